What follows belongs to an exercise in optimizing a design on an open flow for small area, a short achievable clock period and few clock cycles per item; a production flow would make more cautious choices. RTL that was checked went through simulation tests only; none was proved equivalent to the original. Runs are listed by start time; runs that overlapped did not see each other's results, and the first one shown may already differ from the original design. Not every run is shown, and edits may drop behaviour that the tests do not exercise. Function not checked in runs 1 to 4, 6 and 7: the RTL went through the layout flow alone. No activity file was given, so power comes from the tool's default toggle rates.

==> flow/design.v <==
package merge_pkg;
  parameter int NUM_BLK_W = 2;
  parameter int KEY_W = 6;
  parameter int PAY_W = 16;
  parameter int BASE_W = 8;
  parameter int FIFO_AW = 4;
  parameter int NFR = 3;
endpackage
`timescale 1ns/1ps
module blk_writer #(
  parameter int NUM_BLK_W = merge_pkg::NUM_BLK_W,
  parameter int BASE_W    = merge_pkg::BASE_W,
  parameter int NFR       = merge_pkg::NFR
) (
  input  logic                    clk,
  input  logic                    rst,
  input  logic                    in_valid_i,
  input  logic                    in_last_i,
  input  logic [BASE_W-1:0]       in_base_i,
  input  logic [2**NUM_BLK_W-1:0] f15_i,
  input  logic [2**NUM_BLK_W-1:0] f16_i,
  input  logic                    frame_end_i,   
  output logic                    in_ready_o,
  output logic [2**NUM_BLK_W-1:0] wen_o,
  output logic [2**NUM_BLK_W-1:0] push_o,
  output logic [BASE_W-1:0]       base_o         
);
  localparam int NB = 2**NUM_BLK_W;
  localparam int PW = $clog2(NFR);
  logic [NUM_BLK_W-1:0] blk;
  logic                 first_q;    
  logic                 rdy_q;
  logic [PW-1:0]        bwp;
  logic [PW-1:0]        brp;
  logic [PW:0]          nfr;        
  logic [BASE_W-1:0]    bq [NFR];
  logic                 xfer;
  logic                 xlast;
  logic [NUM_BLK_W-1:0] blk_n;
  logic                 first_n;
  logic [PW:0]          nfr_n;
  logic                 full_n;
  assign in_ready_o = rdy_q;
  assign xfer       = in_valid_i && rdy_q;
  assign xlast      = xfer && in_last_i;
  for (genvar g = 0; g < NB; g++) begin : g_w
    assign wen_o[g]  = rdy_q && (blk == NUM_BLK_W'(g));
    assign push_o[g] = xfer && (blk == NUM_BLK_W'(g));
  end
  assign base_o = bq[brp];
  assign blk_n   = xlast ? blk + 1'b1 : blk;
  assign first_n = xfer ? (in_last_i && (&blk)) : first_q;
  assign nfr_n   = nfr + (PW+1)'(xfer && first_q);
  assign full_n  = f16_i[blk_n] || (f15_i[blk_n] && push_o[blk_n]);
  always_ff @(posedge clk or posedge rst) begin
    if (rst) begin
      blk     <= '0;
      first_q <= 1'b1;
      rdy_q   <= 1'b1;
      bwp     <= '0;
      brp     <= '0;
      nfr     <= '0;
    end else begin
      blk     <= blk_n;
      first_q <= first_n;
      rdy_q   <= !full_n && !(first_n && (nfr_n >= (PW+1)'(NFR)));
      if (xfer && first_q)
        bwp <= (bwp == PW'(NFR-1)) ? '0 : bwp + 1'b1;
      if (frame_end_i)
        brp <= (brp == PW'(NFR-1)) ? '0 : brp + 1'b1;
      nfr <= nfr + (PW+1)'(xfer && first_q) - (PW+1)'(frame_end_i);
    end
  end
  always_ff @(posedge clk) begin
    if (rdy_q && first_q)
      bq[bwp] <= in_base_i;
  end
endmodule
`timescale 1ns/1ps
module blk_fifo #(
  parameter int FIFO_AW = merge_pkg::FIFO_AW,
  parameter int W       = 1 + merge_pkg::KEY_W + merge_pkg::PAY_W
) (
  input  logic         clk,
  input  logic         rst,
  input  logic         wen_i,    
  input  logic         push_i,   
  input  logic [W-1:0] din_i,
  input  logic         pop_i,    
  output logic [W-1:0] head_o,
  output logic         hv_o,     
  output logic         f15_o,    
  output logic         f16_o     
);
  localparam int DEPTH = 2**FIFO_AW;
  logic [W-1:0]       mem [DEPTH];
  logic [FIFO_AW:0]   wp;
  logic [FIFO_AW:0]   rp;
  logic [FIFO_AW:0]   occ;
  logic               nonempty;
  logic               hen;
  assign occ      = wp - rp;
  assign nonempty = (wp != rp);
  assign f15_o    = (occ == (FIFO_AW+1)'(DEPTH-1));
  assign f16_o    = occ[FIFO_AW];
  assign hen      = !hv_o || pop_i;
  always_ff @(posedge clk) begin
    if (wen_i)
      mem[wp[FIFO_AW-1:0]] <= din_i;
  end
  always_ff @(posedge clk) begin
    if (hen)
      head_o <= mem[rp[FIFO_AW-1:0]];
  end
  always_ff @(posedge clk or posedge rst) begin
    if (rst) begin
      wp   <= '0;
      rp   <= '0;
      hv_o <= 1'b0;
    end else begin
      if (push_i)
        wp <= wp + 1'b1;
      if (hen) begin
        hv_o <= nonempty;
        if (nonempty)
          rp <= rp + 1'b1;
      end
    end
  end
endmodule
`timescale 1ns/1ps
module merge_select #(
  parameter int NUM_BLK_W = merge_pkg::NUM_BLK_W,
  parameter int KEY_W     = merge_pkg::KEY_W,
  parameter int PAY_W     = merge_pkg::PAY_W
) (
  input  logic                                    clk,
  input  logic                                    rst,
  input  logic [2**NUM_BLK_W*(1+KEY_W+PAY_W)-1:0] head_i,   
  input  logic [2**NUM_BLK_W-1:0]                 hv_i,
  input  logic                                    sel_ready_i,
  output logic [2**NUM_BLK_W-1:0]                 pop_o,
  output logic                                    sel_valid_o,
  output logic [KEY_W-1:0]                        sel_key_o,
  output logic [NUM_BLK_W-1:0]                    sel_blk_o,
  output logic [PAY_W-1:0]                        sel_pay_o,
  output logic                                    sel_last_o,
  output logic                                    frame_end_o
);
  localparam int NB = 2**NUM_BLK_W;
  localparam int DW = 1 + KEY_W + PAY_W;
  logic [NB-1:0]    done_q;
  logic [NB-1:0]    elig;
  logic [NB-1:0]    win;
  logic [KEY_W-1:0] key_a [NB];
  logic [PAY_W-1:0] pay_a [NB];
  logic [NB-1:0]    lst_a;
  logic [NB-1:0]    endf;    
  logic             go;
  always_comb begin
    for (int i = 0; i < NB; i++) begin
      lst_a[i] = head_i[i*DW+KEY_W+PAY_W];
      key_a[i] = head_i[i*DW+PAY_W +: KEY_W];
      pay_a[i] = head_i[i*DW +: PAY_W];
    end
  end
  assign elig = hv_i & ~done_q;
  assign go   = elig[NB-1] || (done_q[NB-1] && (|elig));
  always_comb begin
    for (int i = 0; i < NB; i++) begin
      win[i] = elig[i];
      for (int j = 0; j < NB; j++) begin
        if (j < i)
          win[i] = win[i] && !(elig[j] && key_a[j] <= key_a[i]);
        else if (j > i)
          win[i] = win[i] && !(elig[j] && key_a[j] < key_a[i]);
      end
    end
  end
  always_comb begin
    sel_key_o = '0;
    sel_blk_o = '0;
    sel_pay_o = '0;
    sel_last_o = 1'b0;
    for (int i = 0; i < NB; i++) begin
      endf[i] = lst_a[i] && ((done_q | (NB'(1) << i)) == '1);
      if (win[i]) begin
        sel_key_o  = sel_key_o | key_a[i];
        sel_blk_o  = sel_blk_o | NUM_BLK_W'(i);
        sel_pay_o  = sel_pay_o | pay_a[i];
        sel_last_o = sel_last_o | endf[i];
      end
    end
  end
  assign sel_valid_o = go;
  assign pop_o       = (go && sel_ready_i) ? win : '0;
  assign frame_end_o = go && sel_ready_i && sel_last_o;
  always_ff @(posedge clk or posedge rst) begin
    if (rst) begin
      done_q <= '0;
    end else if (go && sel_ready_i) begin
      if (sel_last_o)
        done_q <= '0;
      else
        done_q <= done_q | (win & lst_a);
    end
  end
endmodule
`timescale 1ns/1ps
module out_stage #(
  parameter int NUM_BLK_W = merge_pkg::NUM_BLK_W,
  parameter int KEY_W     = merge_pkg::KEY_W,
  parameter int PAY_W     = merge_pkg::PAY_W,
  parameter int BASE_W    = merge_pkg::BASE_W
) (
  input  logic                    clk,
  input  logic                    rst,
  input  logic [BASE_W-1:0]       base_i,
  input  logic                    sel_valid_i,
  input  logic [KEY_W-1:0]        sel_key_i,
  input  logic [NUM_BLK_W-1:0]    sel_blk_i,
  input  logic [PAY_W-1:0]        sel_pay_i,
  input  logic                    sel_last_i,
  input  logic                    out_ready_i,
  output logic                    sel_ready_o,
  output logic                    out_valid_o,
  output logic [BASE_W+KEY_W-1:0] out_time_o,
  output logic [NUM_BLK_W-1:0]    out_blk_o,
  output logic [PAY_W-1:0]        out_pay_o,
  output logic                    out_last_o
);
  logic vld_q;
  assign sel_ready_o = !vld_q || out_ready_i;   
  assign out_valid_o = vld_q;
  always_ff @(posedge clk or posedge rst) begin
    if (rst)
      vld_q <= 1'b0;
    else if (sel_ready_o)
      vld_q <= sel_valid_i;
  end
  always_ff @(posedge clk) begin
    if (sel_ready_o) begin
      out_time_o <= {base_i, sel_key_i};
      out_blk_o  <= sel_blk_i;
      out_pay_o  <= sel_pay_i;
      out_last_o <= sel_last_i;
    end
  end
endmodule
`timescale 1ns/1ps
module merge_ram_top #(
  parameter int NUM_BLK_W = merge_pkg::NUM_BLK_W,
  parameter int KEY_W     = merge_pkg::KEY_W,
  parameter int PAY_W     = merge_pkg::PAY_W,
  parameter int BASE_W    = merge_pkg::BASE_W,
  parameter int FIFO_AW   = merge_pkg::FIFO_AW
) (
  input  logic                    clk,
  input  logic                    rst,
  input  logic                    in_valid_i,
  input  logic                    in_last_i,
  input  logic [BASE_W-1:0]       in_base_i,
  input  logic [KEY_W-1:0]        in_key_i,
  input  logic [PAY_W-1:0]        in_pay_i,
  output logic                    in_ready_o,
  output logic                    out_valid_o,
  output logic [BASE_W+KEY_W-1:0] out_time_o,
  output logic [NUM_BLK_W-1:0]    out_blk_o,
  output logic [PAY_W-1:0]        out_pay_o,
  output logic                    out_last_o,
  input  logic                    out_ready_i
);
  localparam int NB = 2**NUM_BLK_W;
  localparam int DW = 1 + KEY_W + PAY_W;   
  logic [NB-1:0]        wen;
  logic [NB-1:0]        push;
  logic [NB-1:0]        f15;
  logic [NB-1:0]        f16;
  logic [NB-1:0]        pop;
  logic [NB-1:0]        hv;
  logic [NB*DW-1:0]     heads;
  logic [BASE_W-1:0]    base;
  logic                 frame_end;
  logic                 sel_valid;
  logic                 sel_ready;
  logic [KEY_W-1:0]     sel_key;
  logic [NUM_BLK_W-1:0] sel_blk;
  logic [PAY_W-1:0]     sel_pay;
  logic                 sel_last;
  blk_writer #(.NUM_BLK_W(NUM_BLK_W), .BASE_W(BASE_W)) u_writer (
    .clk, .rst, .in_valid_i, .in_last_i, .in_base_i, .f15_i(f15), .f16_i(f16),
    .frame_end_i(frame_end), .in_ready_o, .wen_o(wen), .push_o(push), .base_o(base)
  );
  for (genvar g = 0; g < NB; g++) begin : g_fifo
    blk_fifo #(.FIFO_AW(FIFO_AW), .W(DW)) u_fifo (
      .clk, .rst, .wen_i(wen[g]), .push_i(push[g]), .din_i({in_last_i, in_key_i, in_pay_i}),
      .pop_i(pop[g]), .head_o(heads[g*DW +: DW]), .hv_o(hv[g]), .f15_o(f15[g]), .f16_o(f16[g])
    );
  end
  merge_select #(.NUM_BLK_W(NUM_BLK_W), .KEY_W(KEY_W), .PAY_W(PAY_W)) u_sel (
    .clk, .rst, .head_i(heads), .hv_i(hv), .sel_ready_i(sel_ready), .pop_o(pop),
    .sel_valid_o(sel_valid), .sel_key_o(sel_key), .sel_blk_o(sel_blk), .sel_pay_o(sel_pay),
    .sel_last_o(sel_last), .frame_end_o(frame_end)
  );
  out_stage #(.NUM_BLK_W(NUM_BLK_W), .KEY_W(KEY_W), .PAY_W(PAY_W), .BASE_W(BASE_W)) u_out (
    .clk, .rst, .base_i(base), .sel_valid_i(sel_valid), .sel_key_i(sel_key),
    .sel_blk_i(sel_blk), .sel_pay_i(sel_pay), .sel_last_i(sel_last), .out_ready_i,
    .sel_ready_o(sel_ready), .out_valid_o, .out_time_o, .out_blk_o, .out_pay_o, .out_last_o
  );
endmodule
==> flow/run.sh <==
#!/bin/bash
# synth_recipe.tcl (not shown) runs the flow's synth.tcl, then flattens the netlist and writes it again
# the make line also repeats each setting of config.mk as NAME=value (left out here)
make -C /OpenROAD-flow-scripts/flow DESIGN_CONFIG=/design/flow/config.mk WORK_HOME=/design/flow/orfs CLKGATE_MAP_FILE= SYNTH_SCRIPT=/design/flow/synth_recipe.tcl finish
==> flow/config.mk <==
export PLATFORM = sky130hd
export DESIGN_NAME = merge_ram_top
export DESIGN_NICKNAME = merge_ram_top
export VERILOG_FILES = /design/flow/design.v
export SDC_FILE = /design/flow/constraint.sdc
export NUM_CORES = 4
export LEC_CHECK = 0
export CAP_MARGIN = 20
export CORE_MARGIN = 2
export CORE_UTILIZATION = 40
export SLEW_MARGIN = 20
==> flow/constraint.sdc <==
create_clock -name core_clock -period 9.0 [get_ports {clk}]
set_input_delay 1.8000 -clock core_clock [delete_from_list [all_inputs] [get_ports {clk}]]
set_output_delay 1.8000 -clock core_clock [all_outputs]
set_load 0.01 [all_outputs]
==> results of run 1 <==
==> power by group through the flow <==
stage	clock network (uW)	registers, uW	logic [uW]
5_1_grt	6970	9820	5950
3_5_place_dp	0	9930	5650
3_3_place_gp	0	9900	5530
4_1_cts	6680	9770	5670
2_1_floorplan	0	9520	4150
6_report	6540	9750	5560
==> cell families after synthesis <==
family	after synthesis
AOI/OAI and AO/OA	114
xor gates and xnor gates	51
adders and majority gates	82
buffers and inverters	193
DFF	1662
muxes	471
other	1
and+or+nand+nor	242
==> worst paths after layout <==
check	start	endpoint	cells after the start
hold / removal	u_writer.bq[0][1]	u_out.out_time_o[7]	0
min in group asynchronous	rst	g_fifo[2].u_fifo.wp[3]	3
hold reg to reg	u_writer.bq[0][1]	u_out.out_time_o[7]	0
setup / recovery	u_writer.rdy_q	in_ready_o	1
setup reg to reg	g_fifo[2].u_fifo.rp[0]	g_fifo[2].u_fifo.head_o[5]	4
max in group asynchronous	rst	g_fifo[3].u_fifo.rp[0]	3
==> state kept, by name, indices dropped and copies added, names as in the netlist, 3 cells and up <==
signal                flops
u_out.out_pay_o          16
u_sel.done_q              4
g_fifo.u_fifo.head_o     92
u_out.out_time_o         14
g_fifo.u_fifo.mem      1472
g_fifo.u_fifo.hv_o        4
u_writer.nfr              3
g_fifo.u_fifo.rp         20
u_writer.bq               8
g_fifo.u_fifo.wp         20
==> final cells by class <==
class / instances / area, um2
sequential: 1662 / 49700
clock inverter: 94 / 661
inverter: 62 / 234
timing repair buffer: 177 / 1410
fill: 13200 / 87000
antenna: 4 / 10.0
clock buffer: 212 / 4490
multi-input combinational: 961 / 14200
tap: 2160 / 2700
==> through the flow <==
stage	cells	hold WS (ns)
final	5332	0.422
after global routing	5328	0.428
after CTS	5328	0.426
after detailed placement	5022	0.409
after global placement	5021	0.413
after floorplan	2816	0.400
==> cells in the mapped netlist (all sizes together) (2+ instances only) <==
cell / count
dfstp: 2
nand3b: 3
a211o: 2
mux2: 10
mux4: 460
a31o: 4
nor2b: 5
o31ai: 2
xnor2: 32
nand4: 10
o21ai: 8
a221o: 21
nor2: 74
inv: 62
ha: 78
a41oi: 2
xor2: 19
nand2b: 20
nand3: 29
fa: 4
edfxtp: 1604
nor4: 5
a22o: 21
and3: 7
a21o: 6
a21oi: 33
nand2: 57
nor3b: 5
clkbuf: 59
nor3: 20
buf: 72
and2: 2
o21bai: 5
dfrtp: 56
==> cell usage in the layout, fill, tap and decap left out, types with 29 or more instances in the layout <==
cell type / n
nand3_1: 29
nor2_2: 48
buf_4: 108
clkbuf_16: 173
xnor2_1: 32
a21oi_1: 32
inv_1: 57
clkbuf_1: 38
clkdlybuf4s50_1: 45
ha_1: 78
clkinv_2: 32
dfrtp_1: 47
clkinv_1: 42
edfxtp_1: 1604
nand2_1: 56
mux4_2: 460
==> routing by layer <==
layer / global-route usage [%] / part of all wire [%] / vias to the layer above
met4: 4.51 / 1.8 / 2
met5: 0 / 0.0067 / -
li1: - / - / 12300
met3: 3.18 / 6.2 / 202
met2: 30.2 / 49 / 969
met1: 25.7 / 43 / 16000
==> metrics.md, run 1 <==
| Metric | Value |
|---|---|
| Die X | `405 um` |
| Total CTS buffers | `167` |
| Final setup viols | `0` |
| Avg Inst Size Synth | `22.9 um2` |
| Fin worst setup slack | `4.73 ns` |
| Synthesized Nets | `2933` |
| Yosys reg bits | `1662` |
| Cell variety after synth | `62` |
| Register area share after synthesis | `77.0%` |
| Sw Share | `28.4%` |
| Final Critical Period | `4.27 ns` |
| CP delay by family, top | `flip-flops` |
| Prevailing post-synth register cell | `edfxtp_1` |
| Complex-gate fraction of the synthesized area | `1.33%` |
| Num ports | `70` |
| Cts hold-fix bufs | `0` |
| Net Switching | `6210 uW` |
| PortBufs | `68` |
| Routed Wire Length | `150 mm` |
| CTS tree | `built` |
| Slowest CP cell | `dfstp_2` |
| Synth area leader | `edfxtp_1` |
| CTS Root Cell | `clkbuf_16` |
| Global placement routability congestion | `0.872` |
| Final Cycle Share | `47.5%` |
| Outcome | `finished clean` |
| Mean number of vias per cell | `5.52` |
| Worst-path clk slew | `0.06 ns` |
| TritonRoute pass-1 iters | `5` |
| Syn-to-layout area delta | `13.8%` |
| Vias in the first global route | `31000` |
| Die area | `164000 um2` |
| Pwr/cell area | `298 nW/um2` |
| Clock Latency Late Sink | `0.79 ns` |
| XOR/XNOR share of the synthesized area | `0.693%` |
| Worst slew pin tran | `1.15 ns` |
| Critical path capture point type | `output pin` |
| Synth warn | `6` |
| RSZ-0062 raised after global routing | `no` |
| Final antenna-violating net count | `0` |
| Design Area, Final | `73400 um2` |
| Final-report hold violation count | `0` |
| Post-synthesis adder-cell area fraction | `1.64%` |
| Crit-path max cell delay | `0.87 ns` |
| Critical Path RT | `7.20 ns` |
| Reg power frac | `44.6%` |
| Die Span Y | `405 um` |
| Power share of the combinational group | `25.4%` |
| Drt wl/cell | `28.1 um` |
| Internal | `15600 uW` |
| Largest family of logic cells by synthesized area | `multiplexers` |
| Mapped Cells | `2816` |
| Largest net degree at the start of global routing | `69` |
| Tot GR Track Use | `18.4%` |
| Highest clock rate | `234 MHz` |
| Mapped cell area | `64500 um2` |
| Final Max Slew Viols | `0` |
| DRT iter0 DRCs | `3337` |
| Synth area leaders | `edfxtp_1 75%, mux4_2 16%, dfrtp_1 2.2%` |
| Worst-path cell chain | `clkdlybuf4s50_1` |
| DP HPWL | `82.7 mm` |
| Async S/R FF share, synth | `3.49%` |
| Ratio of cells with drive above 1 in the final layout | `28.9%` |
| Initial Utilization | `40.2%` |
| Core footprint | `160000 um2` |
| Post-CTS Resized | `0` |
| Simple-Gate Fraction of Synth Area | `1.81%` |
| Area after DPL | `68200 um2` |
| Reg2reg setup slack | `5.32 ns` |
| Maximum VDD drop | `0.196 mV` |
| Max Cap Violations | `0` |
| Row cnt | `147` |
| Layout Nets | `3148` |
| Slew Limit Headroom | `23.5%` |
| Hold Crit Class | `reg -> reg` |
| Grt ovf | `0` |
| Part of the power in the clock network | `29.9%` |
| Via Count | `29400` |
| Top cell type's share of synthesized area | `74.7%` |
| Clock skew | `0.0304 ns` |
| Crit Path Category | `reg -> out` |
| Largest buffer count on any clock path | `3` |
| Worst path bufs/invs | `1` |
| Setup TNS | `0 ns` |
| Leakage Power | `0.0233 uW` |
| Worst Path Max Fanout | `24` |
| Post-CTS Setup Bufs | `0` |
| First-pass GRT wire length | `216 mm` |
| Nature of the critical path startpoint | `register` |
| Total Power | `21900 uW` |
| Antenna violations before repair | `5` |
| Number of synthesized flops with an enable pin | `1604` |
| Place WS | `4.25 ns` |
| Drt drc | `0` |
| Post-synthesis mux area share | `16.3%` |
| CP arrival | `2.47 ns` |
| # clock sinks | `1662` |
| H-Tree Depth | `4` |
| Final core utilization | `45.7%` |
==> inputs of run 2 (changes only) <==
--- a/flow/design.v
+++ b/flow/design.v
@@ -79,6 +79,7 @@
 `timescale 1ns/1ps
 module blk_fifo #(
   parameter int FIFO_AW = merge_pkg::FIFO_AW,
+  parameter int DEPTH   = 2**FIFO_AW - 1,   
   parameter int W       = 1 + merge_pkg::KEY_W + merge_pkg::PAY_W
 ) (
   input  logic         clk,
@@ -92,39 +93,45 @@
   output logic         f15_o,    
   output logic         f16_o     
 );
-  localparam int DEPTH = 2**FIFO_AW;
-  logic [W-1:0]       mem [DEPTH];
-  logic [FIFO_AW:0]   wp;
-  logic [FIFO_AW:0]   rp;
-  logic [FIFO_AW:0]   occ;
-  logic               nonempty;
-  logic               hen;
-  assign occ      = wp - rp;
-  assign nonempty = (wp != rp);
-  assign f15_o    = (occ == (FIFO_AW+1)'(DEPTH-1));
-  assign f16_o    = occ[FIFO_AW];
+  localparam int AW = $clog2(DEPTH);
+  localparam int CW = $clog2(DEPTH + 1);
+  logic [W-1:0]  mem [DEPTH];
+  logic [AW-1:0] wp;
+  logic [AW-1:0] rp;
+  logic [CW-1:0] occ;
+  logic          nonempty;
+  logic          hen;
+  logic          rd;
+  assign nonempty = (occ != '0);
+  assign f15_o    = (occ == CW'(DEPTH-1));   
+  assign f16_o    = (occ == CW'(DEPTH));     
   assign hen      = !hv_o || pop_i;
+  assign rd       = hen && nonempty;
   always_ff @(posedge clk) begin
     if (wen_i)
-      mem[wp[FIFO_AW-1:0]] <= din_i;
+      mem[wp] <= din_i;
   end
   always_ff @(posedge clk) begin
     if (hen)
-      head_o <= mem[rp[FIFO_AW-1:0]];
+      head_o <= mem[rp];
   end
   always_ff @(posedge clk or posedge rst) begin
     if (rst) begin
       wp   <= '0;
       rp   <= '0;
+      occ  <= '0;
       hv_o <= 1'b0;
     end else begin
       if (push_i)
-        wp <= wp + 1'b1;
-      if (hen) begin
+        wp <= (wp == AW'(DEPTH-1)) ? '0 : wp + 1'b1;
+      if (rd)
+        rp <= (rp == AW'(DEPTH-1)) ? '0 : rp + 1'b1;
+      if (push_i && !rd)
+        occ <= occ + 1'b1;
+      else if (rd && !push_i)
+        occ <= occ - 1'b1;
+      if (hen)
         hv_o <= nonempty;
-        if (nonempty)
-          rp <= rp + 1'b1;
-      end
     end
   end
 endmodule
--- a/flow/config.mk
+++ b/flow/config.mk
@@ -8,4 +8,5 @@
 export CAP_MARGIN = 20
 export CORE_MARGIN = 2
 export CORE_UTILIZATION = 40
+export SETUP_SLACK_MARGIN = 5
 export SLEW_MARGIN = 20
==> metrics.md, run 2 <==
| Metric | Value |
|---|---|
| Outcome | `finished clean` |
| Avg Inst Size Synth | `21.0 um2 (-8.3%)` |
| Final antenna-violating net count | `0 (unchanged)` |
| Reg2reg setup slack | `5.28 ns (-0.04 ns)` |
| Synth warn | `6 (unchanged)` |
| Final setup viols | `0 (unchanged)` |
| Final Max Slew Viols | `0 (unchanged)` |
| Core footprint | `152000 um2 (-5.2%)` |
| Worst path bufs/invs | `3 (+2)` |
| Worst slew pin tran | `1.11 ns (-0.0344 ns)` |
| Worst Reg-to-Reg Cells | `16 (+12)` |
| TritonRoute pass-1 iters | `5 (unchanged)` |
| Commonest non-fill, non-tap cell in the layout | `edfxtp_1` |
| Max reg flops | `1380 (-6.3%)` |
| Highest clock rate | `259 MHz (+11%)` |
| DRT iter0 DRCs | `2961 (-11%)` |
| Area after DPL | `64900 um2 (-4.8%)` |
| CP Launch Point | `in_valid_i` |
| Slew Limit Headroom | `25.7% (+2.1 points)` |
| Nature of the critical path startpoint | `input pin` |
| Mean number of vias per cell | `5.48 (-0.71%)` |
| Routing usage on met1 | `25.6% (-0.087 points)` |
| Mapped Cells | `2920 (+3.7%)` |
| Async S/R FF share, synth | `4.18% (+0.69 points)` |
| Drt wl/cell | `27.3 um (-2.8%)` |
| Via Count | `28900 (-1.7%)` |
| Vias in the first global route | `29200 (-5.8%)` |
| M3 GR Usage | `4.09% (+0.91 points)` |
| Top post-synthesis cells by count | `1512 x edfxtp_1, 368 x mux4_2, 165 x nand2_1, 125 x o21ai_0, 94 x mux2i_1` |
| First-pass GRT wire length | `207 mm (-4.3%)` |
| CP Depth | `12 (+11)` |
| Die area | `156000 um2 (-4.9%)` |
| Drt drc | `0 (unchanged)` |
| Final Critical Period | `3.86 ns (-0.412 ns)` |
| Mapped cell area | `61300 um2 (-4.9%)` |
| Total CTS buffers | `158 (-5.4%)` |
| CTS Root Cell | `clkbuf_16` |
| Busiest metal layer after global routing | `met2` |
| Final Cycle Share | `42.9% (-4.6 points)` |
| Top cell type's share of synthesized area | `74.1% (-0.63 points)` |
| Crit Path Category | `in -> reg` |
| Synth area leaders | `edfxtp_1 74%, mux4_2 14%, dfrtp_1 2.6%` |
| Routed Wire Length | `144 mm (-3.8%)` |
| Number of synthesized flops with an enable pin | `1512 (-5.7%)` |
| H-Tree Depth | `4 (unchanged)` |
| Layout filler cell count | `12700 (-3.5%)` |
| CP arrival | `4.52 ns (+2.05 ns)` |
| Die X | `395 um (-2.5%)` |
| Met2 Use GR | `28.9% (-1.2 points)` |
| Crit-path max cell delay | `0.49 ns (-0.38 ns)` |
| Setup TNS | `0 ns (unchanged)` |
| Hold Crit Class | `reg -> reg` |
| Leakage Power | `0.0223 uW (-4.4%)` |
| Cts hold-fix bufs | `0 (unchanged)` |
| # clock sinks | `1578 (-5.1%)` |
| Max Cap Violations | `0 (unchanged)` |
| Worst reg2reg startpoint | `g_fifo[3].u_fifo.head_o[19]` |
| Critical Path RT | `9.66 ns (+2.46 ns)` |
| Count leader, synth | `edfxtp_1` |
| Final-report hold violation count | `0 (unchanged)` |
| Num ports | `70 (unchanged)` |
| Antenna violations before repair | `5 (unchanged)` |
| Ratio of cells with drive above 1 in the final layout | `25.7% (-3.3 points)` |
| CTS tree | `built` |
| Die Span Y | `395 um (-2.5%)` |
| Register area share after synthesis | `76.8% (-0.19 points)` |
| Worst Path Max Fanout | `7 (-71%)` |
| Largest buffer count on any clock path | `3 (unchanged)` |
| Largest net degree at the start of global routing | `80 (+16%)` |
| Multi-input gate area | `13800 um2 (-3.2%)` |
| Design Area, Final | `70100 um2 (-4.5%)` |
| R2R Path End | `g_fifo[0].u_fifo.occ[3]` |
| Cell variety after synth | `70 (+13%)` |
| Synthesized Nets | `3013 (+2.7%)` |
| Prevailing post-synth register cell | `edfxtp_1` |
| Worst-path clk slew | `0.06 ns (about the same)` |
| Layout Nets | `3212 (+2.0%)` |
| Row cnt | `143 (-2.7%)` |
| CP delay by family, top | `simple AND/OR/NAND/NOR gates` |
| Worst-path cell chain | `clkdlybuf4s50_1 > and2_1 > nand2_1 > inv_1 > ha_1 > inv_1 > ha_1 > a21o_1 > a21oi_1 > xnor2_1 > nor2_1 > xor2_1` |
| Pwr/cell area | `305 nW/um2 (+2.5%)` |
| PortBufs | `68 (unchanged)` |
| Slowest CP cell | `clkdlybuf4s50_1` |
| Tot GR Track Use | `18.4% (about the same)` |
| Clock skew | `0.0289 ns (-0.00153 ns)` |
| Syn-to-layout area delta | `14.3%` |
| Grt ovf | `0 (unchanged)` |
| Yosys reg bits | `1578 (-5.1%)` |
| Initial Utilization | `40.3% (+0.10 points)` |
| Most frequent cells in the layout | `1512 x edfxtp_1, 368 x mux4_2, 165 x nand2_1` |
| RSZ-0062 raised after global routing | `no` |
| Global placement routability congestion | `0.872 (about the same)` |
| Critical path capture point type | `register` |
| Maximum VDD drop | `0.207 mV (+5.5%)` |
| Synth area leader | `edfxtp_1` |
| Total area of sequential cells | `47100 um2 (-5.1%)` |
| Clock Latency Late Sink | `0.79 ns (about the same)` |
| Worst setup path endpoint | `g_fifo[0].u_fifo.occ[3]` |
| DP HPWL | `77.4 mm (-6.4%)` |
[run 2: cell count changes after synthesis, moves of 17 or more]
| cell | before | now |
|---|---|---|
| a22oi_1 | 1 | 44 |
| mux2i_1 | 1 | 94 |
| a22o_1 | 21 | 1 |
| a221o_1 | 21 | 0 |
| nand3_1 | 29 | 12 |
| nand2_1 | 57 | 165 |
| o21ai_0 | 5 | 125 |
| xnor2_1 | 32 | 13 |
| nor2_1 | 73 | 56 |
| ha_1 | 78 | 54 |
| edfxtp_1 | 1604 | 1512 |
| mux4_2 | 460 | 368 |
[run 2: logic make-up after synthesis]
group | Yosys count | share of synthesized area [%]
and+or+nand+nor | 323 | 2.40
muxes | 472 | 15.2
DFF | 1578 | 76.8
xor gates and xnor gates | 18 | 0.257
AOI/OAI and AO/OA | 280 | 2.81
buffers and inverters | 190 | 1.28
adders and majority gates | 58 | 1.23
other | 1 | 0.00612
[run 2: repair_timing]
item,in CTS,in global routing
cloned,1,2
endpoints found under the hold margin,0,0
setup endpoints to repair,15,3
pin swaps,0,1
setup buffers,2,10
resized for setup,3,6
[run 2: how the worst min path moves through the flow]
stage,from,to,cells after the start
CTS,u_writer.bq[0][3],u_out.out_time_o[9],0
global route,u_writer.bq[0][7],u_out.out_time_o[13],0
global placement,u_writer.bq[0][5],u_out.out_time_o[11],0
floorplan,u_writer.bq[0][4],u_out.out_time_o[10],0
finish,u_writer.bq[0][3],u_out.out_time_o[9],0
detailed placement,u_writer.bq[0][3],u_out.out_time_o[9],0
[run 2: cell type report]
class / instances / area share [%]
Sequential cell: 1578 / 67.2
Tap cell: 2030 / 3.63
Timing Repair Buffer: 183 / 2.08
Inverter: 44 / 0.257
Clock buffer: 202 / 6.06
Timing Repair inverter: 1 / 0.00714
Antenna cell: 2 / 0.00714
Multi-Input combinational cell: 1153 / 19.7
Clock inverter: 86 / 1.07
[run 2: power by group]
group | switching, uW | internal (uW) | total (uW)
registers | 762 | 8920 | 9680
clock network | 2760 | 3640 | 6390
logic | 2800 | 2510 | 5310
total | 6320 | 15100 | 21400
[run 2: routing by layer]
layer / up-vias / part of all wire [%] / routed length (um)
li1: 12400 / - / -
met1: 15400 / 43 / 61700
met2: 884 / 48 / 68700
met3: 183 / 7.0 / 10100
met4: 2 / 2.3 / 3280
met5: - / 0.13 / 181
[run 2: worst reg2reg max path, cell delays in order (launching register included)]
cell       delay [ns]
edfxtp_1         0.48
buf_4            0.19
ha_1             0.29
nand4_1          0.14
o21bai_1         0.12
o2111ai_1        0.12
o2111a_1         0.14
buf_4            0.23
a31oi_1          0.51
ha_1             0.30
inv_1            0.10
ha_1             0.28
a21o_1           0.18
a21oi_1          0.18
xnor2_1          0.13
nor2_1           0.06
xor2_1           0.14
[run 2: through the flow]
stage	power (uW)	hold WS [ns]	cells	utilization [%]	setup slack, ns
4_1_cts	21600	0.419	5265	46.0	5.08
2_1_floorplan	13200	0.400	2920	-	4.83
3_3_place_gp	15100	0.402	4973	42.7	3.49
6_report	21400	0.419	5279	46.1	5.14
5_1_grt	22300	0.424	5277	46.1	5.04
3_5_place_dp	15200	0.405	4974	42.7	3.49
==> inputs of run 3 (changes only) <==
--- a/flow/config.mk
+++ b/flow/config.mk
@@ -7,6 +7,6 @@
 export LEC_CHECK = 0
 export CAP_MARGIN = 20
 export CORE_MARGIN = 2
-export CORE_UTILIZATION = 40
+export CORE_UTILIZATION = 60
 export SETUP_SLACK_MARGIN = 5
 export SLEW_MARGIN = 20
==> metrics.md, run 3 <==
| Metric | Value |
|---|---|
| Power share of the combinational group | `24.5% (-0.3 points)` |
| Cts hold-fix bufs | `0 (unchanged)` |
| Count leader, synth | `edfxtp_1` |
| CTS Root Cell | `clkbuf_16` |
| Layout Nets | `3184 (-0.87%)` |
| Net Switching | `6190 uW (-2.0%)` |
| Highest clock rate | `250 MHz (-3.3%)` |
| DRT iter0 DRCs | `3285 (+11%)` |
| Tot GR Track Use | `27.4% (+9.0 points)` |
| Mapped cell area | `61300 um2 (unchanged)` |
| Crit Path Category | `in -> reg` |
| Largest buffer count on any clock path | `3 (unchanged)` |
| Routed Wire Length | `140 mm (-2.6%)` |
| Die X | `324 um (-18%)` |
| WHS | `0.418 ns (-0.00106 ns)` |
| Worst slew pin tran | `1.15 ns (+0.0409 ns)` |
| Avg Inst Size Synth | `21.0 um2 (unchanged)` |
| Register area share after synthesis | `76.8% (unchanged)` |
| Core footprint | `102000 um2 (-33%)` |
| Drt drc | `0 (unchanged)` |
| Final Cycle Share | `44.4% (+1.5 points)` |
| CP arrival | `4.63 ns (+0.11 ns)` |
| Row cnt | `117 (-18%)` |
| Fin worst setup slack | `5.01 ns (-0.133 ns)` |
| Syn-to-layout area delta | `12.7%` |
| Async S/R FF share, synth | `4.18% (unchanged)` |
| Number of synthesized flops with an enable pin | `1512 (unchanged)` |
| # clock sinks | `1578 (unchanged)` |
| Yosys reg bits | `1578 (unchanged)` |
| Final Critical Period | `3.99 ns (+0.133 ns)` |
| Max Cap Violations | `0 (unchanged)` |
| Vias in the first global route | `29600 (+1.5%)` |
| Hold Path Cell Cnt | `0 (unchanged)` |
| Antenna violations before repair | `4 (-1)` |
| Most frequent cells in the layout | `1512 x edfxtp_1, 368 x mux4_2, 165 x nand2_1` |
| Hold Crit Class | `reg -> reg` |
| Critical path capture point type | `register` |
| Reg power frac | `45.7% (+0.4 points)` |
| Die area | `105000 um2 (-33%)` |
| Slew Limit Headroom | `23.2% (-2.5 points)` |
| Mean number of vias per cell | `6.39 (+17%)` |
| Setup TNS | `0 ns (unchanged)` |
| Sw Share | `29.1% (-0.44 points)` |
| Final setup viols | `0 (unchanged)` |
| Grt ovf | `0 (unchanged)` |
| Layout filler cell count | `6487 (-49%)` |
| Multi-input gate area | `13800 um2 (about the same)` |
| R2R Path End | `g_fifo[3].u_fifo.occ[3]` |
| Synthesized Nets | `3013 (unchanged)` |
| Drt wl/cell | `30.5 um (+12%)` |
| Worst-path clk slew | `0.06 ns (about the same)` |
| Worst min-delay path endpoint | `u_out.out_time_o[11]` |
| Pwr/cell area | `308 nW/um2 (+0.95%)` |
| Initial Utilization | `60.3% (+20 points)` |
| Final-report hold violation count | `0 (unchanged)` |
| Critical Path RT | `9.64 ns (-0.02 ns)` |
| Mapped Cells | `2920 (unchanged)` |
| Place WS | `3.72 ns (+0.233 ns)` |
| H-Tree Depth | `4 (unchanged)` |
| Top cell type's share of synthesized area | `74.1% (unchanged)` |
| Internal | `15100 uW (+0.16%)` |
| Final Max Slew Viols | `0 (unchanged)` |
| Synth area leaders | `edfxtp_1 74%, mux4_2 14%, dfrtp_1 2.6%` |
| Outcome | `finished clean` |
| Cell variety after synth | `70 (unchanged)` |
| RSZ-0062 raised after global routing | `yes` |
| Worst reg2reg startpoint | `g_fifo[3].u_fifo.head_o[21]` |
| Synth warn | `6 (unchanged)` |
| Total Power | `21300 uW (-0.47%)` |
| Total CTS buffers | `157 (-0.63%)` |
| Worst Reg-to-Reg Cells | `17 (+1)` |
| Clock Latency Late Sink | `0.77 ns (-0.02 ns)` |
| Global placement routability congestion | `0.922 (+5.8%)` |
| Prevailing post-synth register cell | `edfxtp_1` |
| Maximum VDD drop | `0.228 mV (+10%)` |
| Leakage Power | `0.0222 uW (-0.55%)` |
| Top post-synthesis cells by count | `1512 x edfxtp_1, 368 x mux4_2, 165 x nand2_1, 125 x o21ai_0, 94 x mux2i_1` |
| DP HPWL | `76.5 mm (-1.1%)` |
| Synth area leader | `edfxtp_1` |
| Clock skew | `0.0272 ns (-0.00171 ns)` |
| TritonRoute pass-1 iters | `6 (+1)` |
| Via Count | `29300 (+1.4%)` |
| CTS tree | `built` |
| Die Span Y | `324 um (-18%)` |
| Final antenna-violating net count | `0 (unchanged)` |
| First-pass GRT wire length | `202 mm (-2.3%)` |
| Hold Crit Start | `u_writer.bq[0][5]` |
| Reg2reg setup slack | `5.16 ns (-0.12 ns)` |
| Part of the power in the clock network | `29.8% (about the same)` |
| Worst Path Max Fanout | `8 (+1)` |
| PortBufs | `68 (unchanged)` |
| Max reg flops | `1380 (unchanged)` |
| Commonest non-fill, non-tap cell in the layout | `edfxtp_1` |
| Largest net degree at the start of global routing | `78 (-2.5%)` |
| Ratio of cells with drive above 1 in the final layout | `25.3% (-0.37 points)` |
| Nature of the critical path startpoint | `input pin` |
| Total area of sequential cells | `47100 um2 (about the same)` |
| Num ports | `70 (unchanged)` |
==> run 3: cell count changes in the layout (fill, tap and decap cells not counted), moves of 4 or more <==
cell      change
buf_2        -14
buf_4        -11
clkinv_2      +4
inv_16        -5
clkinv_1      -8
diode_2       +4
==> run 3: worst max-delay path by stage <==
stage,start,end,slack [ns],cells past startpoint
final,out_ready_i,g_fifo[0].u_fifo.occ[3],5.01,13
after detailed placement,out_ready_i,g_fifo[3].u_fifo.occ[3],3.72,15
after global placement,out_ready_i,g_fifo[3].u_fifo.occ[3],3.75,15
after CTS,u_writer.rdy_q,in_ready_o,5.00,1
after floorplan,out_ready_i,g_fifo[3].u_fifo.occ[3],4.83,14
after global routing,out_ready_i,g_fifo[3].u_fifo.occ[3],4.92,15
==> run 3: power by group through the flow <==
stage               clock network, uW  registers, uW  logic [uW]
global placement                    0           9860        5100
detailed placement                  0           9900        5210
global route                     6750           9820        5550
finish                           6350           9720        5220
CTS                              6450           9760        5250
floorplan                           0           9270        3880
==> run 3: worst max-delay path: stages <==
cell	delay, ns
clkdlybuf4s50_1	0.47
nand2b_4	0.19
o21ai_2	0.11
nor2_4	0.11
a31oi_1	0.48
ha_1	0.30
inv_1	0.10
ha_1	0.29
a21o_1	0.18
a21oi_1	0.21
xnor2_1	0.15
nor2_1	0.07
xor2_1	0.14
==> run 3: kinds of logic (layout without fill, tap and decap cells) <==
logic type	Yosys count	in the layout	share of synthesized area, %
muxes	472	472	15.2
xor gates and xnor gates	18	18	0.257
adders and majority gates	58	58	1.23
DFF	1578	1578	76.8
AOI/OAI and AO/OA	280	280	2.81
buffers and inverters	190	489	1.28
and+or+nand+nor	323	324	2.40
other	1	7	0.00612
==> run 3: repair_timing <==
action,4_1_cts,5_1_grt
setup buffers,1,2
pin swaps,0,2
cloned,1,0
endpoints found under the setup margin,11,5
gates resized for setup,4,2
hold endpoints to repair,0,0
==> run 3: routing by layer <==
layer | share of wire, % | vias up | global-route usage [%]
met5 | 0 | - | 0
met4 | 2.3 | 0 | 7.72
met3 | 7.3 | 204 | 5.02
met2 | 49 | 1093 | 43.6
met1 | 42 | 15600 | 39.9
li1 | - | 12400 | -
==> run 3: final cells by class <==
| cell class | count | share of cell area, % |
|---|---|---|
| antenna | 6 | 0.0217 |
| clock buffer | 206 | 6.18 |
| clock inverter | 82 | 1.06 |
| inverter | 44 | 0.248 |
| multi-input combinational | 1153 | 19.9 |
| sequential | 1578 | 68.2 |
| tap | 1368 | 2.48 |
| timing repair buffer | 157 | 1.87 |
==> run 3: per-stage QoR <==
| stage | area (um2) | cells | utilization, % |
|---|---|---|---|
| 2_1_floorplan | 61400 | 2920 | - |
| 3_3_place_gp | 63900 | 4296 | 62.9 |
| 3_5_place_dp | 63900 | 4296 | 62.9 |
| 4_1_cts | 69000 | 4586 | 67.9 |
| 5_1_grt | 69000 | 4588 | 68.0 |
| 6_report | 69100 | 4594 | 68.0 |
==> inputs of run 4 (changes only) <==
--- a/flow/design.v
+++ b/flow/design.v
@@ -5,66 +5,98 @@
   parameter int BASE_W = 8;
   parameter int FIFO_AW = 4;
   parameter int NFR = 3;
+  parameter int NFR_W = 2;   
 endpackage
 `timescale 1ns/1ps
 module blk_writer #(
   parameter int NUM_BLK_W = merge_pkg::NUM_BLK_W,
   parameter int BASE_W    = merge_pkg::BASE_W,
-  parameter int NFR       = merge_pkg::NFR
+  parameter int NFR       = merge_pkg::NFR,
+  parameter int CW        = merge_pkg::FIFO_AW
 ) (
-  input  logic                    clk,
-  input  logic                    rst,
-  input  logic                    in_valid_i,
-  input  logic                    in_last_i,
-  input  logic [BASE_W-1:0]       in_base_i,
-  input  logic [2**NUM_BLK_W-1:0] f15_i,
-  input  logic [2**NUM_BLK_W-1:0] f16_i,
-  input  logic                    frame_end_i,   
-  output logic                    in_ready_o,
-  output logic [2**NUM_BLK_W-1:0] wen_o,
-  output logic [2**NUM_BLK_W-1:0] push_o,
-  output logic [BASE_W-1:0]       base_o         
+  input  logic                              clk,
+  input  logic                              rst,
+  input  logic                              in_valid_i,
+  input  logic                              in_last_i,
+  input  logic [BASE_W-1:0]                 in_base_i,
+  input  logic [2**NUM_BLK_W*CW-1:0]        occ_i,
+  input  logic [2**NUM_BLK_W-1:0]           f15_i,
+  input  logic [2**NUM_BLK_W-1:0]           f16_i,
+  input  logic                              frame_end_i,   
+  output logic                              in_ready_o,
+  output logic [2**NUM_BLK_W-1:0]           wen_o,
+  output logic [2**NUM_BLK_W-1:0]           push_o,
+  output logic [BASE_W-1:0]                 base_o,        
+  output logic [2**NUM_BLK_W*NUM_BLK_W-1:0] bmap_o         
 );
   localparam int NB = 2**NUM_BLK_W;
-  localparam int PW = $clog2(NFR);
-  logic [NUM_BLK_W-1:0] blk;
+  localparam int PW = merge_pkg::NFR_W;
+  logic [NUM_BLK_W-1:0] blk;        
+  logic [NUM_BLK_W-1:0] cur;        
+  logic [NB-1:0]        used;       
   logic                 first_q;    
   logic                 rdy_q;
-  logic [PW-1:0]        bwp;
-  logic [PW-1:0]        brp;
+  logic [PW-1:0]        bwp;        
+  logic [PW-1:0]        brp;        
   logic [PW:0]          nfr;        
   logic [BASE_W-1:0]    bq [NFR];
+  logic [NUM_BLK_W-1:0] bmap [NFR][NB];
   logic                 xfer;
   logic                 xlast;
-  logic [NUM_BLK_W-1:0] blk_n;
+  logic                 fend;       
+  logic [NB-1:0]        avail;
+  logic [NUM_BLK_W-1:0] pick;
+  logic [NUM_BLK_W-1:0] cur_n;
   logic                 first_n;
   logic [PW:0]          nfr_n;
   logic                 full_n;
+  logic [CW-1:0]        occ_a [NB];
   assign in_ready_o = rdy_q;
   assign xfer       = in_valid_i && rdy_q;
   assign xlast      = xfer && in_last_i;
+  assign fend       = xlast && (&blk);
   for (genvar g = 0; g < NB; g++) begin : g_w
-    assign wen_o[g]  = rdy_q && (blk == NUM_BLK_W'(g));
-    assign push_o[g] = xfer && (blk == NUM_BLK_W'(g));
+    assign occ_a[g]  = occ_i[g*CW +: CW];
+    assign wen_o[g]  = rdy_q && (cur == NUM_BLK_W'(g));
+    assign push_o[g] = xfer && (cur == NUM_BLK_W'(g));
+    assign bmap_o[g*NUM_BLK_W +: NUM_BLK_W] = bmap[brp][g];
+  end
+  assign avail = (&blk) ? '1 : ~used;
+  always_comb begin
+    logic found;
+    found = 1'b0;
+    pick  = '0;
+    for (int i = 0; i < NB; i++) begin
+      if (avail[i] && (!found || occ_a[i] < occ_a[pick])) begin
+        found = 1'b1;
+        pick  = NUM_BLK_W'(i);
+      end
+    end
   end
   assign base_o = bq[brp];
-  assign blk_n   = xlast ? blk + 1'b1 : blk;
-  assign first_n = xfer ? (in_last_i && (&blk)) : first_q;
+  assign cur_n   = xlast ? pick : cur;
+  assign first_n = xfer ? fend : first_q;
   assign nfr_n   = nfr + (PW+1)'(xfer && first_q);
-  assign full_n  = f16_i[blk_n] || (f15_i[blk_n] && push_o[blk_n]);
+  assign full_n  = f16_i[cur_n] || (f15_i[cur_n] && push_o[cur_n]);
   always_ff @(posedge clk or posedge rst) begin
     if (rst) begin
       blk     <= '0;
+      cur     <= '0;
+      used    <= 4'b0001;
       first_q <= 1'b1;
       rdy_q   <= 1'b1;
       bwp     <= '0;
       brp     <= '0;
       nfr     <= '0;
     end else begin
-      blk     <= blk_n;
+      if (xlast) begin
+        blk  <= blk + 1'b1;
+        used <= ((&blk) ? '0 : used) | (NB'(1) << pick);
+      end
+      cur     <= cur_n;
       first_q <= first_n;
       rdy_q   <= !full_n && !(first_n && (nfr_n >= (PW+1)'(NFR)));
-      if (xfer && first_q)
+      if (fend)
         bwp <= (bwp == PW'(NFR-1)) ? '0 : bwp + 1'b1;
       if (frame_end_i)
         brp <= (brp == PW'(NFR-1)) ? '0 : brp + 1'b1;
@@ -74,37 +106,38 @@
   always_ff @(posedge clk) begin
     if (rdy_q && first_q)
       bq[bwp] <= in_base_i;
+    if (rdy_q)
+      bmap[bwp][cur] <= blk;
   end
 endmodule
 `timescale 1ns/1ps
 module blk_fifo #(
-  parameter int FIFO_AW = merge_pkg::FIFO_AW,
-  parameter int DEPTH   = 2**FIFO_AW - 1,   
-  parameter int W       = 1 + merge_pkg::KEY_W + merge_pkg::PAY_W
+  parameter int DEPTH = 2**merge_pkg::FIFO_AW - 1,
+  parameter int W     = 1 + merge_pkg::KEY_W + merge_pkg::PAY_W,
+  parameter int AW    = merge_pkg::FIFO_AW,   
+  parameter int CW    = merge_pkg::FIFO_AW    
 ) (
-  input  logic         clk,
-  input  logic         rst,
-  input  logic         wen_i,    
-  input  logic         push_i,   
-  input  logic [W-1:0] din_i,
-  input  logic         pop_i,    
-  output logic [W-1:0] head_o,
-  output logic         hv_o,     
-  output logic         f15_o,    
-  output logic         f16_o     
+  input  logic          clk,
+  input  logic          rst,
+  input  logic          wen_i,    
+  input  logic          push_i,   
+  input  logic [W-1:0]  din_i,
+  input  logic          pop_i,    
+  output logic [W-1:0]  head_o,
+  output logic          hv_o,     
+  output logic [CW-1:0] occ_o,    
+  output logic          f15_o,    
+  output logic          f16_o     
 );
-  localparam int AW = $clog2(DEPTH);
-  localparam int CW = $clog2(DEPTH + 1);
   logic [W-1:0]  mem [DEPTH];
   logic [AW-1:0] wp;
   logic [AW-1:0] rp;
-  logic [CW-1:0] occ;
   logic          nonempty;
   logic          hen;
   logic          rd;
-  assign nonempty = (occ != '0);
-  assign f15_o    = (occ == CW'(DEPTH-1));   
-  assign f16_o    = (occ == CW'(DEPTH));     
+  assign nonempty = (occ_o != '0);
+  assign f15_o    = (occ_o == CW'(DEPTH-1));
+  assign f16_o    = (occ_o == CW'(DEPTH));
   assign hen      = !hv_o || pop_i;
   assign rd       = hen && nonempty;
   always_ff @(posedge clk) begin
@@ -117,19 +150,19 @@
   end
   always_ff @(posedge clk or posedge rst) begin
     if (rst) begin
-      wp   <= '0;
-      rp   <= '0;
-      occ  <= '0;
-      hv_o <= 1'b0;
+      wp    <= '0;
+      rp    <= '0;
+      occ_o <= '0;
+      hv_o  <= 1'b0;
     end else begin
       if (push_i)
         wp <= (wp == AW'(DEPTH-1)) ? '0 : wp + 1'b1;
       if (rd)
         rp <= (rp == AW'(DEPTH-1)) ? '0 : rp + 1'b1;
       if (push_i && !rd)
-        occ <= occ + 1'b1;
+        occ_o <= occ_o + 1'b1;
       else if (rd && !push_i)
-        occ <= occ - 1'b1;
+        occ_o <= occ_o - 1'b1;
       if (hen)
         hv_o <= nonempty;
     end
@@ -145,6 +178,7 @@
   input  logic                                    rst,
   input  logic [2**NUM_BLK_W*(1+KEY_W+PAY_W)-1:0] head_i,   
   input  logic [2**NUM_BLK_W-1:0]                 hv_i,
+  input  logic [2**NUM_BLK_W*NUM_BLK_W-1:0]       bmap_i,   
   input  logic                                    sel_ready_i,
   output logic [2**NUM_BLK_W-1:0]                 pop_o,
   output logic                                    sel_valid_o,
@@ -156,44 +190,45 @@
 );
   localparam int NB = 2**NUM_BLK_W;
   localparam int DW = 1 + KEY_W + PAY_W;
-  logic [NB-1:0]    done_q;
-  logic [NB-1:0]    elig;
-  logic [NB-1:0]    win;
-  logic [KEY_W-1:0] key_a [NB];
-  logic [PAY_W-1:0] pay_a [NB];
-  logic [NB-1:0]    lst_a;
-  logic [NB-1:0]    endf;    
-  logic             go;
+  logic [NB-1:0]        done_q;
+  logic [NB-1:0]        elig;
+  logic [NB-1:0]        win;
+  logic [KEY_W-1:0]     key_a [NB];
+  logic [PAY_W-1:0]     pay_a [NB];
+  logic [NUM_BLK_W-1:0] blk_a [NB];
+  logic [NB-1:0]        lst_a;
+  logic [NB-1:0]        endf;    
+  logic                 go;
   always_comb begin
     for (int i = 0; i < NB; i++) begin
       lst_a[i] = head_i[i*DW+KEY_W+PAY_W];
       key_a[i] = head_i[i*DW+PAY_W +: KEY_W];
       pay_a[i] = head_i[i*DW +: PAY_W];
+      blk_a[i] = bmap_i[i*NUM_BLK_W +: NUM_BLK_W];
     end
   end
   assign elig = hv_i & ~done_q;
-  assign go   = elig[NB-1] || (done_q[NB-1] && (|elig));
+  assign go   = &(hv_i | done_q);
   always_comb begin
     for (int i = 0; i < NB; i++) begin
       win[i] = elig[i];
       for (int j = 0; j < NB; j++) begin
-        if (j < i)
-          win[i] = win[i] && !(elig[j] && key_a[j] <= key_a[i]);
-        else if (j > i)
-          win[i] = win[i] && !(elig[j] && key_a[j] < key_a[i]);
+        if (j != i)
+          win[i] = win[i] && !(elig[j] && (key_a[j] < key_a[i] ||
+                                           (key_a[j] == key_a[i] && blk_a[j] < blk_a[i])));
       end
     end
   end
   always_comb begin
-    sel_key_o = '0;
-    sel_blk_o = '0;
-    sel_pay_o = '0;
+    sel_key_o  = '0;
+    sel_blk_o  = '0;
+    sel_pay_o  = '0;
     sel_last_o = 1'b0;
     for (int i = 0; i < NB; i++) begin
       endf[i] = lst_a[i] && ((done_q | (NB'(1) << i)) == '1);
       if (win[i]) begin
         sel_key_o  = sel_key_o | key_a[i];
-        sel_blk_o  = sel_blk_o | NUM_BLK_W'(i);
+        sel_blk_o  = sel_blk_o | blk_a[i];
         sel_pay_o  = sel_pay_o | pay_a[i];
         sel_last_o = sel_last_o | endf[i];
       end
@@ -279,33 +314,38 @@
 );
   localparam int NB = 2**NUM_BLK_W;
   localparam int DW = 1 + KEY_W + PAY_W;   
-  logic [NB-1:0]        wen;
-  logic [NB-1:0]        push;
-  logic [NB-1:0]        f15;
-  logic [NB-1:0]        f16;
-  logic [NB-1:0]        pop;
-  logic [NB-1:0]        hv;
-  logic [NB*DW-1:0]     heads;
-  logic [BASE_W-1:0]    base;
-  logic                 frame_end;
-  logic                 sel_valid;
-  logic                 sel_ready;
-  logic [KEY_W-1:0]     sel_key;
-  logic [NUM_BLK_W-1:0] sel_blk;
-  logic [PAY_W-1:0]     sel_pay;
-  logic                 sel_last;
-  blk_writer #(.NUM_BLK_W(NUM_BLK_W), .BASE_W(BASE_W)) u_writer (
-    .clk, .rst, .in_valid_i, .in_last_i, .in_base_i, .f15_i(f15), .f16_i(f16),
-    .frame_end_i(frame_end), .in_ready_o, .wen_o(wen), .push_o(push), .base_o(base)
+  localparam int CW = FIFO_AW;             
+  logic [NB-1:0]           wen;
+  logic [NB-1:0]           push;
+  logic [NB*CW-1:0]        occ;
+  logic [NB-1:0]           f15;
+  logic [NB-1:0]           f16;
+  logic [NB-1:0]           pop;
+  logic [NB-1:0]           hv;
+  logic [NB*DW-1:0]        heads;
+  logic [NB*NUM_BLK_W-1:0] bmap;
+  logic [BASE_W-1:0]       base;
+  logic                    frame_end;
+  logic                    sel_valid;
+  logic                    sel_ready;
+  logic [KEY_W-1:0]        sel_key;
+  logic [NUM_BLK_W-1:0]    sel_blk;
+  logic [PAY_W-1:0]        sel_pay;
+  logic                    sel_last;
+  blk_writer #(.NUM_BLK_W(NUM_BLK_W), .BASE_W(BASE_W), .CW(CW)) u_writer (
+    .clk, .rst, .in_valid_i, .in_last_i, .in_base_i, .occ_i(occ), .f15_i(f15), .f16_i(f16),
+    .frame_end_i(frame_end), .in_ready_o, .wen_o(wen), .push_o(push), .base_o(base),
+    .bmap_o(bmap)
   );
   for (genvar g = 0; g < NB; g++) begin : g_fifo
-    blk_fifo #(.FIFO_AW(FIFO_AW), .W(DW)) u_fifo (
+    blk_fifo #(.DEPTH(2**FIFO_AW - 1), .W(DW), .AW(FIFO_AW), .CW(CW)) u_fifo (
       .clk, .rst, .wen_i(wen[g]), .push_i(push[g]), .din_i({in_last_i, in_key_i, in_pay_i}),
-      .pop_i(pop[g]), .head_o(heads[g*DW +: DW]), .hv_o(hv[g]), .f15_o(f15[g]), .f16_o(f16[g])
+      .pop_i(pop[g]), .head_o(heads[g*DW +: DW]), .hv_o(hv[g]), .occ_o(occ[g*CW +: CW]),
+      .f15_o(f15[g]), .f16_o(f16[g])
     );
   end
   merge_select #(.NUM_BLK_W(NUM_BLK_W), .KEY_W(KEY_W), .PAY_W(PAY_W)) u_sel (
-    .clk, .rst, .head_i(heads), .hv_i(hv), .sel_ready_i(sel_ready), .pop_o(pop),
+    .clk, .rst, .head_i(heads), .hv_i(hv), .bmap_i(bmap), .sel_ready_i(sel_ready), .pop_o(pop),
     .sel_valid_o(sel_valid), .sel_key_o(sel_key), .sel_blk_o(sel_blk), .sel_pay_o(sel_pay),
     .sel_last_o(sel_last), .frame_end_o(frame_end)
   );
==> flow/flow/run.sh (new file) <==
#!/bin/bash
set -euo pipefail
MARGIN=${MARGIN:-6.5}
bash standard.sh SETUP_SLACK_MARGIN=$MARGIN "BUFFER_PORTS_ARGS=-buffer_cell sky130_fd_sc_hd__buf_2" finish > make.log 2>&1
==> flow/standard.sh (new file) <==
#!/bin/bash
# synth_recipe.tcl (not shown) runs the flow's synth.tcl, then flattens the netlist and writes it again
# the make line also repeats each setting of config.mk as NAME=value (left out here)
make -C /OpenROAD-flow-scripts/flow DESIGN_CONFIG=/design/flow/config.mk WORK_HOME=/design/flow/orfs CLKGATE_MAP_FILE= SYNTH_SCRIPT=/design/flow/synth_recipe.tcl "${@:-finish}"
--- a/flow/config.mk
+++ b/flow/config.mk
@@ -7,6 +7,5 @@
 export LEC_CHECK = 0
 export CAP_MARGIN = 20
 export CORE_MARGIN = 2
-export CORE_UTILIZATION = 60
-export SETUP_SLACK_MARGIN = 5
+export CORE_UTILIZATION = 40
 export SLEW_MARGIN = 20
removed: flow/run.sh
==> metrics.md, run 4 <==
| Metric | Value |
|---|---|
| Clock skew | `0.0272 ns (+0.00000250 ns)` |
| Global placement routability congestion | `0.919 (-0.31%)` |
| Top post-synthesis cells by count | `1520 x edfxtp_1, 368 x mux4_2, 168 x o21ai_0, 160 x nand2_1, 93 x mux2i_1` |
| Worst Reg-to-Reg Cells | `23 (+6)` |
| Final-report hold violation count | `0 (unchanged)` |
| Final Cycle Share | `48.3% (+3.9 points)` |
| Yosys reg bits | `1592 (+0.89%)` |
| Mean number of vias per cell | `5.71 (-11%)` |
| CTS tree | `built` |
| Largest buffer count on any clock path | `3 (unchanged)` |
| TritonRoute pass-1 iters | `10 (+4)` |
| Worst slew pin tran | `1.25 ns (+0.0983 ns)` |
| Synth warn | `8 (+2)` |
| Ratio of cells with drive above 1 in the final layout | `35.7% (+10 points)` |
| R2R Path End | `u_writer.rdy_q` |
| Met2 Use GR | `31.8% (-12 points)` |
| CTS Root Cell | `clkbuf_16` |
| Drt drc | `0 (unchanged)` |
| Setup TNS | `0 ns (unchanged)` |
| Pwr/cell area | `319 nW/um2 (+3.5%)` |
| Die area | `160000 um2 (+53%)` |
| Hold Crit Class | `reg -> reg` |
| Critical path capture point type | `register` |
| Layout Nets | `3635 (+14%)` |
| Row cnt | `145 (+24%)` |
| Mapped Cells | `3078 (+5.4%)` |
| Placed Cells | `5149 (+20%)` |
| Max reg flops | `1380 (unchanged)` |
| Outcome | `finished clean` |
| Final Critical Period | `4.35 ns (+0.352 ns)` |
| Critical Path RT | `9.73 ns (+0.09 ns)` |
| Max Cap Violations | `0 (unchanged)` |
| DP HPWL | `84.5 mm (+10%)` |
| H-Tree Depth | `4 (unchanged)` |
| Worst Path Max Fanout | `7 (-1)` |
| Reg2reg setup slack | `4.65 ns (-0.51 ns)` |
| DRT iter0 DRCs | `4371 (+33%)` |
| Maximum VDD drop | `0.200 mV (-12%)` |
| Worst min-delay path endpoint | `u_out.out_time_o[8]` |
| Largest net degree at the start of global routing | `83 (+6.4%)` |
| Fin worst setup slack | `4.65 ns (-0.352 ns)` |
| Synthesized Nets | `3189 (+5.8%)` |
| Avg Inst Size Synth | `20.3 um2 (-3.1%)` |
| Grt ovf | `0 (unchanged)` |
| Synth area leaders | `edfxtp_1 73%, mux4_2 13%, dfrtp_1 2.8%` |
| Initial Utilization | `40.2% (-20 points)` |
| Clock Latency Late Sink | `0.81 ns (+0.04 ns)` |
| First-pass GRT wire length | `234 mm (+16%)` |
| Final antenna-violating net count | `0 (unchanged)` |
| M3 GR Usage | `3.66% (-1.4 points)` |
| RSZ-0062 raised after global routing | `yes` |
| Worst reg2reg startpoint | `g_fifo[0].u_fifo.occ_o[1]` |
| Final setup viols | `0 (unchanged)` |
| Tot GR Track Use | `20.6% (-6.9 points)` |
| Synth area leader | `edfxtp_1` |
| Top cell type's share of synthesized area | `72.9% (-1.2 points)` |
| Vias in the first global route | `32100 (+8.5%)` |
| Via Count | `32600 (+11%)` |
| PortBufs | `68 (unchanged)` |
| Crit Path Category | `reg -> reg` |
| Final Max Slew Viols | `0 (unchanged)` |
| Highest clock rate | `230 MHz (-8.1%)` |
| Total CTS buffers | `163 (+3.8%)` |
| Routed Wire Length | `166 mm (+18%)` |
| Slew Limit Headroom | `15.8% (-7.3 points)` |
| Commonest non-fill, non-tap cell in the layout | `edfxtp_1` |
| Number of synthesized flops with an enable pin | `1520 (+0.53%)` |
| Nature of the critical path startpoint | `register` |
| Die X | `400 um (+24%)` |
| Die Span Y | `400 um (+24%)` |
| Num ports | `70 (unchanged)` |
| Busiest metal layer after global routing | `met2` |
| Count leader, synth | `edfxtp_1` |
| Mapped cell area | `62600 um2 (+2.2%)` |
| Non-filler cells, final | `5709 (+24%)` |
| WHS | `0.417 ns (-0.00120 ns)` |
| Hold Crit Start | `u_writer.bq[0][2]` |
| Register area share after synthesis | `75.8% (-1.0 points)` |
| Cts hold-fix bufs | `0 (unchanged)` |
| Core footprint | `156000 um2 (+53%)` |
| Async S/R FF share, synth | `4.52% (+0.34 points)` |
| Drt wl/cell | `29.0 um (-4.9%)` |
| Hold Path Cell Cnt | `0 (unchanged)` |
| Cell variety after synth | `79 (+13%)` |
| CP arrival | `5.07 ns (+0.44 ns)` |
| # clock sinks | `1592 (+0.89%)` |
| Syn-to-layout area delta | `21.8%` |
| Total Power | `24300 uW (+14%)` |
| Place WS | `4.31 ns (+0.590 ns)` |
| Leakage Power | `0.0249 uW (+12%)` |
| Antenna violations before repair | `14 (+10)` |
| Routing usage on met1 | `30.2% (-9.7 points)` |
| Prevailing post-synth register cell | `edfxtp_1` |
| Worst-path clk slew | `0.07 ns (about the same)` |
| Most frequent cells in the layout | `1520 x edfxtp_1, 368 x mux4_2, 171 x clkbuf_16` |
run 4: area by class of cell:
type	instances	area (um2)
antenna	2	5.00
clock buffer	220	4440
clock inverter	70	714
fill	12400	79600
inverter	62	250
multi-input combinational	1285	16200
sequential	1592	47500
tap	2058	2570
timing repair buffer	419	4630
timing repair inverter	1	7.51
run 4: critical path, stage by stage, from the launching register on:
cell and delay, ns:
dfrtp_2 0.41, inv_2 0.08, ha_4 0.20, o211ai_1 0.25, o21ai_1 0.11, a21oi_2 0.16
buf_6 0.17, nor2_4 0.04, a21oi_4 0.14, ha_4 0.24, a2111oi_4 0.45, a31oi_4 0.17
nand2_1 0.10, o21ai_1 0.07, ha_1 0.38, buf_6 0.12, nand3_2 0.07, a31oi_1 0.15
o21ai_1 0.14, a22oi_2 0.26, nand2_1 0.11, buf_4 0.17, nor4_4 0.16, o32ai_2 0.11
run 4: per-layer routing:
metal,wire length (um),vias up
met5,48,-
met4,3700,8
met3,13600,246
met2,77600,1334
met1,70600,17400
li1,-,13600
run 4: power breakdown:
group	switching (uW)	total, uW	internal [uW]
Clock	2830	6560	3730
Combinational	4350	8180	3820
Sequential	609	9590	8980
run 4: timing repair:
action / CTS / global route
gates cloned: 23 / 7
setup buffers: 184 / 54
pin swaps: 119 / 66
gates resized for setup: 324 / 179
endpoints found under the setup margin: 944 / 996
run 4: through the flow:
stage	instance area (um2)	util [%]
floorplan	63100	-
global placement	66200	42.5
detailed placement	66300	42.5
CTS	74900	48.1
global route	76300	48.9
finish	76300	48.9
run 4: logic make-up (layout without fill, tap and decap cells):
kind of cell	after synthesis	count (layout)	share of synthesized area (%)
and+or+nand+nor	382	396	2.83
DFF	1592	1592	75.8
adders and majority gates	76	76	1.57
muxes	471	471	14.9
AOI/OAI and AO/OA	323	323	3.33
other	1	3	0.00599
buffers and inverters	215	772	1.36
xor gates and xnor gates	18	18	0.252
run 4: worst max-delay path by stage:
stage                                         start                        end  slack, ns  cells past startpoint
after floorplan                         out_ready_i  g_fifo[3].u_fifo.occ_o[3]       4.26                     12
after global placement                  out_ready_i  g_fifo[1].u_fifo.occ_o[3]       4.36                     13
after detailed placement  g_fifo[0].u_fifo.occ_o[1]             u_writer.rdy_q       4.31                     21
after CTS                 g_fifo[0].u_fifo.occ_o[1]             u_writer.rdy_q       4.75                     21
after global routing      g_fifo[0].u_fifo.occ_o[1]             u_writer.rdy_q       4.34                     24
final                     g_fifo[0].u_fifo.occ_o[1]             u_writer.rdy_q       4.65                     23
==> inputs of run 5 (changes only) <==
--- a/flow/design.v
+++ b/flow/design.v
@@ -39,13 +39,14 @@
   logic [PW-1:0]        bwp;        
   logic [PW-1:0]        brp;        
   logic [PW:0]          nfr;        
-  logic [BASE_W-1:0]    bq [NFR];
-  logic [NUM_BLK_W-1:0] bmap [NFR][NB];
+  logic [NFR-1:0][BASE_W-1:0]            bq;
+  logic [NFR-1:0][NB-1:0][NUM_BLK_W-1:0] bmap;
   logic                 xfer;
   logic                 xlast;
   logic                 fend;       
   logic [NB-1:0]        avail;
   logic [NUM_BLK_W-1:0] pick;
+  logic [NB-1:0]        pick_oh;
   logic [NUM_BLK_W-1:0] cur_n;
   logic                 first_n;
   logic [PW:0]          nfr_n;
@@ -59,7 +60,12 @@
     assign occ_a[g]  = occ_i[g*CW +: CW];
     assign wen_o[g]  = rdy_q && (cur == NUM_BLK_W'(g));
     assign push_o[g] = xfer && (cur == NUM_BLK_W'(g));
-    assign bmap_o[g*NUM_BLK_W +: NUM_BLK_W] = bmap[brp][g];
+    always_comb begin
+      bmap_o[g*NUM_BLK_W +: NUM_BLK_W] = '0;
+      for (int k = 0; k < NFR; k++)
+        if (brp == PW'(k))
+          bmap_o[g*NUM_BLK_W +: NUM_BLK_W] = bmap[k][g];
+    end
   end
   assign avail = (&blk) ? '1 : ~used;
   always_comb begin
@@ -73,7 +79,15 @@
       end
     end
   end
-  assign base_o = bq[brp];
+  for (genvar g = 0; g < NB; g++) begin : g_oh
+    assign pick_oh[g] = (pick == NUM_BLK_W'(g));
+  end
+  always_comb begin
+    base_o = '0;
+    for (int k = 0; k < NFR; k++)
+      if (brp == PW'(k))
+        base_o = bq[k];
+  end
   assign cur_n   = xlast ? pick : cur;
   assign first_n = xfer ? fend : first_q;
   assign nfr_n   = nfr + (PW+1)'(xfer && first_q);
@@ -91,7 +105,7 @@
     end else begin
       if (xlast) begin
         blk  <= blk + 1'b1;
-        used <= ((&blk) ? '0 : used) | (NB'(1) << pick);
+        used <= ((&blk) ? '0 : used) | pick_oh;
       end
       cur     <= cur_n;
       first_q <= first_n;
@@ -103,11 +117,17 @@
       nfr <= nfr + (PW+1)'(xfer && first_q) - (PW+1)'(frame_end_i);
     end
   end
-  always_ff @(posedge clk) begin
-    if (rdy_q && first_q)
-      bq[bwp] <= in_base_i;
-    if (rdy_q)
-      bmap[bwp][cur] <= blk;
+  for (genvar k = 0; k < NFR; k++) begin : g_slot
+    always_ff @(posedge clk) begin
+      if (rdy_q && first_q && bwp == PW'(k))
+        bq[k] <= in_base_i;
+    end
+    for (genvar g = 0; g < NB; g++) begin : g_map
+      always_ff @(posedge clk) begin
+        if (rdy_q && bwp == PW'(k) && cur == NUM_BLK_W'(g))
+          bmap[k][g] <= blk;
+      end
+    end
   end
 endmodule
 `timescale 1ns/1ps
@@ -129,24 +149,32 @@
   output logic          f15_o,    
   output logic          f16_o     
 );
-  logic [W-1:0]  mem [DEPTH];
+  logic [DEPTH-1:0][W-1:0] mem;
   logic [AW-1:0] wp;
   logic [AW-1:0] rp;
   logic          nonempty;
   logic          hen;
   logic          rd;
+  logic [W-1:0]  rdata;
   assign nonempty = (occ_o != '0);
   assign f15_o    = (occ_o == CW'(DEPTH-1));
   assign f16_o    = (occ_o == CW'(DEPTH));
   assign hen      = !hv_o || pop_i;
   assign rd       = hen && nonempty;
-  always_ff @(posedge clk) begin
-    if (wen_i)
-      mem[wp] <= din_i;
+  for (genvar i = 0; i < DEPTH; i++) begin : g_mem
+    always_ff @(posedge clk) begin
+      if (wen_i && wp == AW'(i))
+        mem[i] <= din_i;
+    end
+  end
+  always_comb begin
+    rdata = '0;
+    for (int i = 0; i < DEPTH; i++)
+      rdata = rdata | (mem[i] & {W{rp == AW'(i)}});
   end
   always_ff @(posedge clk) begin
     if (hen)
-      head_o <= mem[rp];
+      head_o <= rdata;
   end
   always_ff @(posedge clk or posedge rst) begin
     if (rst) begin
@@ -225,7 +253,10 @@
     sel_pay_o  = '0;
     sel_last_o = 1'b0;
     for (int i = 0; i < NB; i++) begin
-      endf[i] = lst_a[i] && ((done_q | (NB'(1) << i)) == '1);
+      endf[i] = lst_a[i];
+      for (int j = 0; j < NB; j++)
+        if (j != i)
+          endf[i] = endf[i] && done_q[j];
       if (win[i]) begin
         sel_key_o  = sel_key_o | key_a[i];
         sel_blk_o  = sel_blk_o | blk_a[i];
==> flow/run.sh (new file) <==
#!/bin/bash
# synth_recipe.tcl (not shown) runs the flow's synth.tcl, then flattens the netlist and writes it again
# the make line also repeats each setting of config.mk as NAME=value (left out here)
make -C /OpenROAD-flow-scripts/flow DESIGN_CONFIG=/design/flow/config.mk WORK_HOME=/design/flow/orfs CLKGATE_MAP_FILE= SYNTH_SCRIPT=/design/flow/synth_recipe.tcl finish
--- a/flow/config.mk
+++ b/flow/config.mk
@@ -8,4 +8,5 @@
 export CAP_MARGIN = 20
 export CORE_MARGIN = 2
 export CORE_UTILIZATION = 40
+export SETUP_SLACK_MARGIN = 5
 export SLEW_MARGIN = 20
removed: flow/flow/run.sh
removed: flow/standard.sh
==> metrics.md, run 5 <==
| Metric | Value |
|---|---|
| Outcome | `finished clean` |
| Worst Reg-to-Reg Cells | `21 (-8.7%)` |
| Final antenna-violating net count | `0 (unchanged)` |
| Internal | `15600 uW (-5.6%)` |
| Synth area leader | `edfxtp_1` |
| Final setup viols | `0 (unchanged)` |
| Worst Path Max Fanout | `7 (unchanged)` |
| Final Cycle Share | `48.6% (+0.31 points)` |
| Register area share after synthesis | `79.5% (+3.7 points)` |
| H-Tree Depth | `4 (unchanged)` |
| Highest clock rate | `229 MHz (-0.65%)` |
| Core footprint | `152000 um2 (-2.6%)` |
| Final Critical Period | `4.37 ns (+0.0283 ns)` |
| Critical Path RT | `9.71 ns (-0.02 ns)` |
| CP delay by family, top | `compound AO/OA/AOI/OAI gates` |
| Die X | `395 um (-1.3%)` |
| R2R Path End | `u_writer.rdy_q` |
| Die Span Y | `395 um (-1.3%)` |
| Top cell type's share of synthesized area | `76.4% (+3.6 points)` |
| Sw Share | `34.0% (+2.0 points)` |
| Clock Latency Late Sink | `0.79 ns (-0.02 ns)` |
| Synth warn | `8 (unchanged)` |
| CTS tree | `built` |
| CTS Root Cell | `clkbuf_16` |
| Slew Limit Headroom | `23.1% (+7.3 points)` |
| Pwr/cell area | `333 nW/um2 (+4.3%)` |
| Worst-path clk slew | `0.06 ns (about the same)` |
| Mapped cell area | `61000 um2 (-2.6%)` |
| Synthesized Nets | `3607 (+13%)` |
| Drt wl/cell | `30.1 um (+3.9%)` |
| DP HPWL | `95.3 mm (+13%)` |
| Most frequent cells in the layout | `1553 x edfxtp_1, 371 x a22oi_1, 189 x buf_4` |
| Top post-synthesis cells by count | `1553 x edfxtp_1, 372 x a22oi_1, 165 x clkbuf_1, 148 x nand2_1, 120 x nor2_1` |
| Reg power frac | `43.2% (+3.8 points)` |
| Nature of the critical path startpoint | `register` |
| First-pass GRT wire length | `251 mm (+7.3%)` |
| Commonest non-fill, non-tap cell in the layout | `edfxtp_1` |
| Drt drc | `0 (unchanged)` |
| Mapped Cells | `3494 (+14%)` |
| Crit-path max cell delay | `0.44 ns (about the same)` |
| Worst min-delay path endpoint | `u_writer.used[2]` |
| Worst path bufs/invs | `1 (-3)` |
| TritonRoute pass-1 iters | `7 (-3)` |
| Routed Wire Length | `178 mm (+7.5%)` |
| Row cnt | `143 (-1.4%)` |
| Grt ovf | `0 (unchanged)` |
| Via Count | `36000 (+11%)` |
| Yosys reg bits | `1627 (+2.2%)` |
| Antenna violations before repair | `8 (-6)` |
| Clock skew | `0.0437 ns (+0.0165 ns)` |
| Prevailing post-synth register cell | `edfxtp_1` |
| Largest buffer count on any clock path | `3 (unchanged)` |
| Initial Utilization | `40.2% (about the same)` |
| Maximum VDD drop | `0.236 mV (+18%)` |
| Hold Path Cell Cnt | `1 (+1)` |
| Cts hold-fix bufs | `0 (unchanged)` |
| Part of the power in the clock network | `27.8% (+0.8 points)` |
| Cell variety after synth | `82 (+3.8%)` |
| Global placement routability congestion | `0.873 (-5.1%)` |
| Syn-to-layout area delta | `16.6%` |
| CP Depth | `21 (-8.7%)` |
| Net Switching | `8060 uW (+3.3%)` |
| Leakage Power | `0.0228 uW (-8.5%)` |
| RSZ-0062 raised after global routing | `yes` |
| Setup TNS | `0 ns (unchanged)` |
| Place WS | `3.39 ns (-0.920 ns)` |
| Layout Nets | `3860 (+6.2%)` |
| DRT iter0 DRCs | `4975 (+14%)` |
| Avg Inst Size Synth | `17.5 um2 (-14%)` |
| Largest net degree at the start of global routing | `63 (-24%)` |
| Reg2reg setup slack | `4.63 ns (-0.03 ns)` |
| Slowest CP cell | `dfrtp_2` |
| Total CTS buffers | `163 (unchanged)` |
| # clock sinks | `1627 (+2.2%)` |
| Final Max Slew Viols | `0 (unchanged)` |
| Ratio of cells with drive above 1 in the final layout | `17.4% (-18 points)` |
| Synth area leaders | `edfxtp_1 76%, a22oi_1 4.6%, dfrtp_1 2.9%` |
| Worst slew pin tran | `1.15 ns (-0.0976 ns)` |
| CP arrival | `5.08 ns (about the same)` |
| Max Cap Violations | `0 (unchanged)` |
| Power share of the combinational group | `29.1% (-4.5 points)` |
| Layout filler cell count | `12800 (+3.4%)` |
| Worst-path cell chain | `ha_4 > or3b_4 > a21oi_2 > o21a_4 > nor2_4 > a21oi_4 > ha_4 > a2111oi_4 > a21o_1 > nand2_2 > buf_6 > nand2_2 > o21ai_2 > ha_1 > nand3_2 > a41oi_2 > o22ai_2 > o22ai_4 > a31oi_4 > mux2_4 > and3_1` |
| Number of synthesized flops with an enable pin | `1553 (+2.2%)` |
| Num ports | `70 (unchanged)` |
| Crit Path Category | `reg -> reg` |
| Worst reg2reg startpoint | `g_fifo[1].u_fifo.occ_o[1]` |
| Count leader, synth | `edfxtp_1` |
| Max reg flops | `1380 (unchanged)` |
| PortBufs | `69 (+1.5%)` |
| Die area | `156000 um2 (-2.6%)` |
| Tot GR Track Use | `22.3% (+1.7 points)` |
| Hold Crit Start | `u_writer.used[2]` |
| Final-report hold violation count | `0 (unchanged)` |
| Hold Crit Class | `reg -> reg` |
| Fin worst setup slack | `4.63 ns (-0.0283 ns)` |
| Async S/R FF share, synth | `4.55% (+0.026 points)` |
| Mean number of vias per cell | `6.10 (+6.8%)` |
| Critical path capture point type | `register` |
| Vias in the first global route | `34100 (+6.2%)` |
## run 5: cell types whose count changed after synthesis, moves of 39 or more
cell	before	now
mux4_2	368	0
nand4_1	5	101
and3_1	6	102
nor2_1	81	120
o21ai_0	168	64
a22o_1	0	93
a222oi_1	24	114
mux2i_1	93	17
clkbuf_1	80	165
a221oi_1	0	96
a22oi_1	2	372
## run 5: worst max path at each step
| stage | startpoint | slack (ns) | end |
|---|---|---|---|
| after global placement | out_ready_i | 3.40 | g_fifo[1].u_fifo.occ_o[3] |
| final | g_fifo[1].u_fifo.occ_o[1] | 4.63 | u_writer.rdy_q |
| after global routing | g_fifo[1].u_fifo.occ_o[1] | 4.48 | u_writer.rdy_q |
| after CTS | g_fifo[1].u_fifo.occ_o[1] | 4.67 | u_writer.rdy_q |
| after detailed placement | out_ready_i | 3.39 | g_fifo[1].u_fifo.occ_o[3] |
| after floorplan | out_ready_i | 4.37 | g_fifo[0].u_fifo.occ_o[3] |
## run 5: logic make-up (layout without fill, tap and decap cells)
kind of cell | after synthesis | count (layout) | synth area share [%]
AO/OA/AOI/OAI | 861 | 863 | 11.1
other | 0 | 1 | 0
buffers and inverters | 236 | 614 | 1.49
AND/OR/NAND/NOR | 646 | 648 | 5.51
adder cells (fa/ha/maj) | 78 | 78 | 1.65
XOR/XNOR | 19 | 19 | 0.273
flip-flops | 1627 | 1627 | 79.5
multiplexers | 27 | 27 | 0.463
## run 5: layout make-up
| class | instances | area [um2] | share of cell area [%] |
|---|---|---|---|
| repair buffers | 265 | 2140 | 3.01 |
| inverters | 55 | 213 | 0.299 |
| clock buffers | 215 | 4370 | 6.14 |
| clock inverters | 79 | 766 | 1.08 |
| diodes | 1 | 2.50 | 0.00352 |
| flip-flops and latches | 1627 | 48500 | 68.2 |
| well taps | 2030 | 2540 | 3.57 |
| multi-input cells | 1635 | 12600 | 17.7 |
## run 5: repair_timing
| action | 4_1_cts | 5_1_grt |
|---|---|---|
| setup buffers | 28 | 28 |
| gates cloned | 4 | 2 |
| endpoints found under the setup margin | 94 | 40 |
| resized for setup | 49 | 71 |
| pin swaps | 21 | 31 |
## run 5: per-layer routing
layer / global-route usage, % / part of all wire (%)
met2: 34.1 / 46
met5: 0 / 0.017
met1: 32.6 / 41
met3: 4.59 / 11
met4: 5.66 / 2.3
## run 5: per-stage QoR
step,hold slack [ns],instances,cell area [um2],total power (uW),utilization (%)
after floorplan,0.446,3494,61100,13500,-
after global placement,0.463,5550,65000,16300,42.9
after detailed placement,0.479,5550,65000,16400,42.9
after CTS,0.497,5876,70600,23200,46.5
after global routing,0.513,5906,71100,24500,46.9
final,0.506,5907,71100,23700,46.9
## run 5: power by group through the flow
stage | combinational (uW) | clock (uW) | sequential [uW]
floorplan | 3580 | 0 | 9890
global placement | 5930 | 0 | 10300
global route | 7280 | 6940 | 10300
CTS | 6390 | 6640 | 10200
finish | 6880 | 6580 | 10200
detailed placement | 6010 | 0 | 10400
## run 5: worst register-to-register path: stages, from the launching register on
cell	delay, ns
dfrtp_2	0.44
ha_4	0.17
or3b_4	0.38
a21oi_2	0.15
o21a_4	0.22
nor2_4	0.05
a21oi_4	0.17
ha_4	0.24
a2111oi_4	0.34
a21o_1	0.20
nand2_2	0.12
buf_6	0.17
nand2_2	0.06
o21ai_2	0.05
ha_1	0.30
nand3_2	0.09
a41oi_2	0.19
o22ai_2	0.12
o22ai_4	0.23
a31oi_4	0.14
mux2_4	0.33
and3_1	0.14
Testbench counts for the RTL of run 5, summed over its fixed seeds: cycles 7,328, items 6,596.
==> inputs of run 6 (changes only) <==
--- a/flow/design.v
+++ b/flow/design.v
@@ -44,9 +44,16 @@
   logic                 xfer;
   logic                 xlast;
   logic                 fend;       
-  logic [NB-1:0]        avail;
-  logic [NUM_BLK_W-1:0] pick;
+  logic [NUM_BLK_W-1:0] pick_q;     
   logic [NB-1:0]        pick_oh;
+  logic [NB-1:0]        avail_a;
+  logic [NB-1:0]        avail_b;
+  logic [NUM_BLK_W-1:0] pick_a;
+  logic [NB-1:0]        best_a;
+  logic [NB-1:0]        best_b;
+  logic [NB-1:0][NB-1:0] le;
+  logic                 fe_q;       
+  logic [NUM_BLK_W-1:0] pick_b;
   logic [NUM_BLK_W-1:0] cur_n;
   logic                 first_n;
   logic [PW:0]          nfr_n;
@@ -67,20 +74,40 @@
           bmap_o[g*NUM_BLK_W +: NUM_BLK_W] = bmap[k][g];
     end
   end
-  assign avail = (&blk) ? '1 : ~used;
+  assign avail_a = (&blk) ? '1 : ~used;
+  assign avail_b = (blk == NUM_BLK_W'(NB-2)) ? '1 : ~(((&blk) ? '0 : used) | pick_oh);
   always_comb begin
-    logic found;
-    found = 1'b0;
-    pick  = '0;
+    le = '0;
+    for (int i = 0; i < NB; i++)
+      for (int j = i + 1; j < NB; j++) begin
+        le[i][j] = 1'b1;
+        for (int k = 0; k < CW; k++)
+          le[i][j] = (!occ_a[i][k] && occ_a[j][k]) || (!(occ_a[i][k] ^ occ_a[j][k]) && le[i][j]);
+      end
+  end
+  always_comb begin
+    pick_a = '0;
+    pick_b = '0;
     for (int i = 0; i < NB; i++) begin
-      if (avail[i] && (!found || occ_a[i] < occ_a[pick])) begin
-        found = 1'b1;
-        pick  = NUM_BLK_W'(i);
+      best_a[i] = avail_a[i];
+      best_b[i] = avail_b[i];
+      for (int j = 0; j < NB; j++) begin
+        if (j > i) begin
+          best_a[i] = best_a[i] && (!avail_a[j] || le[i][j]);
+          best_b[i] = best_b[i] && (!avail_b[j] || le[i][j]);
+        end else if (j < i) begin
+          best_a[i] = best_a[i] && (!avail_a[j] || !le[j][i]);
+          best_b[i] = best_b[i] && (!avail_b[j] || !le[j][i]);
+        end
       end
+      if (best_a[i])
+        pick_a = pick_a | NUM_BLK_W'(i);
+      if (best_b[i])
+        pick_b = pick_b | NUM_BLK_W'(i);
     end
   end
   for (genvar g = 0; g < NB; g++) begin : g_oh
-    assign pick_oh[g] = (pick == NUM_BLK_W'(g));
+    assign pick_oh[g] = (pick_q == NUM_BLK_W'(g));
   end
   always_comb begin
     base_o = '0;
@@ -88,33 +115,41 @@
       if (brp == PW'(k))
         base_o = bq[k];
   end
-  assign cur_n   = xlast ? pick : cur;
+  assign cur_n   = xlast ? pick_q : cur;
   assign first_n = xfer ? fend : first_q;
   assign nfr_n   = nfr + (PW+1)'(xfer && first_q);
-  assign full_n  = f16_i[cur_n] || (f15_i[cur_n] && push_o[cur_n]);
+  assign full_n  = xlast ? f16_i[pick_q] : (f16_i[cur] || (f15_i[cur] && xfer));
   always_ff @(posedge clk or posedge rst) begin
     if (rst) begin
       blk     <= '0;
       cur     <= '0;
-      used    <= 4'b0001;
+      pick_q  <= NUM_BLK_W'(1);
+      used    <= NB'(1);
       first_q <= 1'b1;
       rdy_q   <= 1'b1;
       bwp     <= '0;
       brp     <= '0;
       nfr     <= '0;
+      fe_q    <= 1'b0;
     end else begin
       if (xlast) begin
         blk  <= blk + 1'b1;
         used <= ((&blk) ? '0 : used) | pick_oh;
       end
       cur     <= cur_n;
+      pick_q  <= xlast ? pick_b : pick_a;
       first_q <= first_n;
       rdy_q   <= !full_n && !(first_n && (nfr_n >= (PW+1)'(NFR)));
       if (fend)
         bwp <= (bwp == PW'(NFR-1)) ? '0 : bwp + 1'b1;
       if (frame_end_i)
         brp <= (brp == PW'(NFR-1)) ? '0 : brp + 1'b1;
-      nfr <= nfr + (PW+1)'(xfer && first_q) - (PW+1)'(frame_end_i);
+      fe_q <= frame_end_i;
+      case ({xfer && first_q, fe_q})
+        2'b10:   nfr <= nfr + 1'b1;
+        2'b01:   nfr <= nfr - 1'b1;
+        default: nfr <= nfr;
+      endcase
     end
   end
   for (genvar k = 0; k < NFR; k++) begin : g_slot
@@ -144,6 +179,8 @@
   input  logic [W-1:0]  din_i,
   input  logic          pop_i,    
   output logic [W-1:0]  head_o,
+  output logic [W-1:0]  next_o,   
+  output logic          hen_o,    
   output logic          hv_o,     
   output logic [CW-1:0] occ_o,    
   output logic          f15_o,    
@@ -152,14 +189,19 @@
   logic [DEPTH-1:0][W-1:0] mem;
   logic [AW-1:0] wp;
   logic [AW-1:0] rp;
+  logic          ww;         
+  logic          rw;
   logic          nonempty;
   logic          hen;
   logic          rd;
   logic [W-1:0]  rdata;
+  assign occ_o    = wp - rp - CW'(ww != rw);
   assign nonempty = (occ_o != '0);
   assign f15_o    = (occ_o == CW'(DEPTH-1));
   assign f16_o    = (occ_o == CW'(DEPTH));
   assign hen      = !hv_o || pop_i;
+  assign hen_o    = hen;
+  assign next_o   = rdata;
   assign rd       = hen && nonempty;
   for (genvar i = 0; i < DEPTH; i++) begin : g_mem
     always_ff @(posedge clk) begin
@@ -180,17 +222,20 @@
     if (rst) begin
       wp    <= '0;
       rp    <= '0;
-      occ_o <= '0;
+      ww    <= 1'b0;
+      rw    <= 1'b0;
       hv_o  <= 1'b0;
     end else begin
-      if (push_i)
+      if (push_i) begin
         wp <= (wp == AW'(DEPTH-1)) ? '0 : wp + 1'b1;
-      if (rd)
+        if (wp == AW'(DEPTH-1))
+          ww <= !ww;
+      end
+      if (rd) begin
         rp <= (rp == AW'(DEPTH-1)) ? '0 : rp + 1'b1;
-      if (push_i && !rd)
-        occ_o <= occ_o + 1'b1;
-      else if (rd && !push_i)
-        occ_o <= occ_o - 1'b1;
+        if (rp == AW'(DEPTH-1))
+          rw <= !rw;
+      end
       if (hen)
         hv_o <= nonempty;
     end
@@ -205,6 +250,8 @@
   input  logic                                    clk,
   input  logic                                    rst,
   input  logic [2**NUM_BLK_W*(1+KEY_W+PAY_W)-1:0] head_i,   
+  input  logic [2**NUM_BLK_W*(1+KEY_W+PAY_W)-1:0] next_i,   
+  input  logic [2**NUM_BLK_W-1:0]                 hen_i,    
   input  logic [2**NUM_BLK_W-1:0]                 hv_i,
   input  logic [2**NUM_BLK_W*NUM_BLK_W-1:0]       bmap_i,   
   input  logic                                    sel_ready_i,
@@ -221,7 +268,13 @@
   logic [NB-1:0]        done_q;
   logic [NB-1:0]        elig;
   logic [NB-1:0]        win;
+  logic [NB-1:0][NB-1:0] prec;
   logic [KEY_W-1:0]     key_a [NB];
+  logic [KEY_W-1:0]     nkey_a [NB];
+  logic [NB-1:0][NB-1:0] klt_q;    
+  logic [NB-1:0][NB-1:0] keq_q;    
+  logic [NB-1:0][NB-1:0] klt_n;
+  logic [NB-1:0][NB-1:0] keq_n;
   logic [PAY_W-1:0]     pay_a [NB];
   logic [NUM_BLK_W-1:0] blk_a [NB];
   logic [NB-1:0]        lst_a;
@@ -231,6 +284,7 @@
     for (int i = 0; i < NB; i++) begin
       lst_a[i] = head_i[i*DW+KEY_W+PAY_W];
       key_a[i] = head_i[i*DW+PAY_W +: KEY_W];
+      nkey_a[i] = next_i[i*DW+PAY_W +: KEY_W];
       pay_a[i] = head_i[i*DW +: PAY_W];
       blk_a[i] = bmap_i[i*NUM_BLK_W +: NUM_BLK_W];
     end
@@ -238,12 +292,53 @@
   assign elig = hv_i & ~done_q;
   assign go   = &(hv_i | done_q);
   always_comb begin
+    logic [KEY_W-1:0] a [3];
+    logic [KEY_W-1:0] b [3];
+    logic [2:0]       lt, eq;
+    klt_n = klt_q;
+    keq_n = keq_q;
+    for (int i = 0; i < NB; i++)
+      for (int j = i + 1; j < NB; j++) begin
+        a[0] = nkey_a[i];
+        b[0] = key_a[j];
+        a[1] = key_a[i];
+        b[1] = nkey_a[j];
+        a[2] = nkey_a[i];
+        b[2] = nkey_a[j];
+        for (int c = 0; c < 3; c++) begin
+          lt[c] = 1'b0;
+          eq[c] = 1'b1;
+          for (int k = 0; k < KEY_W; k++) begin
+            lt[c] = (!a[c][k] && b[c][k]) || (!(a[c][k] ^ b[c][k]) && lt[c]);
+            eq[c] = eq[c] && !(a[c][k] ^ b[c][k]);
+          end
+        end
+        case ({hen_i[i], hen_i[j]})
+          2'b10: begin klt_n[i][j] = lt[0]; keq_n[i][j] = eq[0]; end
+          2'b01: begin klt_n[i][j] = lt[1]; keq_n[i][j] = eq[1]; end
+          2'b11: begin klt_n[i][j] = lt[2]; keq_n[i][j] = eq[2]; end
+          default: ;
+        endcase
+      end
+  end
+  always_ff @(posedge clk) begin
+    klt_q <= klt_n;
+    keq_q <= keq_n;
+  end
+  always_comb begin
+    prec = '0;
+    for (int i = 0; i < NB; i++)
+      for (int j = i + 1; j < NB; j++)
+        prec[i][j] = klt_q[i][j] || (keq_q[i][j] && blk_a[i] < blk_a[j]);
+  end
+  always_comb begin
     for (int i = 0; i < NB; i++) begin
       win[i] = elig[i];
       for (int j = 0; j < NB; j++) begin
-        if (j != i)
-          win[i] = win[i] && !(elig[j] && (key_a[j] < key_a[i] ||
-                                           (key_a[j] == key_a[i] && blk_a[j] < blk_a[i])));
+        if (j > i)
+          win[i] = win[i] && (!elig[j] || prec[i][j]);
+        else if (j < i)
+          win[i] = win[i] && (!elig[j] || !prec[j][i]);
       end
     end
   end
@@ -354,6 +449,8 @@
   logic [NB-1:0]           pop;
   logic [NB-1:0]           hv;
   logic [NB*DW-1:0]        heads;
+  logic [NB*DW-1:0]        nexts;
+  logic [NB-1:0]           hen;
   logic [NB*NUM_BLK_W-1:0] bmap;
   logic [BASE_W-1:0]       base;
   logic                    frame_end;
@@ -371,12 +468,12 @@
   for (genvar g = 0; g < NB; g++) begin : g_fifo
     blk_fifo #(.DEPTH(2**FIFO_AW - 1), .W(DW), .AW(FIFO_AW), .CW(CW)) u_fifo (
       .clk, .rst, .wen_i(wen[g]), .push_i(push[g]), .din_i({in_last_i, in_key_i, in_pay_i}),
-      .pop_i(pop[g]), .head_o(heads[g*DW +: DW]), .hv_o(hv[g]), .occ_o(occ[g*CW +: CW]),
+      .pop_i(pop[g]), .head_o(heads[g*DW +: DW]), .next_o(nexts[g*DW +: DW]), .hen_o(hen[g]), .hv_o(hv[g]), .occ_o(occ[g*CW +: CW]),
       .f15_o(f15[g]), .f16_o(f16[g])
     );
   end
   merge_select #(.NUM_BLK_W(NUM_BLK_W), .KEY_W(KEY_W), .PAY_W(PAY_W)) u_sel (
-    .clk, .rst, .head_i(heads), .hv_i(hv), .bmap_i(bmap), .sel_ready_i(sel_ready), .pop_o(pop),
+    .clk, .rst, .head_i(heads), .next_i(nexts), .hen_i(hen), .hv_i(hv), .bmap_i(bmap), .sel_ready_i(sel_ready), .pop_o(pop),
     .sel_valid_o(sel_valid), .sel_key_o(sel_key), .sel_blk_o(sel_blk), .sel_pay_o(sel_pay),
     .sel_last_o(sel_last), .frame_end_o(frame_end)
   );
==> flow/flow/run.sh (new file) <==
#!/bin/bash
set -euo pipefail
bash standard.sh "BUFFER_PORTS_ARGS=-buffer_cell sky130_fd_sc_hd__buf_2" SETUP_SLACK_MARGIN=5.7 finish > make.log 2>&1
==> flow/standard.sh (new file) <==
#!/bin/bash
# synth_recipe.tcl (not shown) runs the flow's synth.tcl, then flattens the netlist and writes it again
# the make line also repeats each setting of config.mk as NAME=value (left out here)
make -C /OpenROAD-flow-scripts/flow DESIGN_CONFIG=/design/flow/config.mk WORK_HOME=/design/flow/orfs CLKGATE_MAP_FILE= SYNTH_SCRIPT=/design/flow/synth_recipe.tcl "${@:-finish}"
--- a/flow/config.mk
+++ b/flow/config.mk
@@ -8,5 +8,4 @@
 export CAP_MARGIN = 20
 export CORE_MARGIN = 2
 export CORE_UTILIZATION = 40
-export SETUP_SLACK_MARGIN = 5
 export SLEW_MARGIN = 20
removed: flow/run.sh
==> metrics.md, run 6 <==
| Metric | Value |
|---|---|
| Synth area leader | `edfxtp_1` |
| Leakage Power | `0.0263 uW (+15%)` |
| Total area of sequential cells | `48800 um2 (+0.53%)` |
| Highest clock rate | `292 MHz (+28%)` |
| Sw Share | `36.5% (+2.4 points)` |
| Commonest non-fill, non-tap cell in the layout | `edfxtp_1` |
| Part of the power in the clock network | `23.4% (-4.4 points)` |
| Worst-path clk slew | `0.06 ns (about the same)` |
| Ratio of cells with drive above 1 in the final layout | `25.2% (+7.8 points)` |
| Outcome | `finished clean` |
| Clock Latency Late Sink | `0.82 ns (+0.03 ns)` |
| RSZ-0062 raised after global routing | `yes` |
| Cell variety after synth | `84 (+2.4%)` |
| Final Max Slew Viols | `0 (unchanged)` |
| Antenna violations before repair | `12 (+4)` |
| Nature of the critical path startpoint | `register` |
| Synthesized Nets | `3969 (+10%)` |
| Tot GR Track Use | `24.0% (+1.7 points)` |
| CP delay by family, top | `compound AO/OA/AOI/OAI gates` |
| Global placement routability congestion | `0.882 (+1.1%)` |
| Worst slew pin tran | `1.01 ns (-0.139 ns)` |
| Die area | `162000 um2 (+4.0%)` |
| Crit-path max cell delay | `0.43 ns (about the same)` |
| Die Span Y | `402 um (+2.0%)` |
| Worst Path Max Fanout | `5 (-2)` |
| CTS tree | `built` |
| Die X | `402 um (+2.0%)` |
| Layout Nets | `4487 (+16%)` |
| Grt ovf | `0 (unchanged)` |
| Mean number of vias per cell | `6.14 (+0.69%)` |
| Avg Inst Size Synth | `16.8 um2 (-3.9%)` |
| Clock skew | `0.0433 ns (-0.000450 ns)` |
| Non-filler cells, final | `6506 (+10%)` |
| Placed Cells | `5877 (+5.9%)` |
| Async S/R FF share, synth | `4.22% (-0.33 points)` |
| Count leader, synth | `edfxtp_1` |
| Internal | `18200 uW (+17%)` |
| Yosys reg bits | `1634 (+0.43%)` |
| Routed Wire Length | `202 mm (+13%)` |
| Layout filler cell count | `12800 (-0.54%)` |
| Syn-to-layout area delta | `23.4%` |
| Num ports | `70 (unchanged)` |
| Crit Path Category | `reg -> reg` |
| Final Critical Period | `3.43 ns (-0.945 ns)` |
| Setup TNS | `0 ns (unchanged)` |
| Critical Path RT | `9.54 ns (-0.17 ns)` |
| Maximum VDD drop | `0.252 mV (+6.7%)` |
| Largest buffer count on any clock path | `3 (unchanged)` |
| Hold Crit Class | `reg -> reg` |
| TritonRoute pass-1 iters | `9 (+2)` |
| Top cell type's share of synthesized area | `74.1% (-2.4 points)` |
| Number of synthesized flops with an enable pin | `1565 (+0.77%)` |
| Worst path bufs/invs | `6 (+5)` |
| Max reg flops | `1380 (unchanged)` |
| PortBufs | `69 (unchanged)` |
| Total CTS buffers | `166 (+1.8%)` |
| CP arrival | `3.97 ns (-1.11 ns)` |
| Critical path capture point type | `register` |
| Top post-synthesis cells by count | `1565 x edfxtp_1, 391 x a22oi_1, 174 x nand2_1, 165 x clkbuf_1, 145 x ha_1` |
| # clock sinks | `1634 (+0.43%)` |
| Register area share after synthesis | `76.8% (-2.7 points)` |
| Mapped cell area | `63400 um2 (+4.0%)` |
| Final-report hold violation count | `0 (unchanged)` |
| Worst-path cell chain | `buf_4 > buf_4 > nand2_4 > nor3_4 > buf_12 > a22oi_1 > nand4_1 > or2_4 > clkinvlp_4 > buf_12 > buf_6 > ha_4 > a21o_1 > a21o_1 > a21oi_1 > nor2_1 > a211oi_2 > a21oi_1 > o2bb2ai_1` |
| Final Cycle Share | `38.1% (-10 points)` |
| Initial Utilization | `40.2% (-0.058 points)` |
| Final antenna-violating net count | `0 (unchanged)` |
| DRT iter0 DRCs | `5733 (+15%)` |
| Drt drc | `0 (unchanged)` |
| Max Cap Violations | `0 (unchanged)` |
| Vias in the first global route | `37500 (+9.9%)` |
| Cts hold-fix bufs | `0 (unchanged)` |
| Slew Limit Headroom | `32.2% (+9.1 points)` |
| Pwr/cell area | `366 nW/um2 (+9.9%)` |
| Prevailing post-synth register cell | `edfxtp_1` |
| Most frequent cells in the layout | `1565 x edfxtp_1, 384 x a22oi_1, 320 x buf_4` |
| Core footprint | `158000 um2 (+4.1%)` |
| Synth warn | `11 (+3)` |
| First-pass GRT wire length | `278 mm (+11%)` |
| CTS Root Cell | `clkbuf_16` |
| Mapped Cells | `3780 (+8.2%)` |
| Synth area leaders | `edfxtp_1 74%, a22oi_1 4.6%, ha_1 2.9%` |
| Row cnt | `146 (+2.1%)` |
| Final setup viols | `0 (unchanged)` |
| DP HPWL | `105 mm (+10%)` |
| Via Count | `40000 (+11%)` |
| Slowest CP cell | `dfrtp_2` |
| Reg power frac | `35.6% (-7.6 points)` |
| Multi-input gate area | `15600 um2 (+24%)` |
| Power share of the combinational group | `40.9% (+12 points)` |
| Drt wl/cell | `31.0 um (+3.0%)` |
| H-Tree Depth | `4 (unchanged)` |
| Net Switching | `10400 uW (+30%)` |
| Largest net degree at the start of global routing | `61 (-3.2%)` |
## run 6: changes by cell type in the layout (fill, tap and decap cells not counted), sizes merged, moves of 18 or more
| cell | delta |
|---|---|
| nand2 | +25 |
| buf | +274 |
| nand3 | +18 |
| a22oi | +20 |
| bufbuf | +23 |
| a21o | +31 |
| inv | +35 |
| ha | +71 |
| and3 | -22 |
| clkbuf | +24 |
| a221oi | -20 |
| clkdlybuf4s50 | -44 |
## run 6: final cells by class
cell class	instances	area share (%)
antenna	5	0.0160
clock buffer	228	5.77
clock inverter	71	0.925
inverter	97	0.553
multi-input combinational	1870	20.0
sequential	1634	62.3
tap	2072	3.31
timing repair buffer	527	7.19
timing repair inverter	2	0.0192
## run 6: cell families after synthesis
logic type                 share of synthesized area, %
AOI/OAI and AO/OA                                  11.6
and+or+nand+nor                                    5.83
buffers and inverters                              1.72
xor gates and xnor gates                          0.456
muxes                                             0.432
adders and majority gates                          3.14
DFF                                                76.8
## run 6: final timing paths
path / startpoint / end / slack [ns] / cells after the start
min in group asynchronous: rst / g_fifo[0].u_fifo.rp[2] / 0.93 / 2
hold reg to reg: u_writer.nfr[2] / u_writer.nfr[2] / 0.49 / 1
max in group asynchronous: rst / g_fifo[3].u_fifo.rp[3] / 6.76 / 3
hold / removal: u_writer.nfr[2] / u_writer.nfr[2] / 0.49 / 1
setup / recovery: g_fifo[0].u_fifo.rp[2] / u_sel.klt_q[3] / 5.57 / 19
setup reg to reg: g_fifo[0].u_fifo.rp[2] / u_sel.klt_q[3] / 5.57 / 19
## run 6: metal layers
metal / GRT usage, % / vias to the layer above / part of all wire (%) / wire length [um]
met5: 0 / - / 0.0035 / 7
met4: 8.16 / 2 / 3.1 / 6330
met3: 5.23 / 325 / 12 / 23600
met2: 35.7 / 2444 / 44 / 89300
met1: 34.9 / 20500 / 41 / 82700
li1: - / 16600 / - / -
## run 6: power by group through the flow
| stage | combinational, uW | sequential [uW] | clock [uW] |
|---|---|---|---|
| after floorplan | 5370 | 9930 | 0 |
| after global placement | 8310 | 10300 | 0 |
| after detailed placement | 8410 | 10300 | 0 |
| after CTS | 10400 | 10200 | 6790 |
| after global routing | 12500 | 10300 | 7070 |
| final | 11700 | 10200 | 6720 |
## run 6: per-stage QoR
step	instance area, um2	util, %	hold slack [ns]	setup slack [ns]	power (uW)
2_1_floorplan	63800	-	0.458	5.20	15300
3_5_place_dp	67400	42.7	0.477	4.27	18800
6_report	78300	49.6	0.486	5.57	28600
5_1_grt	78300	49.6	0.507	5.45	29800
3_3_place_gp	67400	42.7	0.472	4.36	18600
4_1_cts	76400	48.4	0.489	5.56	27300
## run 6: what timing repair did
action                                  4_1_cts  5_1_grt
gates resized for setup                     350      169
setup buffers                               180      100
pin swaps                                    82      107
endpoints found under the setup margin      250      196
cloned                                       29       14
==> inputs of run 7 (changes only) <==
==> flow/flow/run.sh (replaced) <==
#!/bin/bash
set -euo pipefail
bash standard.sh "BUFFER_PORTS_ARGS=-buffer_cell sky130_fd_sc_hd__buf_2" SETUP_SLACK_MARGIN=5.4 finish > make.log 2>&1
--- a/flow/config.mk
+++ b/flow/config.mk
@@ -7,5 +7,8 @@
 export LEC_CHECK = 0
 export CAP_MARGIN = 20
 export CORE_MARGIN = 2
-export CORE_UTILIZATION = 40
+export CORE_UTILIZATION = 60
+export CTS_BUF_LIST = sky130_fd_sc_hd__clkbuf_8
+export CTS_CLUSTER_DIAMETER = 50
+export CTS_CLUSTER_SIZE = 20
 export SLEW_MARGIN = 20
==> metrics.md, run 7 <==
| Metric | Value |
|---|---|
| Worst-path clk slew | `0.09 ns (+0.03 ns)` |
| Die Span Y | `329 um (-18%)` |
| Avg Inst Size Synth | `16.8 um2 (unchanged)` |
| Critical path capture point type | `register` |
| Mapped Cells | `3780 (unchanged)` |
| Slowest CP cell | `dfrtp_2` |
| Largest net degree at the start of global routing | `70 (+15%)` |
| Final-report hold violation count | `0 (unchanged)` |
| Async S/R FF share, synth | `4.22% (unchanged)` |
| Syn-to-layout area delta | `12.5%` |
| Final Critical Period | `3.55 ns (+0.121 ns)` |
| Routed Wire Length | `188 mm (-6.9%)` |
| Synth area leaders | `edfxtp_1 74%, a22oi_1 4.6%, ha_1 2.9%` |
| Top cell type's share of synthesized area | `74.1% (unchanged)` |
| Prevailing post-synth register cell | `edfxtp_1` |
| Hold Crit Class | `reg -> reg` |
| Synth warn | `11 (unchanged)` |
| Final Cycle Share | `39.4% (+1.3 points)` |
| Initial Utilization | `60.4% (+20 points)` |
| CP arrival | `4.16 ns (+0.19 ns)` |
| Final antenna-violating net count | `0 (unchanged)` |
| Highest clock rate | `282 MHz (-3.4%)` |
| Mapped cell area | `63400 um2 (unchanged)` |
| Num ports | `70 (unchanged)` |
| Total area of sequential cells | `48800 um2 (about the same)` |
| Outcome | `finished clean` |
| Die area | `108000 um2 (-33%)` |
| First-pass GRT wire length | `263 mm (-5.5%)` |
| Number of synthesized flops with an enable pin | `1565 (unchanged)` |
| Largest buffer count on any clock path | `3 (unchanged)` |
| Final setup viols | `0 (unchanged)` |
| Synth area leader | `edfxtp_1` |
| Grt ovf | `0 (unchanged)` |
| Antenna violations before repair | `15 (+3)` |
| Global placement routability congestion | `0.915 (+3.7%)` |
| Commonest non-fill, non-tap cell in the layout | `edfxtp_1` |
| Max reg flops | `1380 (unchanged)` |
| Drt drc | `0 (unchanged)` |
| H-Tree Depth | `4 (unchanged)` |
| RSZ-0062 raised after global routing | `yes` |
| Cell variety after synth | `84 (unchanged)` |
| Placed Cells | `5186 (-12%)` |
| Top post-synthesis cells by count | `1565 x edfxtp_1, 391 x a22oi_1, 174 x nand2_1, 165 x clkbuf_1, 145 x ha_1` |
| Clock Latency Late Sink | `0.89 ns (+0.07 ns)` |
| Clock skew | `0.0673 ns (+0.0240 ns)` |
| Total CTS buffers | `135 (-19%)` |
| Drt wl/cell | `33.7 um (+8.7%)` |
| Leakage Power | `0.0237 uW (-9.9%)` |
| DRT iter0 DRCs | `5971 (+4.2%)` |
| TritonRoute pass-1 iters | `9 (unchanged)` |
| Crit Path Category | `reg -> reg` |
| Ratio of cells with drive above 1 in the final layout | `20.1% (-5.1 points)` |
| PortBufs | `69 (unchanged)` |
| Core footprint | `105000 um2 (-33%)` |
| Cts hold-fix bufs | `0 (unchanged)` |
| CTS Root Cell | `clkbuf_8` |
| Vias in the first global route | `37000 (-1.2%)` |
| DP HPWL | `104 mm (-1.3%)` |
| Nature of the critical path startpoint | `register` |
| CTS tree | `built` |
| # clock sinks | `1634 (unchanged)` |
| Synthesized Nets | `3969 (unchanged)` |
| Non-filler cells, final | `5573 (-14%)` |
| Die X | `329 um (-18%)` |
| Worst Path Max Fanout | `23 (+18)` |
| Critical Path RT | `9.61 ns (+0.07 ns)` |
| Multi-input gate area | `14800 um2 (-5.2%)` |
| Max Cap Violations | `0 (unchanged)` |
| Register area share after synthesis | `76.8% (unchanged)` |
| Final Max Slew Viols | `0 (unchanged)` |
| Layout filler cell count | `7080 (-45%)` |
| Most frequent cells in the layout | `1565 x edfxtp_1, 389 x a22oi_1, 211 x buf_4` |
| Worst slew pin tran | `1.07 ns (+0.0522 ns)` |
| Worst-path cell chain | `buf_4 > nor3_2 > buf_6 > a22o_1 > a221o_1 > or3_4 > ha_1 > a21o_1 > a21o_1 > a21oi_1 > nor2_1 > a211oi_2 > a21oi_1 > o2bb2ai_1` |
| Yosys reg bits | `1634 (unchanged)` |
| Tot GR Track Use | `34.4% (+10 points)` |
| Maximum VDD drop | `0.254 mV (+0.48%)` |
| Layout Nets | `4256 (-5.1%)` |
| Setup TNS | `0 ns (unchanged)` |
| Pwr/cell area | `345 nW/um2 (-5.8%)` |
| Worst Reg-to-Reg Cells | `14 (-5)` |
| Row cnt | `119 (-18%)` |
| Crit-path max cell delay | `0.51 ns (+0.08 ns)` |
| Total Power | `24600 uW (-14%)` |
| Slew Limit Headroom | `28.8% (-3.4 points)` |
| Count leader, synth | `edfxtp_1` |
| Mean number of vias per cell | `6.93 (+13%)` |
| Hold Path Cell Cnt | `1 (unchanged)` |
| Via Count | `38600 (-3.3%)` |
==> run 7: cell types whose count changed in the layout (fill, tap and decap cells not counted), moves of 22 or more <==
cell / previous run / this run
buf_6: 47 / 25
clkbuf_8: 3 / 144
buf_12: 60 / 13
clkbuf_1: 54 / 0
clkbuf_16: 184 / 2
nor2_2: 40 / 67
buf_4: 320 / 211
bufbuf_16: 23 / 0
==> run 7: critical path: cells and delay by family, from the launching register on <==
| kind | cells | cell delay [ns] |
|---|---|---|
| and+or+nand+nor | 3 | 0.61 |
| AOI/OAI and AO/OA | 8 | 1.45 |
| DFF | 1 | 0.51 |
| buffers and inverters | 2 | 0.35 |
| adders and majority gates | 1 | 0.33 |
==> run 7: per-layer routing <==
layer / wire (um) / part of all wire (%) / vias up / track usage, %
met1: 72900 / 39 / 19600 / 50.6
met4: 5950 / 3.2 / 4 / 11.6
met2: 86800 / 46 / 2528 / 52.9
met3: 22200 / 12 / 362 / 6.17
met5: 27 / 0.014 / - / 0
li1: - / - / 16100 / -
==> run 7: cell type report <==
| cell class | instances | share of cell area, % |
|---|---|---|
| diodes | 7 | 0.0245 |
| clock buffers | 143 | 2.76 |
| clock inverters | 102 | 1.48 |
| inverters | 97 | 0.558 |
| multi-input cells | 1878 | 20.8 |
| flip-flops and latches | 1634 | 68.3 |
| well taps | 1391 | 2.44 |
| repair buffers | 319 | 3.64 |
| repair inverters | 2 | 0.0210 |
==> run 7: logic make-up after synthesis <==
kind of cell / Yosys count / synth area share, %
adder cells (fa/ha/maj): 154 / 3.14
XOR/XNOR: 33 / 0.456
AND/OR/NAND/NOR: 717 / 5.83
AO/OA/AOI/OAI: 937 / 11.6
flip-flops: 1634 / 76.8
multiplexers: 26 / 0.432
buffers and inverters: 279 / 1.72
==> run 7: worst paths after layout <==
path                                        startpoint                   to  slack (ns)
max in group asynchronous                          rst      u_writer.brp[0]        6.97
worst min register to register     g_fifo[2].u_fifo.rw  g_fifo[2].u_fifo.rw        0.49
min in group asynchronous                          rst  g_fifo[1].u_fifo.ww        1.24
worst max register to register  g_fifo[2].u_fifo.rp[1]       u_sel.klt_q[2]        5.45
worst min-delay path               g_fifo[2].u_fifo.rw  g_fifo[2].u_fifo.rw        0.49
worst max-delay path            g_fifo[2].u_fifo.rp[1]       u_sel.klt_q[2]        5.45
==> run 7: through the flow <==
| step | cell area [um2] | utilization, % | setup WS, ns | hold WS (ns) |
|---|---|---|---|---|
| 3_3_place_gp | 66300 | 63.1 | 4.48 | 0.474 |
| 2_1_floorplan | 63500 | - | 5.26 | 0.460 |
| 6_report | 71400 | 67.9 | 5.45 | 0.492 |
| 4_1_cts | 70400 | 66.9 | 5.38 | 0.491 |
| 3_5_place_dp | 66300 | 63.1 | 4.27 | 0.475 |
| 5_1_grt | 71400 | 67.9 | 5.32 | 0.503 |
==> run 7: report_power, final <==
group          internal [uW]  switching [uW]
clock                   1890            2610
combinational           3610            6260
sequential              9500             721
total                  15000            9590
==> run 7: timing repair <==
action | 4_1_cts | 5_1_grt
endpoints found under the setup margin | 185 | 101
pin swaps | 20 | 31
setup buffers | 64 | 55
resized for setup | 129 | 120
gates cloned | 13 | 3

afterwards: timing with drivers on the ports:
How much do the figures lean on ideal ports? The routed layouts below were timed once more, with nothing changed but the port constraints.
Step 1 sets driving cells, clkbuf_16 on the clock port and buf_2 on the other inputs (assumed; they add their load-dependent delay and slew).
Step 2 adds t to the input delays and takes it off the output delays; t is the mean of the earliest and latest rising clock arrival at the registers after step 1. Input paths then give back, and output paths get back, about the clock's delay inside the block.
Three values: ideal ports, drivers, drivers and shift; two values: the first two.
run	t, ns	setup slack, ns	clock arrival spread, ns	slew at the worst register clock pin (ns)
run 1	0.855	4.728 / 4.649 / 4.137	0.032 / 0.033	0.07 / 0.07
run 2	0.849	5.140 / 5.103 / 4.302	0.029 / 0.029	0.06 / 0.06
run 3	0.823	5.007 / 4.972 / 4.215	0.027 / 0.027	0.07 / 0.07
run 4	0.873	4.655 / 4.655 / 4.655	0.030 / 0.030	0.07 / 0.07
run 5	0.851	4.627 / 4.627 / 4.518	0.046 / 0.045	0.07 / 0.07
run 6	0.879	5.571 / 5.529 / 5.068	0.045 / 0.045	0.07 / 0.07
run 7	0.930	5.450 / 5.412 / 4.768	0.068 / 0.068	0.12 / 0.12
After both steps every run listed still meets setup and hold. The setup slack of run 2, which loses most, moves by -0.037 ns with the drivers and by -0.838 ns with both steps.
